Background: an optimization exercise with open tools, aiming at small area. Do not read the settings as production practice.
RTL that was checked went through simulation tests only; none was proved equivalent to the original.
The runs stand in the order in which they began. Some may have run side by side, so a run need not build on the results above it, and the first need not be the original design.
The series may have gaps, and a smaller design here may also do less where the tests do not look.
For runs 4 to 6, only the layout was checked, not whether the RTL still works.
Power is estimated from default activity; no workload was simulated.

--- run.sh ---
#!/bin/bash
# synth_recipe.tcl (not shown) runs the flow's synth.tcl, then flattens the netlist and writes it again
# the make line also repeats each setting of config.mk as NAME=value (left out here)
make -C /OpenROAD-flow-scripts/flow DESIGN_CONFIG=/design/flow/config.mk WORK_HOME=/design/flow/orfs CLKGATE_MAP_FILE= SYNTH_SCRIPT=/design/flow/synth_recipe.tcl finish
--- config.mk ---
export PLATFORM = sky130hd
export DESIGN_NAME = sha1_msg_pad
export DESIGN_NICKNAME = sha1_msg_pad
export VERILOG_FILES = /design/flow/design.v
export SDC_FILE = /design/flow/constraint.sdc
export NUM_CORES = 4
export LEC_CHECK = 0
export CAP_MARGIN = 20
export CORE_MARGIN = 2
export CORE_UTILIZATION = 40
export SLEW_MARGIN = 20
--- constraint.sdc ---
create_clock -name core_clock -period 5.0 [get_ports {clk}]
set_input_delay 1.0000 -clock core_clock [delete_from_list [all_inputs] [get_ports {clk}]]
set_output_delay 1.0000 -clock core_clock [all_outputs]
set_load 0.01 [all_outputs]
--- design.v ---
package sha1_pkg;
  localparam int SHA1_WORD_W = 32;
  localparam int SHA1_BLK_W  = 512;
  localparam logic [7:0] SHA1_PAD_BYTE = 8'h80;
  localparam logic [31:0] SHA1_H0 = 32'h67452301;
  localparam logic [31:0] SHA1_H1 = 32'hEFCDAB89;
  localparam logic [31:0] SHA1_H2 = 32'h98BADCFE;
  localparam logic [31:0] SHA1_H3 = 32'h10325476;
  localparam logic [31:0] SHA1_H4 = 32'hC3D2E1F0;
  typedef enum logic {
    ACCUM = 1'b0,
    SEND  = 1'b1
  } sha1_pad_state_e;
endpackage
module sha1_pad_word
(
  input  logic [sha1_pkg::SHA1_WORD_W-1:0] in_data,
  input  logic [2:0]             nbytes,
  output logic [sha1_pkg::SHA1_WORD_W-1:0] out_word
);
  always_comb begin
    case (nbytes)
      3'd0:    out_word = {sha1_pkg::SHA1_PAD_BYTE, 24'h0};
      3'd1:    out_word = {in_data[31:24], sha1_pkg::SHA1_PAD_BYTE, 16'h0};
      3'd2:    out_word = {in_data[31:16], sha1_pkg::SHA1_PAD_BYTE, 8'h0};
      3'd3:    out_word = {in_data[31:8], sha1_pkg::SHA1_PAD_BYTE};
      default: out_word = in_data;
    endcase
  end
endmodule
module sha1_msg_pad
#(
  parameter int LEN_W = 23
) (
  input  logic                   clk,
  input  logic                   rst,
  input  logic [sha1_pkg::SHA1_WORD_W-1:0] in_data,
  input  logic                   in_vld,
  input  logic                   in_last,
  input  logic [2:0]             in_bytes,
  output logic                   in_rdy,
  output logic [sha1_pkg::SHA1_BLK_W-1:0]  blk_data,
  output logic                   blk_vld,
  input  logic                   blk_rdy,
  output logic                   blk_first,
  output logic                   blk_final
);
  localparam logic [31:0] MARK_WORD = {sha1_pkg::SHA1_PAD_BYTE, 24'h0};
  sha1_pkg::sha1_pad_state_e    state_q, state_d;
  logic [0:15][31:0]  w_q, w_d;
  logic [3:0]         idx_q, idx_d;
  logic [LEN_W-1:0]   cnt_q, cnt_d;
  logic               pend_q, pend_d;
  logic               mark_q, mark_d;
  logic               first_q, first_d;
  logic               final_q, final_d;
  logic [2:0]         nb;
  logic [5:0]         add_bits;
  logic [LEN_W-1:0]   len_nxt;
  logic [63:0]        len64_nxt;
  logic [63:0]        len64_cur;
  logic [4:0]         pos;
  logic [31:0]        padded;
  assign nb        = (in_bytes > 3'd4) ? 3'd4 : in_bytes;
  assign add_bits  = in_last ? {nb, 3'b000} : 6'd32;
  assign len_nxt   = cnt_q + LEN_W'(add_bits);
  assign len64_nxt = 64'(len_nxt);
  assign len64_cur = 64'(cnt_q);
  assign pos       = (nb == 3'd4) ? ({1'b0, idx_q} + 5'd1) : {1'b0, idx_q};
  sha1_pad_word u_pad_word (
    .in_data  (in_data),
    .nbytes   (nb),
    .out_word (padded)
  );
  always_comb begin
    state_d = state_q;
    w_d     = w_q;
    idx_d   = idx_q;
    cnt_d   = cnt_q;
    pend_d  = pend_q;
    mark_d  = mark_q;
    first_d = first_q;
    final_d = final_q;
    in_rdy  = (state_q == sha1_pkg::ACCUM);
    case (state_q)
      sha1_pkg::ACCUM: begin
        if (in_vld) begin
          cnt_d = len_nxt;
          if (!in_last) begin
            w_d[idx_q] = in_data;
            idx_d      = idx_q + 4'd1;
            if (idx_q == 4'd15) begin
              state_d = sha1_pkg::SEND;
              final_d = 1'b0;
            end
          end else begin
            w_d[idx_q] = padded;
            if (nb == 3'd4 && pos <= 5'd15) w_d[pos[3:0]] = MARK_WORD;
            if (pos <= 5'd13) begin
              w_d[14] = len64_nxt[63:32];
              w_d[15] = len64_nxt[31:0];
              final_d = 1'b1;
            end else begin
              final_d = 1'b0;
              pend_d  = 1'b1;
              mark_d  = (pos == 5'd16);
            end
            state_d = sha1_pkg::SEND;
          end
        end
      end
      sha1_pkg::SEND: begin
        if (blk_rdy) begin
          w_d = '0;
          if (pend_q) begin
            w_d[0]  = mark_q ? MARK_WORD : 32'h0;
            w_d[14] = len64_cur[63:32];
            w_d[15] = len64_cur[31:0];
            final_d = 1'b1;
            pend_d  = 1'b0;
            mark_d  = 1'b0;
            first_d = 1'b0;
          end else begin
            idx_d   = 4'd0;
            state_d = sha1_pkg::ACCUM;
            if (final_q) begin
              first_d = 1'b1;
              final_d = 1'b0;
              cnt_d   = '0;
            end else begin
              first_d = 1'b0;
            end
          end
        end
      end
      default: state_d = sha1_pkg::ACCUM;
    endcase
  end
  always_ff @(posedge clk or posedge rst) begin
    if (rst) begin
      state_q <= sha1_pkg::ACCUM;
      w_q     <= '0;
      idx_q   <= '0;
      cnt_q   <= '0;
      pend_q  <= 1'b0;
      mark_q  <= 1'b0;
      first_q <= 1'b1;
      final_q <= 1'b0;
    end else begin
      state_q <= state_d;
      w_q     <= w_d;
      idx_q   <= idx_d;
      cnt_q   <= cnt_d;
      pend_q  <= pend_d;
      mark_q  <= mark_d;
      first_q <= first_d;
      final_q <= final_d;
    end
  end
  assign blk_data  = w_q;
  assign blk_vld   = (state_q == sha1_pkg::SEND);
  assign blk_first = first_q;
  assign blk_final = final_q;
endmodule
==> results_dict.tcl, run 1 <==
set metrics [dict create \
    synth.yosys.seq_area_share 0.557 \
    drive_gt1_frac 0.0928 \
    area_growth_syn_to_layout_pct 34.9 \
    grt_antenna_before_repair 3 \
    power_per_cell_area_nw_per_um2 428 \
    rr_worst_depth 9 \
    slew_viol_final 0 \
    post_dp_cell_area_sq_um 30900 \
    design_power_total_uw 14000 \
    slew_at_the_pin_closest_to_its_max_slew_limit_ns 1.15 \
    period_needed_ns 4.27 \
    ys.warnings.count 2 \
    grt_setup_unrepaired "no" \
    dr_total_vias 22500 \
    worst-endpoint-arrival_ns 4.81 \
    share_of_flip_flops_with_an_asynchronous_set_or_reset 1.00 \
    design.portCount 556 \
    overflow 0 \
    place_hpwl_um 77700 \
    crit_start "idx_q[1]" \
    cts.clk_slew.worst_paths_ns 0.07 \
    cts_tree "built" \
    number_of_global_route_vias_before_repair 22200 \
    drt_pre_antenna_iters 6 \
    clock_sink_count 541 \
    final_cell_mix "clkdlybuf4s50_1, dfrtp_1, nand2_1" \
    synth.ff_latch_count 541 \
    post_cts_resize_count 0 \
    post_synth.cell_area_avg_sq_um 10.7 \
    portBuffers 555 \
    totalWireLength_um 109000 \
    cts.htree.levels 2 \
    fp.coreArea_sq_um 60200 \
    postSynth.topFlopCell "dfrtp_1" \
    ant_nets 0 \
    vdd_ir_drop_max_mv 0.284 \
    hold_path_startpoint "w_q[45]" \
    post-route-drc-count 0 \
    reg2reg_slack_ns 0.73 \
    global_route.usage.total 0.340 \
    design.die.area_sq_um 62800 \
    total_leakage_power_uw 0.0138 \
    die-width_um 251 \
    initial_utilization 0.404 \
    core_rows 90 \
    post_cts_buffers 0 \
    hold_buffers 0 \
    startpoint_type "flip-flop" \
    synth_edf_count 0 \
    maxClockFrequency_mhz 234 \
    postSynthCellCount 2268 \
    worstPathMaxFanout 11 \
    synthDistinctLibCells 90 \
    hold_viol 0 \
    tritoncts.num_buffers 57 \
    via_per_inst 6.20 \
    max-cap-violations 0 \
    timing.rr.end "w_q[122]" \
    count_of_filler_cells_inserted_in_the_layout 5264 \
    worstPathRequired_ns 5.53 \
    first_iter_violations 2338 \
    status "no timing/DRC/antenna violations" \
    cts-root-buf "clkbuf_16" \
    routed_wire_length_per_instance_um 30.0 \
    layout_commonest_cell "clkdlybuf4s50_1" \
    grt_pass1_wl_um 157000 \
    final_cell_count_no_fill 3627 \
    final_design_area_no_fill_sq_um 32800 \
    critical_path_class "flip-flop to flip-flop" \
    cts.path.max_buffers 3 \
    clock_insertion_delay_at_the_later_pin_of_the_skew_report_ns 0.64 \
    final_setup_fails 0 \
    grt_start_max_net_pins 100 \
    worstHoldPathType "flip-flop to flip-flop" \
    fp.dieH_um 251 \
    min_to "w_q[45]" \
    num-nets-final 2846 \
    clock-skew-final_ns 0.0253 \
    final_min_period_over_clock_period 0.855 \
    place_congestion 0.914 \
    worstHoldPathCells 2 \
    synthesis.area_sq_um 24300 \
    critical_path.endpoint_type "flip-flop" \
    whs_ns 0.487 \
    number_of_cells_in_the_design_after_placement 3519 \
    slew_headroom 0.230 \
    regToRegStartpoint "idx_q[1]" \
]
-- cells in the mapped netlist (all sizes together), types with 9 or more instances --
master,instances,area [sq um]
o2bb2ai,249,2310
a21o,12,90.1
nand4,12,75.1
nand3,40,200
nand2,277,1040
nor3,30,150
nand2b,13,81.3
nor2,180,676
and3,16,105
o31ai,10,93.8
a221oi,9,78.8
o21ai,199,1030
dfrtp,540,13500
a21oi,91,455
buf,71,392
a31oi,35,219
clkbuf,106,407
inv,13,48.8
o22ai,9,56.3
ha,9,113
mux2i,15,150
a22o,82,718
o211ai,13,97.6
a32o,55,551
or3,10,62.6
o221ai,12,123
a211oi,16,133
nor4,12,81.3
-- state kept, by name, summed over array words and instances, names as in the netlist --
| register | flops |
|---|---|
| idx_q | 4 |
| state_q | 1 |
| final_q | 1 |
| pend_q | 1 |
| cnt_q | 20 |
| first_q | 1 |
| w_q | 512 |
| mark_q | 1 |
-- logic make-up (layout without fill, tap and decap cells) --
kind of cell             count (synthesis)  in the layout  share of synthesized area
other                                    0              1                          0
flip-flops                             541            541                      0.557
XOR/XNOR                                10             10                    0.00391
buffers and inverters                  190            766                     0.0348
AO/OA/AOI/OAI                          861            861                      0.273
adder cells (fa/ha/maj)                 10             10                    0.00545
AND/OR/NAND/NOR                        636            636                      0.117
multiplexers                            20             20                    0.00849
-- critical path, cell delays in order (launching register included) --
cell and delay [ns]:
dfrtp_1 0.63, ha_1 0.37, mux2_2 0.30, ha_1 0.30, xnor2_2 0.44, o21bai_1 0.28, a21oi_1 0.29, a2111oi_2 0.93
nand2_1 0.37, o21ai_0 0.26
-- layout make-up --
type,count,area (sq um),share of cell area
inverters,13,52.6,0.00160
diodes,1,2.50,0.0000763
clock buffers,81,1670,0.0508
repair buffers,646,6300,0.192
multi-input cells,1537,10000,0.305
well taps,782,978,0.0298
flip-flops and latches,541,13500,0.413
clock inverters,26,262,0.00797
-- how the worst max path moves through the flow --
stage / cells after the start / end / slack [ns]
final: 9 / w_q[122] / 0.73
after global routing: 9 / w_q[144] / 0.52
after CTS: 9 / w_q[116] / 0.85
after detailed placement: 9 / w_q[124] / 0.23
after global placement: 9 / w_q[112] / 0.25
after floorplan: 1 / cnt_q[10] / -3.36
-- where the power goes --
group / internal (uW) / switching, uW
registers: 4840 / 420
logic: 1680 / 2730
clock network: 2480 / 1870
-- metal layers --
layer | up-vias | track usage | part of all wire
li1 | 9584 | - | -
met1 | 11500 | 0.456 | 0.41
met2 | 1203 | 0.517 | 0.45
met3 | 229 | 0.0898 | 0.095
met4 | 2 | 0.154 | 0.048
met5 | - | 0 | 0.00012
-- stage by stage --
step,util,setup TNS [ns],setup WS (ns)
final,0.545,0,0.727
after floorplan,-,-1814.15,-3.36
after CTS,0.544,0,0.850
after detailed placement,0.512,0,0.234
after global routing,0.544,0,0.516
after global placement,0.512,0,0.251
==> inputs of run 2 (changes only) <==
==> design.v (replaced) <==
package sha1_pkg;
  localparam int SHA1_WORD_W = 32;
  localparam int SHA1_BLK_W  = 512;
  localparam logic [7:0] SHA1_PAD_BYTE = 8'h80;
  localparam logic [31:0] SHA1_H0 = 32'h67452301;
  localparam logic [31:0] SHA1_H1 = 32'hEFCDAB89;
  localparam logic [31:0] SHA1_H2 = 32'h98BADCFE;
  localparam logic [31:0] SHA1_H3 = 32'h10325476;
  localparam logic [31:0] SHA1_H4 = 32'hC3D2E1F0;
  typedef enum logic {
    ACCUM = 1'b0,
    SEND  = 1'b1
  } sha1_pad_state_e;
endpackage
module sha1_pad_word
(
  input  logic [sha1_pkg::SHA1_WORD_W-1:0] in_data,
  input  logic [2:0]             nbytes,
  output logic [sha1_pkg::SHA1_WORD_W-1:0] out_word
);
  always_comb begin
    case (nbytes)
      3'd0:    out_word = {sha1_pkg::SHA1_PAD_BYTE, 24'h0};
      3'd1:    out_word = {in_data[31:24], sha1_pkg::SHA1_PAD_BYTE, 16'h0};
      3'd2:    out_word = {in_data[31:16], sha1_pkg::SHA1_PAD_BYTE, 8'h0};
      3'd3:    out_word = {in_data[31:8], sha1_pkg::SHA1_PAD_BYTE};
      default: out_word = in_data;
    endcase
  end
endmodule
module sha1_msg_pad
#(
  parameter int LEN_W = 23
) (
  input  logic                   clk,
  input  logic                   rst,
  input  logic [sha1_pkg::SHA1_WORD_W-1:0] in_data,
  input  logic                   in_vld,
  input  logic                   in_last,
  input  logic [2:0]             in_bytes,
  output logic                   in_rdy,
  output logic [sha1_pkg::SHA1_BLK_W-1:0]  blk_data,
  output logic                   blk_vld,
  input  logic                   blk_rdy,
  output logic                   blk_first,
  output logic                   blk_final
);
  localparam int BC_W = LEN_W - 3;
  logic               snd_q;             
  logic [3:0]         idx_q;             
  logic [BC_W-1:0]    bc_q, bc_d;        
  logic               pend_q;            
  logic               mark_q;            
  logic               first_q;
  logic               final_q;
  logic [0:15][31:0]  w_q;
  logic               acc, xfer, full, start, fits, wcnt;
  logic [4:0]         pos;
  logic [2:0]         nb;
  logic [31:0]        padded, bus0, bus1;
  logic [BC_W-1:0]    bc_base;
  logic [15:0]        en, mk;
  logic               len_sel;
  assign acc   = in_vld & ~snd_q;
  assign xfer  = blk_rdy & snd_q;
  assign full  = in_bytes[2];                    
  assign nb    = full ? 3'd4 : in_bytes;
  assign start = (idx_q == 4'd0);
  assign pos   = {1'b0, idx_q} + {4'd0, full};
  assign fits  = (pos <= 5'd13);
  assign wcnt  = ~in_last | full;               
  sha1_pad_word u_pad_word (
    .in_data  (in_data),
    .nbytes   (nb),
    .out_word (padded)
  );
  assign bus0 = snd_q ? {mark_q, 31'd0} : (in_last ? padded : in_data);
  assign bus1 = (snd_q | start) ? 32'd0 : (in_last ? padded : in_data);
  assign bc_base = (first_q & start) ? '0 : bc_q;
  always_comb begin
    bc_d = bc_q;
    if (acc) begin
      bc_d[BC_W-1:2] = bc_base[BC_W-1:2] + (BC_W-2)'(wcnt);
      bc_d[1:0]      = (in_last & ~full) ? in_bytes[1:0] : 2'd0;
    end
  end
  always_comb begin
    for (int i = 0; i < 16; i++) begin
      en[i] = xfer | (acc & (start | (idx_q == 4'(i))));
      mk[i] = acc & in_last & full & (pos == 5'(i));
    end
  end
  assign len_sel = xfer | (acc & in_last & fits);
  always_ff @(posedge clk) begin
    if (en[0]) w_q[0] <= bus0;
    for (int i = 1; i < 16; i++) begin
      if (en[i]) w_q[i][30:0] <= bus1[30:0];
      if (en[i] | mk[i]) w_q[i][31] <= bus1[31] | mk[i];
    end
    if (len_sel) w_q[15][LEN_W-1:3] <= bc_d;
    if (acc) bc_q <= bc_d;
  end
  always_ff @(posedge clk or posedge rst) begin
    if (rst) begin
      snd_q   <= 1'b0;
      idx_q   <= 4'd0;
      pend_q  <= 1'b0;
      mark_q  <= 1'b0;
      first_q <= 1'b1;
      final_q <= 1'b0;
    end else if (acc) begin
      idx_q <= in_last ? 4'd0 : idx_q + 4'd1;
      if (in_last) begin
        snd_q   <= 1'b1;
        final_q <= fits;
        pend_q  <= ~fits;
        mark_q  <= (pos == 5'd16);
      end else if (idx_q == 4'd15) begin
        snd_q   <= 1'b1;
        final_q <= 1'b0;
      end
    end else if (xfer) begin
      if (pend_q) begin
        final_q <= 1'b1;
        pend_q  <= 1'b0;
        first_q <= 1'b0;
      end else begin
        snd_q   <= 1'b0;
        first_q <= final_q;
      end
    end
  end
  assign blk_data  = w_q;
  assign in_rdy    = ~snd_q;
  assign blk_vld   = snd_q;
  assign blk_first = first_q;
  assign blk_final = final_q;
endmodule
==> results_dict.tcl, run 2 <==
set metrics [dict create \
    layout_commonest_cell "clkdlybuf4s50_1" \
    final_cell_mix "clkdlybuf4s50_1, edfxtp_1, nand2_1" \
    slew_headroom 0.291 \
    dr_total_vias 10900 \
    critical_path_class "input port to flip-flop" \
    netSwitchingPower_uw 3950 \
    share_clk_of_total_power 0.296 \
    synth.ff_latch_count 541 \
    cts.clk_slew.worst_paths_ns 0.06 \
    grt_setup_unrepaired "no" \
    synthesis.area_sq_um 18500 \
    totalWireLength_um 59200 \
    core_rows 78 \
    final_min_period_over_clock_period 0.738 \
    clock_insertion_delay_at_the_later_pin_of_the_skew_report_ns 0.59 \
    slew_viol_final 0 \
    synthDistinctLibCells 51 \
    postSynthCellCount 903 \
    number_of_global_route_vias_before_repair 10400 \
    first_iter_violations 886 \
    routed_wire_length_per_instance_um 27.3 \
    design.portCount 556 \
    final_setup_fails 0 \
    worst-endpoint-arrival_ns 4.02 \
    clock_sink_count 541 \
    worstHoldPathType "flip-flop to flip-flop" \
    cts_tree "built" \
    internal_power_uw 10300 \
    max_flop_register "w_q" \
    ys.warnings.count 2 \
    post-route-drc-count 0 \
    synth_edf_count 532 \
    timing.final.ws_setup_ns 1.31 \
    drive_gt1_frac 0.0985 \
    post-synth-top-area-fraction 0.865 \
    final_cell_count_no_fill 2167 \
    ant_nets 0 \
    synth_top_cells_by_count "edfxtp_1, nand2_1, and3_1, o21ai_0, and2_1" \
    count_of_filler_cells_inserted_in_the_layout 3454 \
    post_cts_resize_count 0 \
    whs_ns 0.514 \
    number_of_cells_in_the_design_after_placement 2062 \
    totalNegativeSetupSlack_ns 0 \
    overflow 0 \
    startpoint_type "input port" \
    initial_utilization 0.406 \
    die-width_um 219 \
    fp.coreArea_sq_um 45500 \
    tritoncts.num_buffers 54 \
    design.die.area_sq_um 47900 \
    num-nets-final 1567 \
    power_per_cell_area_nw_per_um2 529 \
    period_needed_ns 3.69 \
    post_synth.cell_area_avg_sq_um 20.4 \
    worstPathMaxFanout 21 \
    worstPathRequired_ns 5.32 \
    global_route.usage.total 0.240 \
    grt_start_max_net_pins 33 \
    synthMostInstantiatedCell "edfxtp_1" \
    post_cts_buffers 0 \
    via_per_inst 5.03 \
    total_leakage_power_uw 0.00962 \
    netSwitchingFraction 0.277 \
    place_hpwl_um 41900 \
    cts.htree.levels 2 \
    yosysTopAreaCell "edfxtp_1" \
    area_growth_syn_to_layout_pct 46.1 \
    synth.yosys.seq_area_share 0.878 \
    slew_at_the_pin_closest_to_its_max_slew_limit_ns 1.06 \
    maxClockFrequency_mhz 271 \
    cts-root-buf "clkbuf_16" \
    seq_power_share 0.458 \
    placement.setup.worst_slack_ns 0.705 \
    postSynth.topFlopCell "edfxtp_1" \
    vdd_ir_drop_max_mv 0.314 \
    largest_register_ffs 512 \
    portBuffers 555 \
    fp.dieH_um 219 \
    share_of_flip_flops_with_an_asynchronous_set_or_reset 0.0166 \
    status "no timing/DRC/antenna violations" \
    critical_path.endpoint_type "flip-flop" \
    max-cap-violations 0 \
    drt_pre_antenna_iters 5 \
    grt_pass1_wl_um 79900 \
    cts.path.max_buffers 3 \
    hold_viol 0 \
    comb_power_share 0.247 \
    grt_antenna_before_repair 4 \
    place_congestion 0.872 \
    biggestRegsByFlops "w_q x512, bc_q x20, idx_q x4" \
    clock-skew-final_ns 0.0143 \
    hold_buffers 0 \
    yosys-top-cells-area "edfxtp_1, mux2_4, and3_1" \
]
run 2: area by class of cell:
cell class	count	area (sq um)	area share
diodes	4	10.0	0.000371
clock inverters	32	407	0.0151
repair buffers	587	5880	0.218
well taps	600	751	0.0278
flip-flops and latches	541	16200	0.601
inverters	14	52.6	0.00195
multi-input cells	321	2240	0.0831
clock buffers	68	1430	0.0529
run 2: cell families after synthesis:
group / Yosys count / synth area share
fa+ha+maj: 8 / 0.00542
buf+inv: 41 / 0.0101
mux: 22 / 0.0172
xor+xnor: 8 / 0.00380
compound gates: 67 / 0.0223
flops: 541 / 0.878
simple gates: 216 / 0.0634
run 2: path summary, 6_finish.rpt:
path,slack (ns),cells after the start,start,end
min in group asynchronous,0.69,2,rst,idx_q[0]
worst max-delay path,1.31,9,in_bytes[2],w_q[19]
max in group asynchronous,3.99,2,rst,first_q
worst min register to register,0.51,2,first_q,first_q
worst min-delay path,0.51,2,first_q,first_q
worst max register to register,1.50,6,idx_q[2],w_q[19]
run 2: critical path: stages:
cell	delay, ns
clkdlybuf4s50_1	0.46
ha_1	0.25
ha_1	0.45
o21a_1	0.15
a31o_1	0.14
a221oi_2	0.11
nor2_4	0.72
nand2_1	0.37
buf_4	0.33
run 2: through the flow:
stage	cell area (sq um)	util	total power, uW
2_1_floorplan	18500	-	7740
5_1_grt	27000	0.593	14700
4_1_cts	26900	0.592	14400
3_5_place_dp	25100	0.552	10200
3_3_place_gp	25100	0.552	10100
6_report	27000	0.593	14300
run 2: per-layer routing:
layer  vias to the layer above  routed length, um  part of all wire  track usage
li1                       4735                  -                 -            -
met1                      5582              23400              0.39        0.304
met2                       488              29800              0.50        0.404
met3                        91               4440             0.075       0.0633
met4                         0               1630             0.027       0.0759
met5                         -                  0                 0            0
run 2: power by group through the flow:
stage | clock [uW] | sequential (uW) | combinational [uW]
4_1_cts | 4280 | 6540 | 3560
6_report | 4220 | 6530 | 3520
3_5_place_dp | 0 | 6620 | 3550
5_1_grt | 4450 | 6600 | 3690
2_1_floorplan | 0 | 7030 | 711
3_3_place_gp | 0 | 6620 | 3530
==> inputs of run 3 (changes only) <==
==> flow/run.sh (new file) <==
#!/bin/bash
# Standard ORFS layout, with two changes that affect only area:
#  - the port buffers are the smallest buffer cell (buf_1) instead of buffer_ports' default pick;
#  - CTS builds the clock tree from small clock buffers and inserts no dummy loads.
set -euo pipefail
export BUFFER_PORTS_ARGS="-buffer_cell sky130_fd_sc_hd__buf_1"
export CTS_ARGS="-sink_clustering_enable -repair_clock_nets -dont_use_dummy_load -buf_list {sky130_fd_sc_hd__clkbuf_4 sky130_fd_sc_hd__clkbuf_8}"
bash standard.sh finish > standard_flow.log 2>&1
==> standard.sh (new file) <==
#!/bin/bash
# synth_recipe.tcl (not shown) runs the flow's synth.tcl, then flattens the netlist and writes it again
# the make line also repeats each setting of config.mk as NAME=value (left out here)
make -C /OpenROAD-flow-scripts/flow DESIGN_CONFIG=/design/flow/config.mk WORK_HOME=/design/flow/orfs CLKGATE_MAP_FILE= SYNTH_SCRIPT=/design/flow/synth_recipe.tcl "${@:-finish}"
removed: run.sh
==> results_dict.tcl, run 3 <==
set metrics [dict create \
    status "no timing/DRC/antenna violations" \
    slew_headroom 0.236 \
    critical_path.cell_chain "nand2b_1 -> inv_2 -> nand2_1 -> a221oi_2 -> nor2_4 -> nand2_1 -> buf_4" \
    timing.final.ws_setup_ns 1.39 \
    synthDistinctLibCells 51 \
    layout_commonest_cell "buf_1" \
    final_min_period_over_clock_period 0.721 \
    share_of_flip_flops_with_an_asynchronous_set_or_reset 0.0166 \
    highest-signal-layer "met5" \
    clock_sink_count 541 \
    synth_top_cells_by_count "edfxtp_1, nand2_1, and3_1, o21ai_0, and2_1" \
    core_rows 78 \
    crit_path_max_incr_delay_ns 0.73 \
    clock-skew-final_ns 0.0424 \
    design.portCount 556 \
    final_setup_fails 0 \
    critPathMostFrequentCell "nand2_1" \
    maxClockFrequency_mhz 277 \
    post_cts_resize_count 0 \
    synth.area.mux_share 0.0172 \
    worst-endpoint-arrival_ns 3.96 \
    period_needed_ns 3.61 \
    vdd_ir_drop_max_mv 0.264 \
    totalWireLength_um 57200 \
    area_taken_by_multi_input_logic_gates_sq_um 2240 \
    design.die.area_sq_um 47900 \
    yosys.area_share.simple 0.0634 \
    largest_register_ffs 512 \
    cts.clk_slew.worst_paths_ns 0.05 \
    grt_start_max_net_pins 33 \
    yosysTopAreaCell "edfxtp_1" \
    postSynthCellCount 903 \
    final_cell_mix "buf_1, edfxtp_1, clkbuf_8" \
    ys.warnings.count 2 \
    tritoncts.num_buffers 86 \
    first_iter_violations 994 \
    hold_buffers 0 \
    ant_nets 0 \
    cts-root-buf "clkbuf_8" \
    number_of_cells_in_the_design_after_placement 2057 \
    postSynth.topFlopCell "edfxtp_1" \
    global_route.usage.total 0.234 \
    fp.coreArea_sq_um 45500 \
    placement.setup.worst_slack_ns 1.08 \
    worstPathRequired_ns 5.35 \
    post_cts_buffers 0 \
    count_of_filler_cells_inserted_in_the_layout 3916 \
    routed_wire_length_per_instance_um 26.6 \
    overflow 0 \
    hold_viol 0 \
    routedLengthMet1_um 22100 \
    critical_path.endpoint_type "flip-flop" \
    die-width_um 219 \
    final_core_utilization 0.500 \
    drt_pre_antenna_iters 5 \
    post_synth.cell_area_avg_sq_um 20.4 \
    worstPathMaxFanout 21 \
    cts.htree.levels 3 \
    synth.yosys.seq_area_share 0.878 \
    power_per_cell_area_nw_per_um2 528 \
    biggestRegsByFlops "w_q x512, bc_q x20, idx_q x4" \
    max-cap-violations 0 \
    place_hpwl_um 40200 \
    dr_total_vias 11000 \
    synth_compound_gate_area_share 0.0223 \
    routed-wl-met3_um 4280 \
    fp.dieH_um 219 \
    final_cell_count_no_fill 2147 \
    grt_pass1_wl_um 77700 \
    total_leakage_power_uw 0.00781 \
    worstHoldPathType "input port to async pin" \
    synth-xor-area-share 0.00380 \
    cts_tree "built" \
    post-synth-top-area-fraction 0.865 \
    synthesis.area_sq_um 18500 \
    startpoint_type "flip-flop" \
    synth_comb_area_leader "simple AND/OR/NAND/NOR gates" \
    max_flop_register "w_q" \
    grt_setup_unrepaired "no" \
    clock_insertion_delay_at_the_later_pin_of_the_skew_report_ns 0.66 \
    synth_edf_count 532 \
    drive_gt1_frac 0.102 \
    synthMostInstantiatedCell "edfxtp_1" \
    post-route-drc-count 0 \
    portBuffers 555 \
    place_congestion 0.871 \
    number_of_global_route_vias_before_repair 10700 \
    num-nets-final 1593 \
    yosys-top-cells-area "edfxtp_1, mux2_4, and3_1" \
    whs_ns 0.326 \
    area_growth_syn_to_layout_pct 23.1 \
    synth_adder_area_share 0.00542 \
    grt_antenna_before_repair 6 \
    initial_utilization 0.406 \
    critical_path_class "flip-flop to flip-flop" \
    met2WireLength_um 28900 \
    synth.ff_latch_count 541 \
    cts.path.max_buffers 3 \
    cpMaxStageDelayCell "nor2_4" \
    slew_viol_final 0 \
    via_per_inst 5.11 \
    totalNegativeSetupSlack_ns 0 \
    ff_latch_area_sq_um 16200 \
    slew_at_the_pin_closest_to_its_max_slew_limit_ns 1.14 \
]
==> run 3: cell counts after synthesis <==
Identical to the previous run, type by type.
==> run 3: per-layer routing <==
| metal | vias to the layer above | global-route usage |
|---|---|---|
| met5 | - | 0 |
| met4 | 4 | 0.100 |
| met3 | 103 | 0.0600 |
| met2 | 528 | 0.390 |
| met1 | 5603 | 0.290 |
| li1 | 4739 | - |
==> run 3: layout make-up <==
| type | instances | share of cell area |
|---|---|---|
| Sequential cell | 541 | 0.713 |
| Timing Repair Buffer | 581 | 0.101 |
| Multi-Input combinational cell | 321 | 0.0985 |
| Clock buffer | 86 | 0.0521 |
| Tap cell | 600 | 0.0330 |
| Inverter | 14 | 0.00231 |
| Antenna cell | 4 | 0.000440 |
==> run 3: where the power goes <==
| group | total, uW | internal, uW | switching, uW |
|---|---|---|---|
| registers | 6590 | 6230 | 354 |
| clock network | 3000 | 1510 | 1490 |
| logic | 2410 | 563 | 1850 |
| total | 12000 | 8310 | 3690 |
==> run 3: final timing paths <==
path                         start       to  slack [ns]  depth (start not counted)
hold / removal                 rst  final_q        0.33                          2
hold reg to reg            first_q  first_q        0.52                          2
min in group core_clock    first_q  first_q        0.52                          2
setup reg to reg             snd_q  w_q[16]        1.39                          7
setup / recovery             snd_q  w_q[16]        1.39                          7
max in group asynchronous      rst  first_q        4.34                          2
==> run 3: worst max-delay path, delay by kind of cell (launching register included) <==
kind                   cells  cell delay (ns)
flip-flops                 1             0.70
AND/OR/NAND/NOR            4             2.00
buffers and inverters      2             0.53
AO/OA/AOI/OAI              1             0.09
==> run 3: per-stage QoR <==
| step | area [sq um] | power, uW |
|---|---|---|
| after floorplan | 18500 | 7740 |
| after global placement | 21500 | 9100 |
| after detailed placement | 21500 | 9130 |
| after CTS | 22700 | 12100 |
| after global routing | 22700 | 12500 |
| final | 22700 | 12000 |
==> run 3: cells by family after synthesis <==
kind of cell | count (synthesis)
AO/OA/AOI/OAI | 67
XOR/XNOR | 8
adder cells (fa/ha/maj) | 8
buffers and inverters | 41
flip-flops | 541
multiplexers | 22
AND/OR/NAND/NOR | 216
==> inputs of run 4 (changes only) <==
--- a/design.v
+++ b/design.v
@@ -47,36 +47,38 @@
 );
   localparam int BC_W = LEN_W - 3;
   logic               snd_q;             
-  logic [3:0]         idx_q;             
+  logic               fresh_q;           
   logic [BC_W-1:0]    bc_q, bc_d;        
   logic               pend_q;            
-  logic               mark_q;            
   logic               first_q;
   logic               final_q;
   logic [0:15][31:0]  w_q;
-  logic               acc, xfer, full, start, fits, wcnt;
+  logic               acc, xfer, full, start, fits, wcnt, mark;
+  logic [3:0]         idx;
   logic [4:0]         pos;
   logic [2:0]         nb;
-  logic [31:0]        padded, bus0, bus1;
+  logic [31:0]        padded, dat;
   logic [BC_W-1:0]    bc_base;
-  logic [15:0]        en, mk;
-  logic               len_sel;
-  assign acc   = in_vld & ~snd_q;
-  assign xfer  = blk_rdy & snd_q;
-  assign full  = in_bytes[2];                    
-  assign nb    = full ? 3'd4 : in_bytes;
-  assign start = (idx_q == 4'd0);
-  assign pos   = {1'b0, idx_q} + {4'd0, full};
-  assign fits  = (pos <= 5'd13);
-  assign wcnt  = ~in_last | full;               
+  logic [0:15][31:0]  w_d;
+  logic [15:0]        wr, mk;
+  logic               clr, len_sel;
+  assign acc     = in_vld & ~snd_q;
+  assign xfer    = blk_rdy & snd_q;
+  assign bc_base = fresh_q ? '0 : bc_q;
+  assign idx     = bc_base[5:2];                 
+  assign start   = (idx == 4'd0);
+  assign full    = in_bytes[2];                  
+  assign nb      = full ? 3'd4 : in_bytes;
+  assign pos     = {1'b0, idx} + {4'd0, full};
+  assign fits    = (pos <= 5'd13);
+  assign wcnt    = ~in_last | full;              
+  assign mark    = (bc_q[5:0] == 6'd0);
   sha1_pad_word u_pad_word (
     .in_data  (in_data),
     .nbytes   (nb),
     .out_word (padded)
   );
-  assign bus0 = snd_q ? {mark_q, 31'd0} : (in_last ? padded : in_data);
-  assign bus1 = (snd_q | start) ? 32'd0 : (in_last ? padded : in_data);
-  assign bc_base = (first_q & start) ? '0 : bc_q;
+  assign dat = in_last ? padded : in_data;
   always_comb begin
     bc_d = bc_q;
     if (acc) begin
@@ -86,36 +88,38 @@
   end
   always_comb begin
     for (int i = 0; i < 16; i++) begin
-      en[i] = xfer | (acc & (start | (idx_q == 4'(i))));
+      wr[i] = acc & (idx == 4'(i));
       mk[i] = acc & in_last & full & (pos == 5'(i));
     end
   end
+  assign clr     = xfer | (acc & start);
   assign len_sel = xfer | (acc & in_last & fits);
+  always_comb begin
+    for (int i = 0; i < 16; i++)
+      w_d[i] = (w_q[i] & {32{~clr}}) | (dat & {32{wr[i]}});
+    for (int i = 1; i < 16; i++)
+      w_d[i][31] = w_d[i][31] | mk[i];
+    w_d[0][31] = w_d[0][31] | (xfer & mark);
+    w_d[15][LEN_W-1:3] = w_d[15][LEN_W-1:3] | (bc_d & {(LEN_W-3){len_sel}});
+  end
   always_ff @(posedge clk) begin
-    if (en[0]) w_q[0] <= bus0;
-    for (int i = 1; i < 16; i++) begin
-      if (en[i]) w_q[i][30:0] <= bus1[30:0];
-      if (en[i] | mk[i]) w_q[i][31] <= bus1[31] | mk[i];
-    end
-    if (len_sel) w_q[15][LEN_W-1:3] <= bc_d;
+    w_q <= w_d;
     if (acc) bc_q <= bc_d;
   end
   always_ff @(posedge clk or posedge rst) begin
     if (rst) begin
       snd_q   <= 1'b0;
-      idx_q   <= 4'd0;
+      fresh_q <= 1'b1;
       pend_q  <= 1'b0;
-      mark_q  <= 1'b0;
       first_q <= 1'b1;
       final_q <= 1'b0;
     end else if (acc) begin
-      idx_q <= in_last ? 4'd0 : idx_q + 4'd1;
+      fresh_q <= 1'b0;
       if (in_last) begin
         snd_q   <= 1'b1;
         final_q <= fits;
         pend_q  <= ~fits;
-        mark_q  <= (pos == 5'd16);
-      end else if (idx_q == 4'd15) begin
+      end else if (idx == 4'd15) begin
         snd_q   <= 1'b1;
         final_q <= 1'b0;
       end
@@ -127,6 +131,7 @@
       end else begin
         snd_q   <= 1'b0;
         first_q <= final_q;
+        fresh_q <= final_q;
       end
     end
   end
==> flow/run.sh (replaced) <==
#!/bin/bash
# Standard ORFS layout (standard.sh), with two changes that affect only area:
#  - the port buffers are the smallest buffer cell (buf_1) instead of buffer_ports' default pick;
#  - CTS builds the clock tree from clkbuf_8 cells in clusters of at most 15 sinks within 60 um,
#    and inserts no dummy loads.
# The make output goes to standard_flow.log; each ORFS step writes its own log under orfs/logs.
set -euo pipefail
export BUFFER_PORTS_ARGS="-buffer_cell sky130_fd_sc_hd__buf_1"
export CTS_ARGS="-sink_clustering_enable -repair_clock_nets -dont_use_dummy_load -buf_list {sky130_fd_sc_hd__clkbuf_8} -sink_clustering_size 15 -sink_clustering_max_diameter 60"
bash standard.sh finish > standard_flow.log 2>&1
==> results_dict.tcl, run 4 <==
set metrics [dict create \
    totalWireLength_um 65100 \
    critical_path_class "flip-flop to flip-flop" \
    synth_adder_area_share 0.00213 \
    startpoint_type "flip-flop" \
    synthDistinctLibCells 59 \
    post_dp_cell_area_sq_um 20200 \
    ant_nets 0 \
    cts.path.max_buffers 3 \
    synth_top_cells_by_count "dfxtp_1, o2bb2ai_1, clkbuf_1, nand3_1, nand2_1" \
    global_route.usage.total 0.272 \
    post_cts_resize_count 0 \
    biggestRegsByFlops "w_q x512, bc_q x20" \
    power_per_cell_area_nw_per_um2 492 \
    area_growth_syn_to_layout_pct 17.9 \
    overflow 0 \
    via_per_inst 5.67 \
    worstPathMaxFanout 76 \
    drt_pre_antenna_iters 5 \
    num-nets-final 2025 \
    slew_headroom 0.216 \
    slew_viol_final 0 \
    postSynth.topFlopCell "dfxtp_1" \
    yosys-top-cells-area "dfxtp_1, o2bb2ai_1, edfxtp_1" \
    max-cap-violations 0 \
    initial_utilization 0.408 \
    design.portCount 556 \
    number_of_global_route_vias_before_repair 13900 \
    n_antenna_cell 0 \
    post_cts_buffers 0 \
    final_min_period_over_clock_period 0.619 \
    drive_gt1_frac 0.0500 \
    period_needed_ns 3.10 \
    yosysTopAreaCell "dfxtp_1" \
    grt_pass1_wl_um 95000 \
    slew_at_the_pin_closest_to_its_max_slew_limit_ns 1.17 \
    total_leakage_power_uw 0.00693 \
    fp.coreArea_sq_um 43300 \
    largest_register_ffs 512 \
    post-route-drc-count 0 \
    yosys.area_share.simple 0.0626 \
    worstPathRequired_ns 5.53 \
    final_cell_mix "buf_1, dfxtp_1, o2bb2ai_1" \
    worstHoldPathType "input port to async pin" \
    synth.area.mux_share 0.00184 \
    routed_wire_length_per_instance_um 25.4 \
    grt_antenna_before_repair 2 \
    cpMaxStageDelayCell "and2_4" \
    cts.clk_slew.worst_paths_ns 0.09 \
    totalNegativeSetupSlack_ns 0 \
    grt_setup_unrepaired "no" \
    max_flop_register "w_q" \
    tritoncts.num_buffers 43 \
    critical_path.n_buffers_inverters 2 \
    post_synth.cell_area_avg_sq_um 11.7 \
    layout_commonest_cell "buf_1" \
    critical_path.endpoint_type "flip-flop" \
    die-width_um 214 \
    portBuffers 555 \
    final_setup_fails 0 \
    synth_edf_count 20 \
    synth-xor-area-share 0.00795 \
    synth.yosys.seq_area_share 0.622 \
    place_congestion 0.860 \
    postSynthCellCount 1513 \
    share_of_flip_flops_with_an_asynchronous_set_or_reset 0.00931 \
    hold_viol 0 \
    critical_path.cell_chain "nand2b_1 -> inv_1 -> o21ai_4 -> and2_4 -> buf_4 -> o2bb2ai_1" \
    design.die.area_sq_um 45800 \
    place_hpwl_um 43500 \
    grt_start_max_net_pins 92 \
    vdd_ir_drop_max_mv 0.274 \
    first_iter_violations 1359 \
    clock_insertion_delay_at_the_later_pin_of_the_skew_report_ns 0.61 \
    clock_sink_count 537 \
    synth_comb_area_leader "compound AO/OA/AOI/OAI gates" \
    final_design_area_no_fill_sq_um 20800 \
    post-synth-top-area-fraction 0.581 \
    worst-endpoint-arrival_ns 3.62 \
    clock-skew-final_ns 0.0298 \
    cts-root-buf "clkbuf_8" \
    maxClockFrequency_mhz 323 \
    cts.htree.levels 2 \
    crit_path_max_incr_delay_ns 0.86 \
    ys.warnings.count 2 \
    hold_buffers 0 \
    synth.ff_latch_count 537 \
    core_rows 76 \
    dr_total_vias 14500 \
    status "no timing/DRC/antenna violations" \
    cts_tree "built" \
    synthesis.area_sq_um 17600 \
    synth_compound_gate_area_share 0.266 \
    synthMostInstantiatedCell "dfxtp_1" \
    fp.dieH_um 214 \
    path_delay_family "simple AND/OR/NAND/NOR gates" \
]
==> run 4: final timing paths <==
kind | cells after the start | startpoint | endpoint | slack [ns]
worst min register to register | 1 | w_q[184] | w_q[184] | 0.47
worst min-delay path | 2 | rst | final_q | 0.25
worst max-delay path | 6 | snd_q | w_q[59] | 1.90
worst max register to register | 6 | snd_q | w_q[59] | 1.90
min in group core_clock | 1 | w_q[184] | w_q[184] | 0.47
max in group asynchronous | 2 | rst | fresh_q | 4.50
==> run 4: final cells by class <==
cell class              count  area, sq um
fillers                  4161        22500
repair buffers            590         2390
multi-input cells         801         6060
clock buffers              43          592
flip-flops and latches    537        11000
well taps                 585          732
inverters                   9         33.8
==> run 4: per-stage QoR <==
| stage | hold WS, ns | utilization | instances | worst slack, ns | power, uW |
|---|---|---|---|---|---|
| 3_5_place_dp | 0.444 | 0.466 | 2521 | 1.50 | 8150 |
| 4_1_cts | 0.209 | 0.480 | 2564 | 1.96 | 10200 |
| 2_1_floorplan | 0.483 | - | 1513 | 1.70 | 7020 |
| 3_3_place_gp | 0.442 | 0.466 | 2521 | 1.60 | 8120 |
| 5_1_grt | 0.238 | 0.480 | 2565 | 1.68 | 10700 |
| 6_report | 0.253 | 0.480 | 2565 | 1.90 | 10200 |
==> run 4: cells by family (layout without fill, tap and decap cells) <==
family / count (synthesis) / after routing
simple gates: 219 / 219
compound gates: 560 / 560
fa+ha+maj: 3 / 3
xor+xnor: 16 / 16
buf+inv: 175 / 642
flops: 537 / 537
mux: 3 / 3
==> run 4: per-layer routing <==
metal	vias up	track usage	wire, um
met1	7028	0.363	27700
met2	735	0.418	29100
met3	126	0.0690	5670
li1	6645	-	-
met5	-	0	0
met4	0	0.118	2670
==> run 4: report_power, final <==
part           internal, uW  switching, uW
Sequential             5060            477
Clock                   773           1350
Combinational           858           1710
==> inputs of run 5 (changes only) <==
--- a/config.mk
+++ b/config.mk
@@ -7,5 +7,5 @@
 export LEC_CHECK = 0
 export CAP_MARGIN = 20
 export CORE_MARGIN = 2
-export CORE_UTILIZATION = 40
+export CORE_UTILIZATION = 65
 export SLEW_MARGIN = 20
==> results_dict.tcl, run 5 <==
set metrics [dict create \
    status "no timing/DRC/antenna violations" \
    largest_register_ffs 512 \
    synth_top_cells_by_count "dfxtp_1, o2bb2ai_1, clkbuf_1, nand3_1, nand2_1" \
    design.die.area_sq_um 28500 \
    synth_edf_count 20 \
    ys.warnings.count 2 \
    via_per_inst 6.57 \
    cts.clk_slew.worst_paths_ns 0.10 \
    layout_commonest_cell "buf_1" \
    cts-root-buf "clkbuf_8" \
    drt_pre_antenna_iters 7 \
    critPathCapture "w_q[307]" \
    area_growth_syn_to_layout_pct 15.7 \
    totalNegativeSetupSlack_ns 0 \
    biggestRegsByFlops "w_q x512, bc_q x20" \
    final_cell_mix "buf_1, dfxtp_1, o2bb2ai_1" \
    rr_worst_depth 6 \
    yosysTopAreaCell "dfxtp_1" \
    first_iter_violations 1783 \
    worst-endpoint-arrival_ns 3.50 \
    max-cap-violations 0 \
    max_flop_register "w_q" \
    timing.rr.end "w_q[307]" \
    grt_start_max_net_pins 125 \
    initial_utilization 0.658 \
    fp.coreArea_sq_um 26800 \
    slew_viol_final 0 \
    postSynthCellCount 1513 \
    grt_setup_unrepaired "no" \
    whs_ns 0.311 \
    grt_pass1_wl_um 89600 \
    vdd_ir_drop_max_mv 0.298 \
    worstPathMaxFanout 124 \
    critical_path_class "flip-flop to flip-flop" \
    global_route.usage.total 0.414 \
    place_hpwl_um 41400 \
    final_setup_fails 0 \
    clock-skew-final_ns 0.0691 \
    drive_gt1_frac 0.0437 \
    place_congestion 0.940 \
    number_of_global_route_vias_before_repair 14000 \
    regToRegStartpoint "snd_q" \
    period_needed_ns 3.04 \
    yosys-top-cells-area "dfxtp_1, o2bb2ai_1, edfxtp_1" \
    reg2reg_slack_ns 1.96 \
    die-width_um 169 \
    number_of_cells_in_the_design_after_placement 2268 \
    worstPathRequired_ns 5.47 \
    synthMostInstantiatedCell "dfxtp_1" \
    core_rows 60 \
    cts.path.max_buffers 3 \
    maxClockFrequency_mhz 329 \
    fp.dieH_um 169 \
    cts.htree.levels 2 \
    num-nets-final 2014 \
    tritoncts.num_buffers 42 \
    grt_antenna_before_repair 0 \
    post-route-drc-count 0 \
    post_cts_resize_count 0 \
    routed_wire_length_per_instance_um 26.9 \
    portBuffers 555 \
    dr_total_vias 15200 \
    slew_headroom 0.198 \
    post-synth-top-area-fraction 0.581 \
    clock_sink_count 537 \
    post_cts_buffers 0 \
    startpoint_type "flip-flop" \
    crit_start "snd_q" \
    share_of_flip_flops_with_an_asynchronous_set_or_reset 0.00931 \
    hold_buffers 0 \
    critical_path.endpoint_type "flip-flop" \
    worstHoldPathType "input port to async pin" \
    overflow 0 \
    clock_insertion_delay_at_the_later_pin_of_the_skew_report_ns 0.60 \
    synth.ff_latch_count 537 \
    final_min_period_over_clock_period 0.607 \
    synthesis.area_sq_um 17600 \
    synthDistinctLibCells 59 \
    final_cell_count_no_fill 2310 \
    slew_at_the_pin_closest_to_its_max_slew_limit_ns 1.20 \
    hold_viol 0 \
    postSynth.topFlopCell "dfxtp_1" \
    n_antenna_cell 0 \
    power_per_cell_area_nw_per_um2 500 \
    cts_tree "built" \
    post_synth.cell_area_avg_sq_um 11.7 \
    design.portCount 556 \
    total_leakage_power_uw 0.00688 \
    synth.yosys.seq_area_share 0.622 \
    ant_nets 0 \
    totalWireLength_um 62200 \
]
[run 5: cell counts after synthesis]
No cell type changed its count.
[run 5: cell type report]
| cell class | instances | area (sq um) |
|---|---|---|
| repair buffers | 580 | 2320 |
| well taps | 341 | 427 |
| clock buffers | 42 | 578 |
| inverters | 9 | 33.8 |
| fillers | 1945 | 6400 |
| multi-input cells | 801 | 6060 |
| flip-flops and latches | 537 | 11000 |
[run 5: how the worst min path moves through the flow]
| stage | from | cells past startpoint | to |
|---|---|---|---|
| 2_1_floorplan | first_q | 2 | first_q |
| 3_3_place_gp | w_q[455] | 1 | w_q[455] |
| 3_5_place_dp | w_q[77] | 1 | w_q[77] |
| 4_1_cts | rst | 2 | final_q |
| 5_1_grt | rst | 2 | final_q |
| 6_report | rst | 2 | final_q |
[run 5: metrics by stage]
stage	instance area (sq um)	utilization	setup WS, ns	power [uW]
2_1_floorplan	17600	-	1.70	7020
3_3_place_gp	19800	0.739	1.61	8070
3_5_place_dp	19800	0.739	1.55	8120
4_1_cts	20400	0.761	2.10	10100
5_1_grt	20400	0.761	1.85	10500
6_report	20400	0.761	1.96	10200
[run 5: logic make-up after synthesis]
kind of cell / Yosys count / synth area share
AO/OA/AOI/OAI: 560 / 0.266
flip-flops: 537 / 0.622
AND/OR/NAND/NOR: 219 / 0.0626
buffers and inverters: 175 / 0.0374
XOR/XNOR: 16 / 0.00795
multiplexers: 3 / 0.00184
adder cells (fa/ha/maj): 3 / 0.00213
[run 5: power by group]
group          switching, uW  leakage (uW)  total [uW]  internal, uW
Combinational           1710       0.00217        2550           844
Sequential               502       0.00441        5560          5060
Clock                   1330      0.000302        2090           757
[run 5: critical path: stages, from the launching register on]
cell,delay (ns)
dfrtp_1,0.61
nand2b_1,0.51
inv_1,0.18
o21ai_4,0.30
and2_4,0.60
buf_12,0.46
o2bb2ai_1,0.19
[run 5: routing by layer]
layer | vias up | track usage | wire length [um]
met4 | 0 | 0.254 | 4290
met3 | 233 | 0.114 | 6580
li1 | 6623 | - | -
met5 | - | 0 | 0
met1 | 7306 | 0.523 | 23500
met2 | 1010 | 0.635 | 27800
==> inputs of run 6 (changes only) <==
--- a/config.mk
+++ b/config.mk
@@ -5,6 +5,7 @@
 export SDC_FILE = /design/flow/constraint.sdc
 export NUM_CORES = 4
 export LEC_CHECK = 0
+export ABC_AREA = 1
 export CAP_MARGIN = 20
 export CORE_MARGIN = 2
 export CORE_UTILIZATION = 65
==> results_dict.tcl, run 6 <==
set metrics [dict create \
    crit_start "in_vld" \
    synth_top_cells_by_count "nand2_1, dfxtp_1, o21ai_0, clkbuf_1, o21ai_1" \
    status "no timing/DRC/antenna violations" \
    period_needed_ns 3.16 \
    clock_sink_count 537 \
    hold_viol 0 \
    regToRegStartpoint "snd_q" \
    grt_start_max_net_pins 102 \
    routed_wire_length_per_instance_um 21.5 \
    final_min_period_over_clock_period 0.633 \
    comb_power_share 0.280 \
    first_iter_violations 1890 \
    netSwitchingFraction 0.372 \
    via_per_inst 5.84 \
    final_cell_count_no_fill 2834 \
    max-cap-violations 0 \
    cts.htree.levels 2 \
    yosys-top-cells-area "dfxtp_1, nand2_1, o21ai_0" \
    fp.dieH_um 168 \
    cts_tree "built" \
    final_setup_fails 0 \
    slew_at_the_pin_closest_to_its_max_slew_limit_ns 1.17 \
    post-synth-top-area-fraction 0.585 \
    post_dp_cell_area_sq_um 19600 \
    slew_viol_final 0 \
    internal_power_uw 6640 \
    maxClockFrequency_mhz 316 \
    fp.coreArea_sq_um 26700 \
    post_cts_buffers 0 \
    reg2reg_slack_ns 1.91 \
    layout_commonest_cell "nand2_1" \
    grt_antenna_before_repair 1 \
    final_design_area_no_fill_sq_um 20200 \
    totalWireLength_um 61000 \
    worstPathRequired_ns 5.46 \
    cts.path.max_buffers 3 \
    power_per_cell_area_nw_per_um2 524 \
    startpoint_type "input port" \
    max_flop_register "w_q" \
    seq_power_share 0.526 \
    number_of_global_route_vias_before_repair 15300 \
    post-route-drc-count 0 \
    post_cts_resize_count 0 \
    worstHoldPathType "input port to async pin" \
    share_clk_of_total_power 0.194 \
    share_of_flip_flops_with_an_asynchronous_set_or_reset 0.00931 \
    tritoncts.num_buffers 42 \
    cts.clk_slew.worst_paths_ns 0.09 \
    synth_edf_count 20 \
    dr_total_vias 16500 \
    synthMostInstantiatedCell "nand2_1" \
    overflow 0 \
    place_congestion 1.00 \
    critPathCapture "w_q[196]" \
    rr_worst_depth 5 \
    area_growth_syn_to_layout_pct 15.2 \
    post_synth.cell_area_avg_sq_um 8.67 \
    design.portCount 556 \
    yosysTopAreaCell "dfxtp_1" \
    grt_pass1_wl_um 90700 \
    critical_path.endpoint_type "flip-flop" \
    synth.ff_latch_count 537 \
    portBuffers 555 \
    grt_setup_unrepaired "no" \
    clock_insertion_delay_at_the_later_pin_of_the_skew_report_ns 0.58 \
    ys.warnings.count 2 \
    postSynthCellCount 2022 \
    hold_buffers 0 \
    biggestRegsByFlops "w_q x512, bc_q x20" \
    die-width_um 168 \
    global_route.usage.total 0.413 \
    number_of_cells_in_the_design_after_placement 2792 \
    num-nets-final 2538 \
    synth.yosys.seq_area_share 0.626 \
    largest_register_ffs 512 \
    cts-root-buf "clkbuf_8" \
    total_leakage_power_uw 0.00741 \
    place_hpwl_um 42900 \
    design.die.area_sq_um 28300 \
    ant_nets 0 \
    final_cell_mix "nand2_1, buf_1, dfxtp_1" \
    final_core_utilization 0.756 \
    core_rows 60 \
    timing.rr.end "w_q[196]" \
    synthesis.area_sq_um 17500 \
    worstPathMaxFanout 31 \
    postSynth.topFlopCell "dfxtp_1" \
    worst-endpoint-arrival_ns 3.62 \
    vdd_ir_drop_max_mv 0.335 \
    netSwitchingPower_uw 3940 \
    critical_path_class "input port to flip-flop" \
    totalNegativeSetupSlack_ns 0 \
    drive_gt1_frac 0.0329 \
    synthDistinctLibCells 29 \
    initial_utilization 0.656 \
    n_antenna_cell 0 \
    drt_pre_antenna_iters 6 \
    slew_headroom 0.220 \
    count_of_filler_cells_inserted_in_the_layout 2094 \
    clock-skew-final_ns 0.0744 \
]
==> run 6: changes by cell type after synthesis, sizes merged, moves of 8 or more <==
cell     previous run  this run
o221ai             16         0
nand2              63       670
o21ai              49       497
buf                10        59
nor2               23        41
and2                8         0
inv                 9        44
o211ai             10        20
clkbuf            156        85
nand3              72        35
o2bb2ai           448         0
==> run 6: stage by stage <==
step	hold slack, ns	worst slack (ns)	total power [uW]
6_report	0.283	1.84	10600
5_1_grt	0.295	1.79	11000
4_1_cts	0.272	1.96	10500
3_5_place_dp	0.444	1.37	8520
3_3_place_gp	0.436	1.54	8440
2_1_floorplan	0.480	2.11	7340
==> run 6: cells by family after synthesis <==
logic type / after synthesis / share of synthesized area
buffers and inverters: 188 / 0.0445
AO/OA/AOI/OAI: 526 / 0.154
XOR/XNOR: 8 / 0.00400
flip-flops: 537 / 0.626
adder cells (fa/ha/maj): 3 / 0.00214
AND/OR/NAND/NOR: 760 / 0.169
==> run 6: final cells by class <==
| class | instances | area [sq um] | share of cell area |
|---|---|---|---|
| Clock buffer | 42 | 578 | 0.0286 |
| Timing Repair Buffer | 573 | 2250 | 0.111 |
| Tap cell | 341 | 427 | 0.0211 |
| Multi-Input combinational cell | 1297 | 5800 | 0.287 |
| Inverter | 44 | 165 | 0.00818 |
| Sequential cell | 537 | 11000 | 0.544 |
==> run 6: power by group through the flow <==
stage | registers (uW) | clock network, uW | logic, uW
floorplan | 5900 | 0 | 1440
finish | 5560 | 2060 | 2960
CTS | 5540 | 2040 | 2900
detailed placement | 5620 | 0 | 2900
global route | 5630 | 2190 | 3210
global placement | 5600 | 0 | 2840
==> run 6: worst min path at each step <==
stage | from | end | cells past startpoint
2_1_floorplan | w_q[192] | w_q[192] | 2
3_3_place_gp | w_q[385] | w_q[385] | 2
3_5_place_dp | w_q[59] | w_q[59] | 2
4_1_cts | rst | final_q | 2
5_1_grt | rst | final_q | 2
6_report | rst | final_q | 2
==> run 6: worst max-delay path, stage by stage <==
cell,delay (ns)
buf_1,0.18
nand2_1,0.35
nor4_2,0.64
nand2_1,0.88
o21ai_0,0.55
==> run 6: metal layers <==
layer	track usage	vias to the layer above	part of all wire
met5	0	-	0
met4	0.223	0	0.062
met3	0.120	199	0.11
met2	0.658	1045	0.46
met1	0.509	7796	0.37
li1	-	7501	-
==> inputs of run 7 (changes only) <==
--- a/design.v
+++ b/design.v
@@ -47,32 +47,27 @@
 );
   localparam int BC_W = LEN_W - 3;
   logic               snd_q;             
-  logic               fresh_q;           
-  logic [BC_W-1:0]    bc_q, bc_d;        
+  logic [BC_W-1:0]    bc_q, bc_nx;       
   logic               pend_q;            
   logic               first_q;
   logic               final_q;
-  logic [0:15][31:0]  w_q;
-  logic               acc, xfer, full, start, fits, wcnt, mark;
+  logic [0:15][31:0]  w_q, w_d;
+  logic               acc, xfer, full, start, fits, lastb, mark, clr;
   logic [3:0]         idx;
-  logic [4:0]         pos;
   logic [2:0]         nb;
   logic [31:0]        padded, dat;
-  logic [BC_W-1:0]    bc_base;
-  logic [0:15][31:0]  w_d;
-  logic [15:0]        wr, mk;
-  logic               clr, len_sel;
-  assign acc     = in_vld & ~snd_q;
-  assign xfer    = blk_rdy & snd_q;
-  assign bc_base = fresh_q ? '0 : bc_q;
-  assign idx     = bc_base[5:2];                 
-  assign start   = (idx == 4'd0);
-  assign full    = in_bytes[2];                  
-  assign nb      = full ? 3'd4 : in_bytes;
-  assign pos     = {1'b0, idx} + {4'd0, full};
-  assign fits    = (pos <= 5'd13);
-  assign wcnt    = ~in_last | full;              
-  assign mark    = (bc_q[5:0] == 6'd0);
+  logic [BC_W-1:2]    cin;
+  logic [15:0]        wr;
+  logic               len_sel;
+  assign acc   = in_vld & ~snd_q;
+  assign xfer  = blk_rdy & snd_q;
+  assign idx   = bc_q[5:2];                      
+  assign start = (idx == 4'd0);
+  assign full  = in_bytes[2];                    
+  assign nb    = full ? 3'd4 : in_bytes;
+  assign lastb = acc & in_last;
+  assign fits  = ~(idx[3] & idx[2] & (idx[1] | idx[0] & full));
+  assign mark  = (bc_q[5:0] == 6'd0);
   sha1_pad_word u_pad_word (
     .in_data  (in_data),
     .nbytes   (nb),
@@ -80,41 +75,38 @@
   );
   assign dat = in_last ? padded : in_data;
   always_comb begin
-    bc_d = bc_q;
-    if (acc) begin
-      bc_d[BC_W-1:2] = bc_base[BC_W-1:2] + (BC_W-2)'(wcnt);
-      bc_d[1:0]      = (in_last & ~full) ? in_bytes[1:0] : 2'd0;
-    end
+    cin[2] = acc & (~in_last | full);
+    for (int i = 2; i < BC_W - 1; i++) cin[i+1] = cin[i] & bc_q[i];
+    bc_nx[BC_W-1:2] = bc_q[BC_W-1:2] ^ cin;
+    bc_nx[1:0]      = bc_q[1:0] | ({2{lastb & ~full}} & in_bytes[1:0]);
   end
   always_comb begin
-    for (int i = 0; i < 16; i++) begin
-      wr[i] = acc & (idx == 4'(i));
-      mk[i] = acc & in_last & full & (pos == 5'(i));
-    end
+    for (int i = 0; i < 16; i++) wr[i] = acc & (idx == 4'(i));
   end
   assign clr     = xfer | (acc & start);
-  assign len_sel = xfer | (acc & in_last & fits);
+  assign len_sel = xfer | (lastb & fits);
   always_comb begin
     for (int i = 0; i < 16; i++)
       w_d[i] = (w_q[i] & {32{~clr}}) | (dat & {32{wr[i]}});
     for (int i = 1; i < 16; i++)
-      w_d[i][31] = w_d[i][31] | mk[i];
+      w_d[i][31] = w_d[i][31] | (wr[i-1] & in_last & full);
     w_d[0][31] = w_d[0][31] | (xfer & mark);
-    w_d[15][LEN_W-1:3] = w_d[15][LEN_W-1:3] | (bc_d & {(LEN_W-3){len_sel}});
+    w_d[15][LEN_W-1:3] = w_d[15][LEN_W-1:3] | (bc_nx & {(LEN_W-3){len_sel}});
   end
   always_ff @(posedge clk) begin
     w_q <= w_d;
-    if (acc) bc_q <= bc_d;
+  end
+  always_ff @(posedge clk or posedge rst) begin
+    if (rst) bc_q <= '0;
+    else     bc_q <= bc_nx & {BC_W{~(xfer & final_q)}};
   end
   always_ff @(posedge clk or posedge rst) begin
     if (rst) begin
       snd_q   <= 1'b0;
-      fresh_q <= 1'b1;
       pend_q  <= 1'b0;
       first_q <= 1'b1;
       final_q <= 1'b0;
     end else if (acc) begin
-      fresh_q <= 1'b0;
       if (in_last) begin
         snd_q   <= 1'b1;
         final_q <= fits;
@@ -131,7 +123,6 @@
       end else begin
         snd_q   <= 1'b0;
         first_q <= final_q;
-        fresh_q <= final_q;
       end
     end
   end
--- a/config.mk
+++ b/config.mk
@@ -5,7 +5,6 @@
 export SDC_FILE = /design/flow/constraint.sdc
 export NUM_CORES = 4
 export LEC_CHECK = 0
-export ABC_AREA = 1
 export CAP_MARGIN = 20
 export CORE_MARGIN = 2
 export CORE_UTILIZATION = 65
==> results_dict.tcl, run 7 <==
set metrics [dict create \
    grt_setup_unrepaired "no" \
    total_leakage_power_uw 0.00728 \
    layout_commonest_cell "buf_1" \
    post_cts_resize_count 0 \
    slew_headroom 0.277 \
    regToRegStartpoint "snd_q" \
    design.die.area_sq_um 27400 \
    n_antenna_cell 0 \
    timing.rr.end "w_q[21]" \
    fp.dieH_um 166 \
    clock_sink_count 536 \
    slew_at_the_pin_closest_to_its_max_slew_limit_ns 1.08 \
    tritoncts.num_buffers 41 \
    netSwitchingFraction 0.362 \
    status "no timing/DRC/antenna violations" \
    reg2reg_slack_ns 0.73 \
    min_to "w_q[412]" \
    netSwitchingPower_uw 3550 \
    grt_antenna_before_repair 1 \
    post_synth.cell_area_avg_sq_um 9.21 \
    initial_utilization 0.656 \
    final_min_period_over_clock_period 0.905 \
    global_route.usage.total 0.402 \
    rr_worst_depth 20 \
    core_rows 59 \
    routed_wire_length_per_instance_um 21.8 \
    ant_nets 0 \
    seq_power_share 0.539 \
    post-synth-top-area-fraction 0.604 \
    final_cell_mix "buf_1, dfxtp_1, nand2_1" \
    worstHoldPathCells 2 \
    postSynth.topFlopCell "dfxtp_1" \
    via_per_inst 5.82 \
    cts.path.max_buffers 3 \
    startpoint_type "input port" \
    synthDistinctLibCells 38 \
    comb_power_share 0.254 \
    drive_gt1_frac 0.0354 \
    totalWireLength_um 57800 \
    synth_edf_count 0 \
    synth_top_cells_by_count "dfxtp_1, nand2_1, o21ai_0, clkbuf_1, nand3_1" \
    place_congestion 0.913 \
    worstPathRequired_ns 5.47 \
    synthesis.area_sq_um 17000 \
    synth.yosys.seq_area_share 0.640 \
    number_of_global_route_vias_before_repair 14200 \
    max_flop_register "w_q" \
    synth.ff_latch_count 536 \
    ys.warnings.count 2 \
    area_growth_syn_to_layout_pct 16.2 \
    post_cts_buffers 0 \
    cts-root-buf "clkbuf_8" \
    share_clk_of_total_power 0.208 \
    internal_power_uw 6270 \
    clock-skew-final_ns 0.0323 \
    post-route-drc-count 0 \
    postSynthCellCount 1841 \
    share_of_flip_flops_with_an_asynchronous_set_or_reset 0.0448 \
    placement.setup.worst_slack_ns -0.0635 \
    worstHoldPathType "flip-flop to flip-flop" \
    grt_pass1_wl_um 83600 \
    yosys-top-cells-area "dfxtp_1, o21ai_0, nand2_1" \
    maxClockFrequency_mhz 221 \
    die-width_um 166 \
    yosysTopAreaCell "dfxtp_1" \
    max-cap-violations 0 \
    vdd_ir_drop_max_mv 0.408 \
    num-nets-final 2376 \
    design_power_total_uw 9820 \
    hold_viol 0 \
    hold_buffers 0 \
    biggestRegsByFlops "w_q x512, bc_q x20" \
    worstPathMaxFanout 2 \
    power_per_cell_area_nw_per_um2 498 \
    design.portCount 556 \
    critical_path.endpoint_type "flip-flop" \
    clock_insertion_delay_at_the_later_pin_of_the_skew_report_ns 0.58 \
    overflow 0 \
    cts.htree.levels 2 \
    slew_viol_final 0 \
    critical_path_class "input port to flip-flop" \
    fp.coreArea_sq_um 25800 \
    timing.final.ws_setup_ns 0.475 \
    final_setup_fails 0 \
    place_hpwl_um 39700 \
    dr_total_vias 15400 \
    hold_path_startpoint "w_q[412]" \
    period_needed_ns 4.52 \
    cts.clk_slew.worst_paths_ns 0.09 \
    drt_pre_antenna_iters 7 \
    synthMostInstantiatedCell "dfxtp_1" \
    cts_tree "built" \
    first_iter_violations 1771 \
    grt_start_max_net_pins 185 \
    portBuffers 555 \
    worst-endpoint-arrival_ns 5.00 \
    largest_register_ffs 512 \
]
[run 7: cell families (layout without fill, tap and decap cells)]
| kind of cell | Yosys count | after routing | share of synthesized area |
|---|---|---|---|
| xor+xnor | 1 | 1 | 0.000517 |
| buf+inv | 152 | 628 | 0.0364 |
| flops | 536 | 536 | 0.640 |
| simple gates | 601 | 601 | 0.143 |
| fa+ha+maj | 17 | 17 | 0.0125 |
| compound gates | 533 | 533 | 0.167 |
| mux | 1 | 1 | 0.000590 |
[run 7: worst max-delay path: stages]
cell      delay (ns)
buf_1           0.08
nand2b_1        0.15
and2_1          0.17
ha_1            0.20
ha_1            0.18
ha_1            0.19
ha_1            0.19
ha_1            0.18
ha_1            0.18
ha_1            0.19
ha_1            0.19
ha_1            0.19
ha_1            0.19
ha_1            0.18
ha_1            0.18
ha_1            0.18
ha_1            0.18
ha_1            0.20
ha_1            0.19
ha_1            0.28
a221o_1         0.32
[run 7: worst max path at each step]
| stage | startpoint | endpoint | depth (start not counted) |
|---|---|---|---|
| finish | in_bytes[2] | w_q[21] | 21 |
| floorplan | in_bytes[2] | w_q[21] | 21 |
| global placement | in_vld | w_q[21] | 21 |
| global route | in_bytes[2] | w_q[22] | 22 |
| detailed placement | in_vld | w_q[21] | 21 |
| CTS | in_bytes[2] | w_q[21] | 21 |
[run 7: area by class of cell]
class	count	area [sq um]
clock buffer	41	564
fill	2001	6140
inverter	2	7.51
multi-input combinational	1153	5520
sequential	536	10900
tap	335	419
timing repair buffer	585	2330
[run 7: power groups by stage]
stage / registers (uW) / clock network [uW] / logic [uW]
2_1_floorplan: 5640 / 0 / 1160
3_3_place_gp: 5340 / 0 / 2400
3_5_place_dp: 5370 / 0 / 2440
4_1_cts: 5280 / 2030 / 2450
5_1_grt: 5360 / 2180 / 2710
6_report: 5290 / 2040 / 2490
[run 7: stage by stage]
step / instances / cell area [sq um] / TNS, ns / util / hold WS, ns
2_1_floorplan: 1841 / 17000 / 0 / - / 0.473
3_3_place_gp: 2611 / 19100 / 0 / 0.740 / 0.431
3_5_place_dp: 2611 / 19100 / -0.122 / 0.740 / 0.440
4_1_cts: 2652 / 19700 / 0 / 0.762 / 0.461
5_1_grt: 2652 / 19700 / 0 / 0.762 / 0.478
6_report: 2652 / 19700 / 0 / 0.762 / 0.456
[run 7: per-layer routing]
layer,vias up,share of wire,global-route usage
met2,888,0.47,0.656
met1,7316,0.36,0.477
met5,-,0,0
met4,0,0.063,0.233
met3,196,0.11,0.114
li1,7028,-,-
==> inputs of run 8 (changes only) <==
--- a/design.v
+++ b/design.v
@@ -47,7 +47,8 @@
 );
   localparam int BC_W = LEN_W - 3;
   logic               snd_q;             
-  logic [BC_W-1:0]    bc_q, bc_nx;       
+  logic               fresh_q;           
+  logic [BC_W-1:0]    bc_q, bc_base, bc_nx;  
   logic               pend_q;            
   logic               first_q;
   logic               final_q;
@@ -61,7 +62,8 @@
   logic               len_sel;
   assign acc   = in_vld & ~snd_q;
   assign xfer  = blk_rdy & snd_q;
-  assign idx   = bc_q[5:2];                      
+  assign bc_base = bc_q & {BC_W{~fresh_q}};
+  assign idx   = bc_base[5:2];                   
   assign start = (idx == 4'd0);
   assign full  = in_bytes[2];                    
   assign nb    = full ? 3'd4 : in_bytes;
@@ -76,9 +78,9 @@
   assign dat = in_last ? padded : in_data;
   always_comb begin
     cin[2] = acc & (~in_last | full);
-    for (int i = 2; i < BC_W - 1; i++) cin[i+1] = cin[i] & bc_q[i];
-    bc_nx[BC_W-1:2] = bc_q[BC_W-1:2] ^ cin;
-    bc_nx[1:0]      = bc_q[1:0] | ({2{lastb & ~full}} & in_bytes[1:0]);
+    for (int i = 2; i < BC_W - 1; i++) cin[i+1] = cin[i] & bc_base[i];
+    bc_nx[BC_W-1:2] = bc_base[BC_W-1:2] ^ cin;
+    bc_nx[1:0]      = bc_base[1:0] | ({2{lastb & ~full}} & in_bytes[1:0]);
   end
   always_comb begin
     for (int i = 0; i < 16; i++) wr[i] = acc & (idx == 4'(i));
@@ -94,19 +96,18 @@
     w_d[15][LEN_W-1:3] = w_d[15][LEN_W-1:3] | (bc_nx & {(LEN_W-3){len_sel}});
   end
   always_ff @(posedge clk) begin
-    w_q <= w_d;
-  end
-  always_ff @(posedge clk or posedge rst) begin
-    if (rst) bc_q <= '0;
-    else     bc_q <= bc_nx & {BC_W{~(xfer & final_q)}};
+    w_q  <= w_d;
+    bc_q <= bc_nx;
   end
   always_ff @(posedge clk or posedge rst) begin
     if (rst) begin
       snd_q   <= 1'b0;
+      fresh_q <= 1'b1;
       pend_q  <= 1'b0;
       first_q <= 1'b1;
       final_q <= 1'b0;
     end else if (acc) begin
+      fresh_q <= 1'b0;
       if (in_last) begin
         snd_q   <= 1'b1;
         final_q <= fits;
@@ -123,6 +124,7 @@
       end else begin
         snd_q   <= 1'b0;
         first_q <= final_q;
+        fresh_q <= final_q;
       end
     end
   end
--- a/config.mk
+++ b/config.mk
@@ -5,7 +5,7 @@
 export SDC_FILE = /design/flow/constraint.sdc
 export NUM_CORES = 4
 export LEC_CHECK = 0
-export CAP_MARGIN = 20
+export CAP_MARGIN = 0
 export CORE_MARGIN = 2
 export CORE_UTILIZATION = 65
-export SLEW_MARGIN = 20
+export SLEW_MARGIN = 0
==> results_dict.tcl, run 8 <==
set metrics [dict create \
    grt_pass1_wl_um 82400 \
    yosys-top-cells-area "dfxtp_1, o21ai_0, nand2_1" \
    timing.final.ws_setup_ns 0.416 \
    global_route.usage.total 0.394 \
    initial_utilization 0.656 \
    max-cap-violations 0 \
    critical_path.endpoint_type "flip-flop" \
    grt_setup_unrepaired "no" \
    post-synth-top-area-fraction 0.629 \
    post_cts_buffers 0 \
    synth.ff_latch_count 537 \
    crit_path_max_incr_delay_ns 0.29 \
    synth_top_cells_by_count "dfxtp_1, nand2_1, o21ai_0, clkbuf_1, buf_2" \
    n_antenna_cell 0 \
    portBuffers 555 \
    worst-endpoint-arrival_ns 5.04 \
    design.portCount 556 \
    design.die.area_sq_um 27400 \
    synth.yosys.seq_area_share 0.636 \
    worstPathRequired_ns 5.45 \
    first_iter_violations 1508 \
    number_of_global_route_vias_before_repair 13800 \
    area_growth_syn_to_layout_pct 16.0 \
    grt_start_max_net_pins 227 \
    die-width_um 165 \
    cts-root-buf "clkbuf_8" \
    total_leakage_power_uw 0.00726 \
    cts.clk_slew.worst_paths_ns 0.10 \
    synthMostInstantiatedCell "dfxtp_1" \
    critPathMostFrequentCell "ha_1" \
    max_flop_register "w_q" \
    vdd_ir_drop_max_mv 0.398 \
    cts.htree.levels 2 \
    share_of_flip_flops_with_an_asynchronous_set_or_reset 0.00931 \
    hold_viol 0 \
    grt_antenna_before_repair 0 \
    cpMaxStageDelayCell "a221o_1" \
    layout_commonest_cell "buf_1" \
    cts_tree "built" \
    synthesis.area_sq_um 16900 \
    count_of_filler_cells_inserted_in_the_layout 2011 \
    drt_pre_antenna_iters 5 \
    period_needed_ns 4.58 \
    fp.dieH_um 165 \
    synth_edf_count 0 \
    postSynthCellCount 1847 \
    post_synth.cell_area_avg_sq_um 9.17 \
    clock_sink_count 537 \
    fp.coreArea_sq_um 25800 \
    overflow 0 \
    worstPathMaxFanout 2 \
    totalWireLength_um 56600 \
    dr_total_vias 15300 \
    postSynth.topFlopCell "dfxtp_1" \
    cts.path.max_buffers 3 \
    place_congestion 0.942 \
    post_cts_resize_count 0 \
    startpoint_type "input port" \
    clock-skew-final_ns 0.0179 \
    maxClockFrequency_mhz 218 \
    slew_headroom 0.180 \
    critical_path.cell_chain "buf_1 -> nor2b_1 -> and2_1 -> ha_1 -> ha_1 -> ha_1 -> ha_1 -> ha_1 -> ha_1 -> ha_1 -> ha_1 -> ha_1 -> ha_1 -> ha_1 -> ha_1 -> ha_1 -> ha_1 -> ha_1 -> ha_1 -> ha_1 -> xnor2_1 -> a221o_1" \
    post-route-drc-count 0 \
    ys.warnings.count 2 \
    clock_insertion_delay_at_the_later_pin_of_the_skew_report_ns 0.57 \
    core_rows 59 \
    num-nets-final 2385 \
    place_hpwl_um 38300 \
    placement.setup.worst_slack_ns -0.152 \
    status "no timing/DRC/antenna violations" \
    routed_wire_length_per_instance_um 21.3 \
    critical_path_class "input port to flip-flop" \
    via_per_inst 5.75 \
    largest_register_ffs 512 \
    slew_at_the_pin_closest_to_its_max_slew_limit_ns 1.23 \
    tritoncts.num_buffers 41 \
    ant_nets 0 \
    hold_buffers 0 \
    power_per_cell_area_nw_per_um2 491 \
    synthDistinctLibCells 41 \
    biggestRegsByFlops "w_q x512, bc_q x20" \
    final_min_period_over_clock_period 0.917 \
    drive_gt1_frac 0.0374 \
    totalNegativeSetupSlack_ns 0 \
    worstHoldPathType "input port to async pin" \
    yosysTopAreaCell "dfxtp_1" \
    final_cell_mix "buf_1, dfxtp_1, nand2_1" \
    whs_ns 0.301 \
    slew_viol_final 0 \
    final_setup_fails 0 \
]
## run 8: cell count changes in the layout (fill, tap and decap cells not counted), moves of 3 or more
cell      change
nand3b_1      +3
inv_1         +5
and2_1        -3
dfrtp_1      -20
nand2_2       +4
o21ai_0       +3
dfxtp_1      +20
nand3_1      -30
nand2_1      +19
## run 8: metal layers
metal	part of all wire	up-vias	GRT usage
met5	0	-	0
met4	0.061	0	0.223
met3	0.10	181	0.114
met2	0.47	824	0.635
met1	0.37	7247	0.473
li1	-	7038	-
## run 8: kinds of logic after synthesis
logic type,Yosys count,synth area share
AND/OR/NAND/NOR,596,0.140
AO/OA/AOI/OAI,541,0.171
flip-flops,537,0.636
buffers and inverters,154,0.0389
adder cells (fa/ha/maj),17,0.0126
XOR/XNOR,1,0.000517
multiplexers,1,0.000591
## run 8: worst max-delay path, delay by kind of cell
family          cells  cell delay (ns)
fa+ha+maj          17             3.16
simple gates        2             0.32
compound gates      1             0.29
xor+xnor            1             0.14
buf+inv             1             0.10
## run 8: per-stage QoR
step                       util  instances  power, uW  area (sq um)
after global routing      0.761       2661      10100         19700
after detailed placement  0.739       2620       7660         19100
after global placement    0.739       2620       7590         19100
after CTS                 0.761       2661       9590         19700
final                     0.761       2661       9640         19700
after floorplan               -       1847       6710         17000
## run 8: cell type report
| cell class | count | area, sq um | area share |
|---|---|---|---|
| clock buffers | 41 | 564 | 0.0287 |
| well taps | 335 | 419 | 0.0213 |
| inverters | 7 | 26.3 | 0.00134 |
| repair buffers | 585 | 2330 | 0.119 |
| multi-input cells | 1156 | 5540 | 0.282 |
| flip-flops and latches | 537 | 10800 | 0.548 |
## run 8: report_power, final
part	total, uW	leakage (uW)	internal (uW)	switching, uW
Sequential	5340	0.00437	4970	377
Clock	2030	0.000295	739	1290
Combinational	2270	0.00259	582	1690
Total	9640	0.00726	6290	3360
## run 8: final timing paths
path                           from        to  slack (ns)  depth (start not counted)
setup / recovery             in_vld   w_q[22]        0.42                         22
hold / removal                  rst     snd_q        0.30                          2
setup reg to reg            fresh_q   w_q[22]        0.48                         20
hold reg to reg            w_q[440]  w_q[440]        0.46                          2
max in group asynchronous       rst   fresh_q        4.44                          2
min in group core_clock    w_q[440]  w_q[440]        0.46                          2
==> inputs of run 9 (changes only) <==
--- a/config.mk
+++ b/config.mk
@@ -7,5 +7,5 @@
 export LEC_CHECK = 0
 export CAP_MARGIN = 0
 export CORE_MARGIN = 2
-export CORE_UTILIZATION = 65
+export CORE_UTILIZATION = 80
 export SLEW_MARGIN = 0
==> results_dict.tcl, run 9 <==
set metrics [dict create \
    yosys-top-cells-area "dfxtp_1, o21ai_0, nand2_1" \
    yosysTopAreaCell "dfxtp_1" \
    synthesis.area_sq_um 16900 \
    synth_top_cells_by_count "dfxtp_1, nand2_1, o21ai_0, clkbuf_1, buf_2" \
    synthMostInstantiatedCell "dfxtp_1" \
    core_rows 53 \
    flow.first_error "[ERROR PPL-0024] Number of IO pins (556) exceeds maximum number of available positions (534). Increase the die perimeter from 598.06um to 756.16um." \
    initial_utilization 0.811 \
    ys.warnings.count 2 \
    synth.yosys.seq_area_share 0.636 \
    die-width_um 150 \
    share_of_flip_flops_with_an_asynchronous_set_or_reset 0.00931 \
    postSynth.topFlopCell "dfxtp_1" \
    status "stopped before the end" \
    flow.stopped_at "I/O pin placement (3_2_place_iop)" \
    synth.ff_latch_count 537 \
    post-synth-top-area-fraction 0.629 \
    fp.dieH_um 150 \
    post_synth.cell_area_avg_sq_um 9.17 \
    synth_edf_count 0 \
    synthDistinctLibCells 41 \
    postSynthCellCount 1847 \
]
==> run 9: logic make-up after synthesis <==
| group | Yosys count | synth area share |
|---|---|---|
| AO/OA/AOI/OAI | 541 | 0.171 |
| XOR/XNOR | 1 | 0.000517 |
| adder cells (fa/ha/maj) | 17 | 0.0126 |
| buffers and inverters | 154 | 0.0389 |
| flip-flops | 537 | 0.636 |
| multiplexers | 1 | 0.000591 |
| AND/OR/NAND/NOR | 596 | 0.140 |
==> inputs of run 10 (changes only) <==
==> flow/run.sh (replaced) <==
#!/bin/bash
# Standard ORFS layout (standard.sh), with two changes that affect only area:
#  - the port buffers are the smallest buffer cell (buf_1) instead of buffer_ports' default pick;
#  - CTS builds the clock tree from clkbuf_8 cells in clusters of at most 15 sinks within 60 um,
#    and inserts no dummy loads;
#  - the buffers that synthesis put in are removed at floorplan; the placer's resizer
#    buffers the nets that need it.
# The make output goes to standard_flow.log; each ORFS step writes its own log under orfs/logs.
set -euo pipefail
export REMOVE_ABC_BUFFERS=1
export BUFFER_PORTS_ARGS="-buffer_cell sky130_fd_sc_hd__buf_1"
export CTS_ARGS="-sink_clustering_enable -repair_clock_nets -dont_use_dummy_load -buf_list {sky130_fd_sc_hd__clkbuf_8} -sink_clustering_size 15 -sink_clustering_max_diameter 60"
bash standard.sh finish > standard_flow.log 2>&1
--- a/config.mk
+++ b/config.mk
@@ -7,5 +7,6 @@
 export LEC_CHECK = 0
 export CAP_MARGIN = 0
 export CORE_MARGIN = 2
-export CORE_UTILIZATION = 80
+export CORE_UTILIZATION = 65
+export GPL_TIMING_DRIVEN = 0
 export SLEW_MARGIN = 0
==> results_dict.tcl, run 10 <==
set metrics [dict create \
    design.die.area_sq_um 27400 \
    synth.yosys.seq_area_share 0.636 \
    slew_viol_final 0 \
    ant_nets 0 \
    number_of_global_route_vias_before_repair 13800 \
    via_per_inst 5.73 \
    ff_latch_area_sq_um 10800 \
    count_of_filler_cells_inserted_in_the_layout 1928 \
    clock_sink_count 537 \
    core_rows 59 \
    cts.htree.levels 2 \
    post-synth-top-area-fraction 0.629 \
    grt_start_max_net_pins 48 \
    synthMostInstantiatedCell "dfxtp_1" \
    slew_at_the_pin_closest_to_its_max_slew_limit_ns 1.25 \
    synth_top_cells_by_count "dfxtp_1, nand2_1, o21ai_0, clkbuf_1, buf_2" \
    postSynth.topFlopCell "dfxtp_1" \
    grt_antenna_before_repair 1 \
    cts.clk_slew.worst_paths_ns 0.10 \
    fp.dieH_um 165 \
    reg2reg_slack_ns 0.24 \
    num-nets-final 2388 \
    final_setup_fails 0 \
    total_leakage_power_uw 0.00740 \
    yosys-top-cells-area "dfxtp_1, o21ai_0, nand2_1" \
    startpoint_type "flip-flop" \
    worstPathRequired_ns 5.48 \
    place_congestion 0.868 \
    grt_pass1_wl_um 82700 \
    overflow 0 \
    biggestRegsByFlops "w_q x512, bc_q x20" \
    largest_register_ffs 512 \
    yosysTopAreaCell "dfxtp_1" \
    power_per_cell_area_nw_per_um2 493 \
    routed_wire_length_per_instance_um 21.5 \
    period_needed_ns 4.76 \
    drt_pre_antenna_iters 5 \
    clock-skew-final_ns 0.0330 \
    synthDistinctLibCells 41 \
    critical_path.endpoint_type "flip-flop" \
    place_hpwl_um 38900 \
    post_synth.cell_area_avg_sq_um 9.17 \
    grt_setup_unrepaired "no" \
    initial_utilization 0.656 \
    totalWireLength_um 57200 \
    layout_commonest_cell "buf_1" \
    slew_headroom 0.141 \
    worstHoldPathType "input port to async pin" \
    portBuffers 555 \
    timing.final.ws_setup_ns 0.239 \
    post-route-drc-count 0 \
    final_cell_mix "buf_1, dfxtp_1, nand2_1" \
    final_design_area_no_fill_sq_um 20000 \
    hold_viol 0 \
    placement.setup.worst_slack_ns -1.01 \
    synthesis.area_sq_um 16900 \
    vdd_ir_drop_max_mv 0.344 \
    cts_tree "built" \
    global_route.usage.total 0.398 \
    synth_edf_count 0 \
    max_flop_register "w_q" \
    final_min_period_over_clock_period 0.952 \
    design.portCount 556 \
    critical_path_class "flip-flop to flip-flop" \
    clock_insertion_delay_at_the_later_pin_of_the_skew_report_ns 0.59 \
    max-cap-violations 0 \
    die-width_um 165 \
    dr_total_vias 15300 \
    share_of_flip_flops_with_an_asynchronous_set_or_reset 0.00931 \
    area_growth_syn_to_layout_pct 18.0 \
    status "no timing/DRC/antenna violations" \
    routedLengthMet1_um 21500 \
    tritoncts.num_buffers 41 \
    ys.warnings.count 2 \
    maxClockFrequency_mhz 210 \
    area_taken_by_multi_input_logic_gates_sq_um 5590 \
    postSynthCellCount 1847 \
    first_iter_violations 1585 \
    fp.coreArea_sq_um 25800 \
    drive_gt1_frac 0.0438 \
    worstPathMaxFanout 29 \
    cts-root-buf "clkbuf_8" \
    synth.ff_latch_count 537 \
    cts.path.max_buffers 3 \
    worst-endpoint-arrival_ns 5.24 \
    highest-signal-layer "met4" \
    routed-wl-met3_um 5720 \
    post_dp_cell_area_sq_um 19400 \
    met2WireLength_um 26800 \
]
## run 10: power breakdown
part           switching (uW)  internal, uW
registers                 386          4960
logic                    1750           712
clock network            1300           739
## run 10: repair_timing
action                                  CTS  global route
endpoints found under the setup margin    6             2
hold buffers                              0             0
setup buffers                             0             3
gates resized for setup                   2             0
## run 10: cell families (layout without fill, tap and decap cells)
| group | count (synthesis) | count (layout) | share of synthesized area |
|---|---|---|---|
| AOI/OAI and AO/OA | 541 | 541 | 0.171 |
| xor gates and xnor gates | 1 | 1 | 0.000517 |
| adders and majority gates | 17 | 17 | 0.0126 |
| buffers and inverters | 154 | 636 | 0.0389 |
| DFF | 537 | 537 | 0.636 |
| muxes | 1 | 1 | 0.000591 |
| other | 0 | 1 | 0 |
| and+or+nand+nor | 596 | 596 | 0.140 |
## run 10: path summary, 6_finish.rpt
check | start | end | cells past startpoint
setup / recovery | fresh_q | w_q[22] | 20
hold / removal | rst | pend_q | 2
setup reg to reg | fresh_q | w_q[22] | 20
hold reg to reg | w_q[66] | w_q[66] | 2
max in group asynchronous | rst | fresh_q | 2
min in group core_clock | w_q[66] | w_q[66] | 2
## run 10: routing by layer
metal  GRT usage  vias up
met4       0.202        0
met5           0        -
met3       0.111      174
met2       0.649      822
met1       0.484     7219
li1            -     7062
## run 10: critical path, cell delays in order, from the launching register on
cell     delay, ns
dfstp_2       0.92
nor2b_1       0.11
ha_1          0.21
ha_1          0.20
ha_1          0.20
ha_1          0.20
ha_1          0.19
ha_1          0.18
ha_1          0.18
ha_1          0.17
ha_1          0.17
ha_1          0.18
ha_1          0.20
ha_1          0.19
ha_1          0.19
ha_1          0.18
ha_1          0.18
ha_1          0.18
ha_1          0.20
xnor2_1       0.15
a221o_1       0.30
## run 10: final cells by class
class,count,share of cell area
Tap cell,335,0.0210
Multi-Input combinational cell,1156,0.280
Antenna cell,1,0.000125
Sequential cell,537,0.539
Clock buffer,41,0.0282
Timing Repair Buffer,588,0.130
Inverter,7,0.00131
## run 10: stage by stage
| stage | util | setup TNS [ns] | hold WS [ns] | std cells | total power, uW |
|---|---|---|---|---|---|
| 2_1_floorplan | - | -7134.82 | 0.471 | 1700 | 6450 |
| 3_3_place_gp | 0.728 | - | 0.432 | 2590 | 7200 |
| 3_5_place_dp | 0.749 | -6.50 | 0.440 | 2619 | 7850 |
| 6_report | 0.773 | 0 | 0.284 | 2665 | 9850 |
| 5_1_grt | 0.773 | 0 | 0.284 | 2665 | 10300 |
| 4_1_cts | 0.771 | 0 | 0.270 | 2660 | 9790 |
==> inputs of run 11 (changes only) <==
==> flow/run.sh (replaced) <==
#!/bin/bash
# Standard ORFS layout (standard.sh), with changes that affect only area:
#  - the port buffers are the smallest buffer cell (buf_1) instead of buffer_ports' default pick;
#  - CTS builds the clock tree from clkbuf_8 cells in clusters of at most 15 sinks within 60 um,
#    and inserts no dummy loads.
# The make output goes to standard_flow.log; each ORFS step writes its own log under orfs/logs.
set -euo pipefail
export BUFFER_PORTS_ARGS="-buffer_cell sky130_fd_sc_hd__buf_1"
export CTS_ARGS="-sink_clustering_enable -repair_clock_nets -dont_use_dummy_load -buf_list {sky130_fd_sc_hd__clkbuf_8} -sink_clustering_size 15 -sink_clustering_max_diameter 60"
bash standard.sh finish > standard_flow.log 2>&1
--- a/config.mk
+++ b/config.mk
@@ -8,5 +8,4 @@
 export CAP_MARGIN = 0
 export CORE_MARGIN = 2
 export CORE_UTILIZATION = 65
-export GPL_TIMING_DRIVEN = 0
 export SLEW_MARGIN = 0
==> results_dict.tcl, run 11 <==
set metrics [dict create \
    status "no timing/DRC/antenna violations" \
    post_cts_resize_count 0 \
    number_of_global_route_vias_before_repair 13800 \
    global_route.usage.total 0.394 \
    grt_pass1_wl_um 82400 \
    crit_path_max_incr_delay_ns 0.29 \
    rr_worst_depth 20 \
    power_per_cell_area_nw_per_um2 491 \
    clock-skew-final_ns 0.0179 \
    area_growth_syn_to_layout_pct 16.0 \
    worstPathRequired_ns 5.45 \
    worst-endpoint-arrival_ns 5.04 \
    ant_nets 0 \
    portBuffers 555 \
    synthesis.area_sq_um 16900 \
    fp.dieH_um 165 \
    share_clk_of_total_power 0.211 \
    die-width_um 165 \
    tritoncts.num_buffers 41 \
    final_cell_mix "buf_1, dfxtp_1, nand2_1" \
    layout_commonest_cell "buf_1" \
    biggestRegsByFlops "w_q x512, bc_q x20" \
    cpMaxStageDelayCell "a221o_1" \
    hold_viol 0 \
    netSwitchingFraction 0.348 \
    period_needed_ns 4.58 \
    totalWireLength_um 56600 \
    design_power_total_uw 9640 \
    comb_power_share 0.236 \
    grt_setup_unrepaired "no" \
    yosys-top-cells-area "dfxtp_1, o21ai_0, nand2_1" \
    post-route-drc-count 0 \
    synth_top_cells_by_count "dfxtp_1, nand2_1, o21ai_0, clkbuf_1, buf_2" \
    max_flop_register "w_q" \
    first_iter_violations 1508 \
    num-nets-final 2385 \
    core_rows 59 \
    placement.setup.worst_slack_ns -0.152 \
    postSynthCellCount 1847 \
    slew_at_the_pin_closest_to_its_max_slew_limit_ns 1.23 \
    design.die.area_sq_um 27400 \
    drive_gt1_frac 0.0374 \
    ys.warnings.count 2 \
    cts_tree "built" \
    drt_pre_antenna_iters 5 \
    timing.rr.end "w_q[22]" \
    critical_path.endpoint_type "flip-flop" \
    critical_path.cell_chain "buf_1 -> nor2b_1 -> and2_1 -> ha_1 -> ha_1 -> ha_1 -> ha_1 -> ha_1 -> ha_1 -> ha_1 -> ha_1 -> ha_1 -> ha_1 -> ha_1 -> ha_1 -> ha_1 -> ha_1 -> ha_1 -> ha_1 -> ha_1 -> xnor2_1 -> a221o_1" \
    cts.clk_slew.worst_paths_ns 0.10 \
    postSynth.topFlopCell "dfxtp_1" \
    synth.ff_latch_count 537 \
    maxClockFrequency_mhz 218 \
    design.portCount 556 \
    vdd_ir_drop_max_mv 0.398 \
    fp.coreArea_sq_um 25800 \
    critical_path.n_buffers_inverters 1 \
    reg2reg_slack_ns 0.48 \
    path_delay_family "adder cells" \
    largest_register_ffs 512 \
    n_antenna_cell 0 \
    worstHoldPathType "input port to async pin" \
    netSwitchingPower_uw 3360 \
    final_min_period_over_clock_period 0.917 \
    slew_viol_final 0 \
    cts.path.max_buffers 3 \
    yosysTopAreaCell "dfxtp_1" \
    timing.final.ws_setup_ns 0.416 \
    crit_start "in_vld" \
    place_congestion 0.942 \
    overflow 0 \
    via_per_inst 5.75 \
    regToRegStartpoint "fresh_q" \
    critical_path_class "input port to flip-flop" \
    place_hpwl_um 38300 \
    post_cts_buffers 0 \
    synth.yosys.seq_area_share 0.636 \
    initial_utilization 0.656 \
    max-cap-violations 0 \
    startpoint_type "input port" \
    cts.htree.levels 2 \
    final_setup_fails 0 \
    post-synth-top-area-fraction 0.629 \
    cts-root-buf "clkbuf_8" \
    worstPathMaxFanout 2 \
    seq_power_share 0.554 \
    grt_start_max_net_pins 227 \
    routed_wire_length_per_instance_um 21.3 \
    number_of_cells_in_the_design_after_placement 2620 \
    share_of_flip_flops_with_an_asynchronous_set_or_reset 0.00931 \
    total_leakage_power_uw 0.00726 \
    dr_total_vias 15300 \
    final_cell_count_no_fill 2661 \
    grt_antenna_before_repair 0 \
    internal_power_uw 6290 \
    slew_headroom 0.180 \
    clock_sink_count 537 \
    synthDistinctLibCells 41 \
    synthMostInstantiatedCell "dfxtp_1" \
    critPathMostFrequentCell "ha_1" \
    post_synth.cell_area_avg_sq_um 9.17 \
    synth_edf_count 0 \
    clock_insertion_delay_at_the_later_pin_of_the_skew_report_ns 0.57 \
    final_core_utilization 0.761 \
    hold_buffers 0 \
]
[run 11: power by group through the flow]
stage	logic (uW)	clock network, uW	registers (uW)
after floorplan	1010	0	5700
after global placement	2200	0	5390
after detailed placement	2240	0	5420
after CTS	2240	2020	5330
after global routing	2480	2180	5420
final	2270	2030	5340
[run 11: worst register-to-register path, stage by stage, from the launching register on]
cell and delay [ns]:
dfstp_2 0.69, nor2b_1 0.11, ha_1 0.20, ha_1 0.19, ha_1 0.19, ha_1 0.19
ha_1 0.18, ha_1 0.18, ha_1 0.18, ha_1 0.18, ha_1 0.18, ha_1 0.18
ha_1 0.18, ha_1 0.20, ha_1 0.18, ha_1 0.18, ha_1 0.18, ha_1 0.18
ha_1 0.21, xnor2_1 0.14, a221o_1 0.29
[run 11: logic make-up (layout without fill, tap and decap cells)]
| group | count (synthesis) | count (layout) | share of synthesized area |
|---|---|---|---|
| adders and majority gates | 17 | 17 | 0.0126 |
| AOI/OAI and AO/OA | 541 | 541 | 0.171 |
| and+or+nand+nor | 596 | 596 | 0.140 |
| muxes | 1 | 1 | 0.000591 |
| buffers and inverters | 154 | 633 | 0.0389 |
| xor gates and xnor gates | 1 | 1 | 0.000517 |
| DFF | 537 | 537 | 0.636 |
[run 11: through the flow]
step	TNS, ns	hold slack (ns)	cell area [sq um]
4_1_cts	0	0.299	19700
3_3_place_gp	-0.0416	0.431	19100
5_1_grt	0	0.324	19700
3_5_place_dp	-0.272	0.440	19100
2_1_floorplan	0	0.470	17000
6_report	0	0.301	19700
[run 11: metal layers]
metal | GRT usage | share of wire | vias to the layer above | wire length (um)
met2 | 0.635 | 0.47 | 824 | 26500
met3 | 0.114 | 0.10 | 181 | 5750
met4 | 0.223 | 0.061 | 0 | 3460
li1 | - | - | 7038 | -
met5 | 0 | 0 | - | 0
met1 | 0.473 | 0.37 | 7247 | 20800
[run 11: layout make-up]
cell class	count	area (sq um)
Multi-Input combinational cell	1156	5540
Tap cell	335	419
Sequential cell	537	10800
Timing Repair Buffer	585	2330
Inverter	7	26.3
Clock buffer	41	564
Fill cell	2011	6180
[run 11: worst max-delay path by stage]
stage	slack [ns]	depth (start not counted)	end
floorplan	0.04	22	w_q[22]
global placement	-0.03	22	w_q[22]
detailed placement	-0.15	22	w_q[22]
CTS	0.44	22	w_q[22]
global route	0.24	22	w_q[22]
finish	0.42	22	w_q[22]
==> inputs of run 12 (changes only) <==
--- a/config.mk
+++ b/config.mk
@@ -8,4 +8,5 @@
 export CAP_MARGIN = 0
 export CORE_MARGIN = 2
 export CORE_UTILIZATION = 65
+export PLACE_DENSITY = 0.85
 export SLEW_MARGIN = 0
==> results_dict.tcl, run 12 <==
set metrics [dict create \
    cts-root-buf "clkbuf_8" \
    synth.yosys.seq_area_share 0.636 \
    grt_pass1_wl_um 81100 \
    ys.warnings.count 2 \
    overflow 0 \
    drt_pre_antenna_iters 6 \
    slew_viol_final 0 \
    grt_antenna_before_repair 0 \
    tritoncts.num_buffers 42 \
    critical_path.endpoint_type "flip-flop" \
    die-width_um 165 \
    post_synth.cell_area_avg_sq_um 9.17 \
    crit_path_max_incr_delay_ns 0.33 \
    post_cts_buffers 0 \
    area_growth_syn_to_layout_pct 16.3 \
    synth.ff_latch_count 537 \
    worst-endpoint-arrival_ns 5.04 \
    design.die.area_sq_um 27400 \
    grt_setup_unrepaired "no" \
    cts.path.max_buffers 3 \
    max-cap-violations 0 \
    synth_top_cells_by_count "dfxtp_1, nand2_1, o21ai_0, clkbuf_1, buf_2" \
    portBuffers 555 \
    critical_path_class "input port to flip-flop" \
    dr_total_vias 15500 \
    initial_utilization 0.656 \
    hold_buffers 0 \
    clock_sink_count 537 \
    cpMaxStageDelayCell "a221o_1" \
    final_min_period_over_clock_period 0.920 \
    status "no timing/DRC/antenna violations" \
    startpoint_type "input port" \
    power_per_cell_area_nw_per_um2 491 \
    num-nets-final 2388 \
    post_dp_cell_area_sq_um 19100 \
    vdd_ir_drop_max_mv 0.419 \
    clock_insertion_delay_at_the_later_pin_of_the_skew_report_ns 0.58 \
    maxClockFrequency_mhz 217 \
    post-route-drc-count 0 \
    n_antenna_cell 0 \
    count_of_filler_cells_inserted_in_the_layout 1829 \
    yosysTopAreaCell "dfxtp_1" \
    number_of_global_route_vias_before_repair 14400 \
    synthDistinctLibCells 41 \
    fp.dieH_um 165 \
    global_route.usage.total 0.386 \
    synthesis.area_sq_um 16900 \
    design.portCount 556 \
    post_cts_resize_count 0 \
    period_needed_ns 4.60 \
    worstHoldPathType "input port to async pin" \
    synth_edf_count 0 \
    max_flop_register "w_q" \
    cts.htree.levels 2 \
    totalWireLength_um 55700 \
    via_per_inst 5.83 \
    share_of_flip_flops_with_an_asynchronous_set_or_reset 0.00931 \
    fp.coreArea_sq_um 25800 \
    postSynthCellCount 1847 \
    final_setup_fails 0 \
    post-synth-top-area-fraction 0.629 \
    design_power_total_uw 9660 \
    core_rows 59 \
    drive_gt1_frac 0.0386 \
    slew_at_the_pin_closest_to_its_max_slew_limit_ns 1.27 \
    cts_tree "built" \
    largest_register_ffs 512 \
    slew_headroom 0.151 \
    ant_nets 0 \
    worstPathMaxFanout 2 \
    worstPathRequired_ns 5.44 \
    clock-skew-final_ns 0.0386 \
    grt_start_max_net_pins 228 \
    critical_path.cell_chain "buf_1 -> nand2b_4 -> and2_1 -> ha_1 -> ha_1 -> ha_1 -> ha_1 -> ha_1 -> ha_1 -> ha_1 -> ha_1 -> ha_1 -> ha_1 -> ha_1 -> ha_1 -> ha_1 -> ha_1 -> ha_1 -> ha_1 -> ha_1 -> a221o_1" \
    postSynth.topFlopCell "dfxtp_1" \
    final_design_area_no_fill_sq_um 19700 \
    routed_wire_length_per_instance_um 20.9 \
    layout_commonest_cell "buf_1" \
    yosys-top-cells-area "dfxtp_1, o21ai_0, nand2_1" \
    hold_viol 0 \
    critPathMostFrequentCell "ha_1" \
    first_iter_violations 1620 \
    final_cell_mix "buf_1, dfxtp_1, nand2_1" \
    cts.clk_slew.worst_paths_ns 0.09 \
    total_leakage_power_uw 0.00728 \
    place_hpwl_um 37000 \
    synthMostInstantiatedCell "dfxtp_1" \
    place_congestion 0.894 \
    biggestRegsByFlops "w_q x512, bc_q x20" \
    rr_worst_depth 20 \
]
==> run 12: cell counts after synthesis <==
Identical to the previous run, type by type.
==> run 12: path summary, 6_finish.rpt <==
kind	startpoint	to	slack [ns]
setup / recovery	in_bytes[2]	w_q[21]	0.40
max in group asynchronous	rst	fresh_q	4.45
setup reg to reg	snd_q	w_q[21]	0.45
min in group core_clock	w_q[440]	w_q[440]	0.46
hold / removal	rst	snd_q	0.30
hold reg to reg	w_q[440]	w_q[440]	0.46
==> run 12: metrics by stage <==
step	util	hold WS, ns	setup slack (ns)	cells	TNS [ns]
2_1_floorplan	-	0.470	0.0428	1847	0
4_1_cts	0.762	0.297	0.413	2664	0
5_1_grt	0.762	0.314	0.271	2664	0
3_3_place_gp	0.740	0.432	-0.0614	2622	-0.108
3_5_place_dp	0.740	0.440	-0.161	2622	-0.314
6_report	0.762	0.302	0.402	2664	0
==> run 12: cell type report <==
class,count,area [sq um],area share
clock buffers,42,578,0.0294
inverters,7,26.3,0.00133
multi-input cells,1156,5540,0.282
flip-flops and latches,537,10800,0.547
well taps,335,419,0.0213
repair buffers,587,2350,0.119
==> run 12: layer usage <==
layer | part of all wire | up-vias | global-route usage
met5 | 0 | - | 0
met4 | 0.069 | 0 | 0.230
met3 | 0.10 | 231 | 0.108
met2 | 0.46 | 945 | 0.632
met1 | 0.37 | 7298 | 0.455
li1 | - | 7056 | -
==> run 12: kinds of logic (layout without fill, tap and decap cells) <==
group / Yosys count / count (layout) / share of synthesized area
XOR/XNOR: 1 / 1 / 0.000517
buffers and inverters: 154 / 636 / 0.0389
AO/OA/AOI/OAI: 541 / 541 / 0.171
AND/OR/NAND/NOR: 596 / 596 / 0.140
adder cells (fa/ha/maj): 17 / 17 / 0.0126
multiplexers: 1 / 1 / 0.000591
flip-flops: 537 / 537 / 0.636
==> run 12: where the power goes <==
part | internal, uW | switching, uW
logic | 592 | 1670
clock network | 756 | 1300
registers | 4970 | 381
total | 6310 | 3350
==> run 12: critical path, delay by kind of cell <==
| family | cells | cell delay [ns] |
|---|---|---|
| buffers and inverters | 1 | 0.08 |
| AOI/OAI and AO/OA | 1 | 0.33 |
| and+or+nand+nor | 2 | 0.30 |
| adders and majority gates | 17 | 3.33 |
==> inputs of run 13 (changes only) <==
--- a/design.v
+++ b/design.v
@@ -58,6 +58,7 @@
   logic [2:0]         nb;
   logic [31:0]        padded, dat;
   logic [BC_W-1:2]    cin;
+  logic [63:0]        len64;             
   logic [15:0]        wr;
   logic               len_sel;
   assign acc   = in_vld & ~snd_q;
@@ -82,6 +83,7 @@
     bc_nx[BC_W-1:2] = bc_base[BC_W-1:2] ^ cin;
     bc_nx[1:0]      = bc_base[1:0] | ({2{lastb & ~full}} & in_bytes[1:0]);
   end
+  assign len64 = 64'({bc_nx, 3'b000});
   always_comb begin
     for (int i = 0; i < 16; i++) wr[i] = acc & (idx == 4'(i));
   end
@@ -93,7 +95,8 @@
     for (int i = 1; i < 16; i++)
       w_d[i][31] = w_d[i][31] | (wr[i-1] & in_last & full);
     w_d[0][31] = w_d[0][31] | (xfer & mark);
-    w_d[15][LEN_W-1:3] = w_d[15][LEN_W-1:3] | (bc_nx & {(LEN_W-3){len_sel}});
+    w_d[14] = w_d[14] | (len64[63:32] & {32{len_sel}});
+    w_d[15] = w_d[15] | (len64[31:0] & {32{len_sel}});
   end
   always_ff @(posedge clk) begin
     w_q  <= w_d;
--- a/config.mk
+++ b/config.mk
@@ -8,5 +8,4 @@
 export CAP_MARGIN = 0
 export CORE_MARGIN = 2
 export CORE_UTILIZATION = 65
-export PLACE_DENSITY = 0.85
 export SLEW_MARGIN = 0
==> results_dict.tcl, run 13 <==
set metrics [dict create \
    status "no timing/DRC/antenna violations" \
    design.die.area_sq_um 27400 \
    ant_nets 0 \
    netSwitchingFraction 0.363 \
    synth.yosys.seq_area_share 0.636 \
    grt_setup_unrepaired "no" \
    period_needed_ns 4.61 \
    rr_worst_depth 21 \
    post-route-drc-count 0 \
    final_setup_fails 0 \
    overflow 0 \
    core_rows 59 \
    clock_insertion_delay_at_the_later_pin_of_the_skew_report_ns 0.59 \
    fp.coreArea_sq_um 25800 \
    grt_start_max_net_pins 121 \
    area_taken_by_multi_input_logic_gates_sq_um 5550 \
    final_min_period_over_clock_period 0.922 \
    global_route.usage.total 0.408 \
    hold_viol 0 \
    post_synth.cell_area_avg_sq_um 9.21 \
    synthesis.area_sq_um 17000 \
    slew_viol_final 0 \
    total_leakage_power_uw 0.00729 \
    yosysTopAreaCell "dfxtp_1" \
    hold_buffers 0 \
    max_flop_register "w_q" \
    comb_power_share 0.265 \
    yosys-top-cells-area "dfxtp_1, o21ai_0, nand2_1" \
    synth_edf_count 0 \
    final_cell_mix "buf_1, dfxtp_1, nand2_1" \
    cts-root-buf "clkbuf_8" \
    ys.warnings.count 2 \
    netSwitchingPower_uw 3670 \
    drive_gt1_frac 0.0412 \
    critical_path_class "input port to flip-flop" \
    tritoncts.num_buffers 42 \
    cts.htree.levels 2 \
    timing.final.ws_setup_ns 0.392 \
    number_of_global_route_vias_before_repair 14300 \
    totalWireLength_um 58600 \
    layout_commonest_cell "buf_1" \
    synthMostInstantiatedCell "dfxtp_1" \
    cts.clk_slew.worst_paths_ns 0.09 \
    worst-endpoint-arrival_ns 5.06 \
    biggestRegsByFlops "w_q x512, bc_q x20" \
    postSynth.topFlopCell "dfxtp_1" \
    drt_pre_antenna_iters 6 \
    share_clk_of_total_power 0.203 \
    startpoint_type "input port" \
    portBuffers 555 \
    slew_headroom 0.158 \
    post_cts_buffers 0 \
    n_antenna_cell 0 \
    number_of_cells_in_the_design_after_placement 2624 \
    via_per_inst 5.79 \
    internal_power_uw 6440 \
    grt_antenna_before_repair 0 \
    cts.path.max_buffers 3 \
    clock_sink_count 537 \
    power_per_cell_area_nw_per_um2 511 \
    count_of_filler_cells_inserted_in_the_layout 1969 \
    num-nets-final 2390 \
    first_iter_violations 1704 \
    placement.setup.worst_slack_ns -0.190 \
    cts_tree "built" \
    synthDistinctLibCells 39 \
    worstPathRequired_ns 5.46 \
    initial_utilization 0.656 \
    whs_ns 0.327 \
    grt_pass1_wl_um 84900 \
    critical_path.endpoint_type "flip-flop" \
    fp.dieH_um 166 \
    synth.ff_latch_count 537 \
    die-width_um 166 \
    worstPathMaxFanout 2 \
    post_cts_resize_count 0 \
    vdd_ir_drop_max_mv 0.396 \
    maxClockFrequency_mhz 217 \
    clock-skew-final_ns 0.0460 \
    design.portCount 556 \
    final_cell_count_no_fill 2666 \
    max-cap-violations 0 \
    design_power_total_uw 10100 \
    ff_latch_area_sq_um 10800 \
    post-synth-top-area-fraction 0.628 \
    place_hpwl_um 40100 \
    routed_wire_length_per_instance_um 22.0 \
    postSynthCellCount 1842 \
    dr_total_vias 15400 \
    seq_power_share 0.532 \
    worstHoldPathType "input port to async pin" \
    place_congestion 0.931 \
    area_growth_syn_to_layout_pct 16.7 \
    largest_register_ffs 512 \
    synth_top_cells_by_count "dfxtp_1, nand2_1, o21ai_0, clkbuf_1, buf_2" \
    share_of_flip_flops_with_an_asynchronous_set_or_reset 0.00931 \
    slew_at_the_pin_closest_to_its_max_slew_limit_ns 1.26 \
]
run 13: changes by cell type in the layout (fill, tap and decap cells not counted), sizes merged, moves of 3 or more:
| cell | change |
|---|---|
| nand2 | -12 |
| buf | +10 |
| o221ai | -6 |
| o21ai | +5 |
| a21o | +4 |
| a221o | +3 |
| and2 | +3 |
| inv | -3 |
| o22ai | +3 |
run 13: path summary, 6_finish.rpt:
path	startpoint	end	slack, ns
max reg2reg	snd_q	w_q[22]	0.48
min reg2reg	w_q[490]	w_q[490]	0.45
max	in_bytes[2]	w_q[22]	0.39
max in group asynchronous	rst	fresh_q	4.42
min	rst	pend_q	0.33
min in group core_clock	w_q[490]	w_q[490]	0.45
run 13: critical path, cell delays in order:
cell and delay, ns:
buf_1 0.09, nand2b_4 0.14, and2_1 0.18, ha_1 0.20, ha_1 0.20, ha_1 0.20
ha_1 0.20, ha_1 0.19, ha_1 0.18, ha_1 0.18, ha_1 0.18, ha_1 0.18
ha_1 0.18, ha_1 0.18, ha_1 0.18, ha_1 0.18, ha_1 0.18, ha_1 0.19
ha_1 0.19, ha_1 0.21, xnor2_1 0.14, a221o_1 0.31
run 13: routing by layer:
| metal | track usage | up-vias | share of wire |
|---|---|---|---|
| met1 | 0.478 | 7326 | 0.37 |
| met5 | 0 | - | 0 |
| met2 | 0.661 | 821 | 0.46 |
| met3 | 0.119 | 219 | 0.10 |
| li1 | - | 7076 | - |
| met4 | 0.252 | 0 | 0.071 |
run 13: stage by stage:
stage          TNS [ns]  utilization  instance area [sq um]
2_1_floorplan         0            -                  17000
3_3_place_gp     -0.169        0.743                  19200
3_5_place_dp     -0.320        0.743                  19200
4_1_cts               0        0.766                  19800
5_1_grt               0        0.766                  19800
6_report              0        0.766                  19800
run 13: area by class of cell:
cell class,count,area share
flip-flops and latches,537,0.545
clock buffers,42,0.0292
multi-input cells,1151,0.280
well taps,335,0.0212
repair buffers,597,0.124
inverters,4,0.000759
run 13: logic make-up (layout without fill, tap and decap cells):
logic type	after synthesis	count (layout)	share of synthesized area
AOI/OAI and AO/OA	546	546	0.173
xor gates and xnor gates	1	1	0.000517
adders and majority gates	17	17	0.0125
buffers and inverters	154	643	0.0395
DFF	537	537	0.636
muxes	1	1	0.000590
and+or+nand+nor	586	586	0.138
run 13: power groups by stage:
stage	sequential, uW	clock [uW]	combinational (uW)
floorplan	5710	0	1320
global placement	5420	0	2590
detailed placement	5450	0	2630
CTS	5370	2040	2640
global route	5450	2220	2910
finish	5380	2050	2670

## afterwards: timing with drivers on the ports
How much do the figures lean on ideal ports? The routed layouts below were timed once more, with nothing changed but the port constraints.
Step 1: set_driving_cell puts a clkbuf_16 on clk and a buf_2 on each other input, an assumption about the parent block.
Step 2, shift: input delay + t, output delay - t, t = (earliest + latest rising clock arrival at the registers) / 2. This alone moves slack from input paths to output paths.
a / b / c = ideal / step 1 / step 2; a / b = the first two.
run | t, ns | setup WS [ns] | clock arrival spread, ns | cell pins on the clock port's net
run 1 | 0.686 | 0.727 / 0.727 / 0.051 | 0.038 / 0.038 | 1
run 2 | 0.641 | 1.308 / 1.334 / 0.693 | 0.017 / 0.017 | 1
run 3 | 0.680 | 1.394 / 1.394 / 1.007 | 0.065 / 0.064 | 1
run 4 | 0.655 | 1.903 / 1.903 / 1.428 | 0.040 / 0.040 | 1
run 5 | 0.617 | 1.963 / 1.963 / 1.437 | 0.070 / 0.069 | 1
run 6 | 0.590 | 1.837 / 1.858 / 1.268 | 0.082 / 0.082 | 1
run 7 | 0.617 | 0.475 / 0.505 / -0.112 | 0.041 / 0.042 | 1
run 8 | 0.613 | 0.416 / 0.427 / -0.185 | 0.025 / 0.025 | 1
run 10 | 0.613 | 0.239 / 0.239 / -0.331 | 0.043 / 0.043 | 1
run 11 | 0.613 | 0.416 / 0.427 / -0.185 | 0.025 / 0.025 | 1
run 12 | 0.605 | 0.402 / 0.425 / -0.180 | 0.046 / 0.046 | 1
run 13 | 0.608 | 0.392 / 0.414 / -0.194 | 0.063 / 0.062 | 1
With both steps, setup timing fails in 6 of these runs, where it was met with ideal ports. For run 1, which loses most, drivers alone change the setup slack by 0.000 ns; drivers and shift together by -0.676 ns.
